What follows belongs to an exercise in optimizing a design on an open flow for a short achievable clock period and few clock cycles per item; a production flow would make more cautious choices.
RTL that was checked went through simulation tests only; none was proved equivalent to the original.
The runs stand in the order in which they began. Some may have run side by side, so a run need not build on the results above it, and the first need not be the original design.
Not every run is shown, and edits may drop behaviour that the tests do not exercise.
Only the layout flow was run in runs 2, 3, 5 and 8; the RTL was not checked for function there.

**design/flow/config.mk**
```make
export PLATFORM = sky130hd
export DESIGN_NAME = divider_top
export DESIGN_NICKNAME = divider_top
export VERILOG_FILES = /design/flow/design.v
export SDC_FILE = /design/flow/constraint.sdc
export NUM_CORES = 4
export LEC_CHECK = 0
export CAP_MARGIN = 20
export CORE_MARGIN = 2
export CORE_UTILIZATION = 40
export SLEW_MARGIN = 20
```
**design/flow/constraint.sdc**
```tcl
create_clock -name core_clock -period 27.0 [get_ports {clk}]
set_input_delay 5.4000 -clock core_clock [delete_from_list [all_inputs] [get_ports {clk}]]
set_output_delay 5.4000 -clock core_clock [all_outputs]
set_load 0.01 [all_outputs]
```
**design/flow/design.v**
```verilog
package div_pkg;
    typedef enum logic [1:0] {
        DIV,
        DIVU,
        REM,
        REMU
    } div_fn_t;
    typedef enum logic [1:0] {
        NORMAL,
        DIV0,
        OVFL
    } div_case_t;
    typedef enum logic [1:0] {
        IDLE,
        ITERATE,
        CALC_REM
    } div_state_t;
endpackage
`timescale 1ns/1ps
import div_pkg::*;
module div_operand_prep (
    input  logic [32-1:0]            op1,
    input  logic [32-1:0]            op2,
    input  logic [2:0]                       funct3,
    output div_pkg::div_fn_t                 div_fn,
    output div_pkg::div_case_t               div_case,
    output logic [32-1:0]            op1_abs,
    output logic [32-1:0]            op2_abs,
    output logic                             op1_neg,
    output logic                             op2_neg,
    output logic [32+4-1:0] x_init,
    output logic [$clog2(32 + 4 + 1)-1:0]            shift_init
);
    localparam OP_LN = 32;
    localparam HB_LN = $clog2(32);
    localparam SH_LN = $clog2(32 + 4 + 1);
    logic             is_signed;
    logic [HB_LN-1:0] hb_chain [0:OP_LN];
    logic [HB_LN-1:0] hb_idx;
    logic [OP_LN-1:0] d_norm;
    logic [OP_LN-1:0] x_frac;
    always_comb begin
        case (funct3[1:0])
            2'd0:    div_fn = DIV;
            2'd1:    div_fn = DIVU;
            2'd2:    div_fn = REM;
            default: div_fn = REMU;
        endcase
    end
    assign is_signed = (div_fn == DIV) || (div_fn == REM);
    assign op1_neg = is_signed & op1[OP_LN-1];
    assign op2_neg = is_signed & op2[OP_LN-1];
    assign op1_abs = op1_neg ? -op1 : op1;
    assign op2_abs = op2_neg ? -op2 : op2;
    assign hb_chain[0] = '0;
    for (genvar i = 0; i < OP_LN; i++) begin : g_hb
        assign hb_chain[i+1] = op2_abs[i] ? HB_LN'(i) : hb_chain[i];
    end
    assign hb_idx = hb_chain[OP_LN];
    assign d_norm = op2_abs << (HB_LN'(OP_LN - 1) - hb_idx);
    assign x_frac = -d_norm;
    assign x_init = {x_frac, {4{1'b0}}};
    assign shift_init = SH_LN'(hb_idx) + SH_LN'(4 + 1);
    always_comb begin
        if (op2 == '0) begin
            div_case = DIV0;
        end else if (is_signed && (op1 == {1'b1, {(OP_LN-1){1'b0}}}) && (op2 == '1)) begin
            div_case = OVFL;
        end else begin
            div_case = NORMAL;
        end
    end
endmodule
`timescale 1ns/1ps
module goldschmidt_iter (
    input  logic                             clk,
    input  logic                             rst_n,
    input  logic                             load,
    input  logic [32-1:0]            op1_abs,
    input  logic [32+4-1:0] x_init,
    input  logic [$clog2(32 + 4 + 1)-1:0]            shift_init,
    output logic [32-1:0]            quo_trial
);
    localparam C_LN  = 32 + 4;
    localparam SH_LN = $clog2(32 + 4 + 1);
    localparam ST_LN = $clog2(5 + 1);
    logic [C_LN-1:0]   x_q;
    logic [C_LN-1:0]   num_q;
    logic [SH_LN-1:0]  shift_q;
    logic [ST_LN-1:0]  steps_q;
    logic              step;
    logic [C_LN-1:0]   x_cur;
    logic [C_LN-1:0]   num_cur;
    logic [SH_LN-1:0]  shift_cur;
    logic [2*C_LN-1:0] x_sq;
    logic [C_LN:0]     mul_factor;
    logic [2*C_LN:0]   num_prod;
    logic              carry;
    logic [C_LN-1:0]   num_nxt;
    logic [C_LN:0]     num_ext;
    logic [C_LN:0]     half_m1;
    logic [C_LN:0]     num_rnd;
    logic [C_LN:0]     quo_wide;
    assign step = (steps_q != '0);
    assign x_cur     = load ? x_init : x_q;
    assign num_cur   = load ? {op1_abs, {4{1'b0}}} : num_q;
    assign shift_cur = load ? shift_init : shift_q;
    assign x_sq = x_cur * x_cur;
    assign mul_factor = {1'b1, x_cur};
    assign num_prod   = num_cur * mul_factor;
    assign carry   = num_prod[2*C_LN];
    assign num_nxt = carry ? num_prod[2*C_LN:C_LN+1] : num_prod[2*C_LN-1:C_LN];
    always_ff @(posedge clk or negedge rst_n) begin
        if (!rst_n) begin
            steps_q <= '0;
            shift_q <= '0;
        end else begin
            if (load) begin
                steps_q <= ST_LN'(5 - 1);
            end else if (step) begin
                steps_q <= steps_q - 1'b1;
            end
            if (load || step) begin
                shift_q <= shift_cur - SH_LN'(carry);
            end
        end
    end
    always_ff @(posedge clk) begin
        if (load || step) begin
            x_q   <= x_sq[2*C_LN-1:C_LN];
            num_q <= num_nxt;
        end
    end
    assign num_ext  = {1'b0, num_q};
    assign half_m1  = ((C_LN+1)'(1) << (shift_q - 1'b1)) - 1'b1;
    assign num_rnd  = num_ext + half_m1 + (C_LN+1)'(num_ext[shift_q]);
    assign quo_wide = num_rnd >> shift_q;
    assign quo_trial = quo_wide[32-1:0];
endmodule
`timescale 1ns/1ps
import div_pkg::*;
module div_result (
    input  logic                  clk,
    input  logic                  rst_n,
    input  logic                  load,
    input  logic                  finish_fast,
    input  logic                  finish_calc,
    input  div_pkg::div_fn_t      div_fn,
    input  div_pkg::div_case_t    div_case,
    input  logic [32-1:0] op1,
    input  logic [32-1:0] op1_abs,
    input  logic [32-1:0] op2_abs,
    input  logic                  op1_neg,
    input  logic                  op2_neg,
    input  logic [32-1:0] quo_trial,
    output logic [32-1:0] result
);
    localparam OP_LN = 32;
    localparam RW = 2 * 32 + 2;
    div_pkg::div_fn_t            fn_q;
    logic                 op1_neg_q;
    logic                 op2_neg_q;
    logic [OP_LN-1:0]     op1_abs_q;
    logic [OP_LN-1:0]     op2_abs_q;
    logic [2*OP_LN-1:0]   prod;
    logic signed [RW-1:0] dvd_w;
    logic signed [RW-1:0] dvs_w;
    logic signed [RW-1:0] rem_trial;
    logic signed [RW-1:0] rem_fix;
    logic [OP_LN-1:0]     quo_fix;
    logic [OP_LN-1:0]     quo_out;
    logic [OP_LN-1:0]     rem_out;
    logic [OP_LN-1:0]     calc_val;
    logic [OP_LN-1:0]     fast_val;
    logic                 live_is_quo;
    always_ff @(posedge clk) begin
        if (load) begin
            fn_q      <= div_fn;
            op1_neg_q <= op1_neg;
            op2_neg_q <= op2_neg;
            op1_abs_q <= op1_abs;
            op2_abs_q <= op2_abs;
        end
    end
    assign prod      = quo_trial * op2_abs_q;
    assign dvd_w     = $signed({{(RW-OP_LN){1'b0}}, op1_abs_q});
    assign dvs_w     = $signed({{(RW-OP_LN){1'b0}}, op2_abs_q});
    assign rem_trial = dvd_w - $signed({2'b00, prod});
    always_comb begin
        quo_fix = quo_trial;
        rem_fix = rem_trial;
        if (rem_trial < 0) begin
            quo_fix = quo_trial - 1'b1;
            rem_fix = rem_trial + dvs_w;
        end else if (rem_trial >= dvs_w) begin
            quo_fix = quo_trial + 1'b1;
            rem_fix = rem_trial - dvs_w;
        end
    end
    assign quo_out  = (op1_neg_q ^ op2_neg_q) ? -quo_fix : quo_fix;
    assign rem_out  = op1_neg_q ? -rem_fix[OP_LN-1:0] : rem_fix[OP_LN-1:0];
    assign calc_val = ((fn_q == DIV) || (fn_q == DIVU)) ? quo_out : rem_out;
    assign live_is_quo = (div_fn == DIV) || (div_fn == DIVU);
    always_comb begin
        case (div_case)
            DIV0:    fast_val = live_is_quo ? '1 : op1;
            OVFL:    fast_val = live_is_quo ? op1 : '0;
            default: fast_val = '0;
        endcase
    end
    always_ff @(posedge clk or negedge rst_n) begin
        if (!rst_n) begin
            result <= '0;
        end else if (finish_fast) begin
            result <= fast_val;
        end else if (finish_calc) begin
            result <= calc_val;
        end
    end
endmodule
`timescale 1ns/1ps
import div_pkg::*;
module div_ctrl (
    input  logic               clk,
    input  logic               rst_n,
    input  logic               start,
    input  logic               ack,
    input  div_pkg::div_case_t div_case,
    output logic               load,
    output logic               finish_fast,
    output logic               finish_calc,
    output logic               done
);
    localparam CNT_LN = $clog2(5 + 1);
    div_pkg::div_state_t state_q;
    div_pkg::div_state_t state_nxt;
    logic [CNT_LN-1:0] cnt_q;
    logic [CNT_LN-1:0] cnt_nxt;
    logic              done_nxt;
    logic              waiting;
    logic              accept;
    assign waiting = done && !ack;
    assign accept = (state_q == IDLE) && start && !waiting;
    assign load        = accept;
    assign finish_fast = accept && (div_case != NORMAL);
    assign finish_calc = (state_q == CALC_REM);
    always_comb begin
        state_nxt = state_q;
        cnt_nxt   = cnt_q;
        case (state_q)
            IDLE: begin
                if (accept && (div_case == NORMAL)) begin
                    state_nxt = ITERATE;
                    cnt_nxt   = CNT_LN'(1);
                end
            end
            ITERATE: begin
                if (cnt_q == CNT_LN'(5 - 1)) begin
                    state_nxt = CALC_REM;
                end else begin
                    cnt_nxt = cnt_q + 1'b1;
                end
            end
            CALC_REM: begin
                state_nxt = IDLE;
                cnt_nxt   = '0;
            end
            default: begin
                state_nxt = IDLE;
                cnt_nxt   = '0;
            end
        endcase
    end
    assign done_nxt = waiting || finish_fast || finish_calc;
    always_ff @(posedge clk or negedge rst_n) begin
        if (!rst_n) begin
            state_q <= IDLE;
            cnt_q   <= '0;
            done    <= 1'b0;
        end else begin
            state_q <= state_nxt;
            cnt_q   <= cnt_nxt;
            done    <= done_nxt;
        end
    end
endmodule
`timescale 1ns/1ps
module divider_top (
    input  logic                  clk,
    input  logic                  rst_n,
    input  logic [32-1:0] op1,
    input  logic [32-1:0] op2,
    input  logic [2:0]            funct3,
    input  logic                  start,
    input  logic                  ack,
    output logic [32-1:0] result,
    output logic                  done
);
    div_pkg::div_fn_t                 div_fn;
    div_pkg::div_case_t               div_case;
    logic [32-1:0]            op1_abs;
    logic [32-1:0]            op2_abs;
    logic                             op1_neg;
    logic                             op2_neg;
    logic [32+4-1:0] x_init;
    logic [$clog2(32 + 4 + 1)-1:0]            shift_init;
    logic [32-1:0]            quo_trial;
    logic                             load;
    logic                             finish_fast;
    logic                             finish_calc;
    div_operand_prep u_prep (
        .op1        (op1),
        .op2        (op2),
        .funct3     (funct3),
        .div_fn     (div_fn),
        .div_case   (div_case),
        .op1_abs    (op1_abs),
        .op2_abs    (op2_abs),
        .op1_neg    (op1_neg),
        .op2_neg    (op2_neg),
        .x_init     (x_init),
        .shift_init (shift_init)
    );
    goldschmidt_iter u_iter (
        .clk        (clk),
        .rst_n      (rst_n),
        .load       (load),
        .op1_abs    (op1_abs),
        .x_init     (x_init),
        .shift_init (shift_init),
        .quo_trial  (quo_trial)
    );
    div_result u_result (
        .clk         (clk),
        .rst_n       (rst_n),
        .load        (load),
        .finish_fast (finish_fast),
        .finish_calc (finish_calc),
        .div_fn      (div_fn),
        .div_case    (div_case),
        .op1         (op1),
        .op1_abs     (op1_abs),
        .op2_abs     (op2_abs),
        .op1_neg     (op1_neg),
        .op2_neg     (op2_neg),
        .quo_trial   (quo_trial),
        .result      (result)
    );
    div_ctrl u_ctrl (
        .clk         (clk),
        .rst_n       (rst_n),
        .start       (start),
        .ack         (ack),
        .div_case    (div_case),
        .load        (load),
        .finish_fast (finish_fast),
        .finish_calc (finish_calc),
        .done        (done)
    );
endmodule
```
**design/flow/run.sh**
```bash
#!/bin/bash
# synth_recipe.tcl (not shown) runs the flow's synth.tcl, then flattens the netlist and writes it again
# the make line also repeats each setting of config.mk as NAME=value (left out here)
make -C /OpenROAD-flow-scripts/flow DESIGN_CONFIG=/design/flow/config.mk WORK_HOME=/design/flow/orfs CLKGATE_MAP_FILE= SYNTH_SCRIPT=/design/flow/synth_recipe.tcl finish
```
==> results.txt, run 1 <==
most frequent cell after synthesis inv_1; Post-synth top cells inv_1 (3622), fa_1 (3190), nand2_1 (2104); Critical Path End Type register; CTS hold repair buffers 0; placed insts 19900; Final GP Congestion 1.01; H-tree Lvls 4; cell mode on critical path fa_1; Core ar. 336000 um^2; worst hold path cell count 2; Final Hold Violating Endpoints 0; crit path kind in2reg; GRT overflow 0; initial antenna violation count 29; Final #Nets 19600; filler cell count 33900; IO Port Bufs 102; Synth Instances 15700; post-DR wirelength/cell 25.7 um; largest net degree at the start of global routing 97; post-synthesis cell type count 108; cell at the slowest stage of the critical path nor2_1; Core Util, Final 42.4%; CP Buf/Inv Count 13; area grow syn2layout 5.58%; run status finished clean; postcts setup bufs 0; max incr delay on CP 0.77 ns; Period minus WS final 24.60 ns; via count 110000; largest cells by area after synthesis fa_1 (47%), inv_1 (10%), ha_1 (9.3%); Fmax 40.7 MHz; Worst Tran Pin Value 1.34 ns; top sig layer met5; Top delay family on crit path compound AO/OA/AOI/OAI gates; number of flops mapped to enable cells by yosys 139; IO Count 104; ys async rst share 25.3%; post-route ant nets 0; Cell Area, Synth 135000 um^2; Seq/Total Area, Yosys 3.97%; ratio of cells with drive above 1 in the final layout 4.06%; wl on met1 191 mm; Worst-Skew Late Latency 0.58 ns; Slew Viols, Final 0; Max Buffers Root-to-Sink 3; Syn Area/Cell 8.58 um^2; met2 WL post-DR 235 mm; Initial Util 40.1%; max-cap viol count 0; critical path arrival 24.85 ns; worst hold path class reg2reg; fin crit share 91.1%; final setup TNS 0 ns; top cell type's share of synthesized area 47.3%; CTS buffer count 25; die height 585 um; first-pass GRT wire length 759 mm; CP max FO 28; GRT Overall Usage 30.2%; RSZ-0062 raised after global routing false; final setup fails 0; first drt pass iteration count 6; vias in the first global route 115000; post-CTS sizing 0; #FFs+latches synth 186; Finished Layout Cells 19900; Die ar. 342000 um^2; DRT Wirelength 513 mm; dpl hpwl 408 mm; root buf cell clkbuf_16; Worst EP required 27.25 ns; startpoint types primary input; clock sinks 186; R2R cell count 64; CTS tree done; cell taking the most area after synthesis fa_1; syn_nets 20000; Primary FF master, synth edfxtp_1; Via density 5.54; wire length on met3 45.0 mm; Worst slew margin 9.85%; die width 585 um; First DRT Iteration DRCs 9438; Syn. warnings 5; DRC viols 0; Crit path depth 60; # rows 213; Worst-path clk slew 0.06 ns; skew final 0.0400 ns
==> worst min-delay path, cell delays in order (launching register included) <==
cell and delay [ns]:
dfrtp_1 0.34, nand2_1 0.05, nand3_1 0.06
==> layout by cell type, fill, tap and decap left out, types with 63 or more instances in the layout <==
master,instances
a21o_1,131
nand2_1,2099
nand3_1,149
a31oi_1,67
mux2i_1,63
edfxtp_1,139
a21oi_1,341
ha_1,1001
nor2_1,1362
and3_1,209
and2_1,316
o211ai_1,65
fa_1,3190
nand4_1,79
xnor2_1,197
buf_4,337
xor2_1,111
clkdlybuf4s50_1,101
o21ai_0,289
nor3_1,277
inv_1,3617
==> routing by layer <==
| metal | GRT usage, % | up-vias |
|---|---|---|
| met1 | 37.2 | 56600 |
| li1 | - | 47100 |
| met4 | 20.2 | 12 |
| met5 | 0 | - |
| met2 | 48.6 | 5338 |
| met3 | 5.53 | 1257 |
==> through the flow <==
step / worst slack [ns] / hold slack [ns] / area, um^2
after global placement: 2.16 / 0.467 / 142000
after detailed placement: 2.24 / 0.484 / 142000
after CTS: 2.77 / 0.497 / 142000
final: 2.40 / 0.485 / 142000
after global routing: 1.43 / 0.526 / 142000
after floorplan: 6.67 / 0.474 / 135000
==> worst paths after layout <==
path	end	startpoint	slack (ns)
setup reg to reg	u_result.result[30]	u_iter.shift_q[0]	3.81
setup / recovery	u_iter.num_q[13]	op2[0]	2.40
hold / removal	u_result.result[14]	u_result.result[14]	0.48
max in group asynchronous	u_iter.shift_q[0]	rst_n	21.45
min in group asynchronous	u_ctrl.cnt_q[1]	rst_n	4.97
hold reg to reg	u_result.result[14]	u_result.result[14]	0.48
==> state kept, by name (all words and copies together), names as in the netlist <==
signal and cells:
u_iter.shift_q 6, u_result.fn_q 1, u_result.op2_abs_q 32, u_result.op1_abs_q 32, u_iter.num_q 36, u_iter.steps_q 3, u_iter.x_q 36, u_result.op2_neg_q 1
u_result.result 32, u_ctrl.state_q 2, u_ctrl.done 1, u_result.op1_neg_q 1, u_ctrl.cnt_q 3
==> final cells by class <==
type | instances | area (um^2) | area share, %
antenna | 17 | 42.5 | 0.0299
clock buffer | 26 | 639 | 0.449
clock inverter | 6 | 61.3 | 0.0430
inverter | 3676 | 13800 | 9.69
multi-input combinational | 11000 | 113000 | 79.5
sequential | 186 | 5350 | 3.76
tap | 4515 | 5650 | 3.97
timing repair buffer | 443 | 3610 | 2.54
==> kinds of logic (layout without fill, tap and decap cells) <==
family	count (synthesis)	in the layout	share of synthesized area (%)
AOI/OAI and AO/OA	1546	1546	7.74
xor gates and xnor gates	312	312	2.03
adders and majority gates	4192	4192	56.6
buffers and inverters	4497	4151	12.6
DFF	186	186	3.97
muxes	122	122	1.07
other	0	17	0
and+or+nand+nor	4876	4876	16.0
Testbench counts, summed over its fixed seeds: cycles 186,655, items 32,000.
Power of run 1 is not shown: default switching activity piles up to over one toggle a cycle in this logic, so the estimate is an artifact.
==> run 2, diff against run 1 <==
==> design/flow/design.v (replaced) <==
`timescale 1ns/1ps
module divider_top (
    input  logic        clk,
    input  logic        rst_n,
    input  logic [31:0] op1,
    input  logic [31:0] op2,
    input  logic [2:0]  funct3,
    input  logic        start,
    input  logic        ack,
    output logic [31:0] result,
    output logic        done
);
    localparam int RB   = 2;                   
    localparam int G    = 3;                   
    localparam int M    = RB * G;              
    localparam int NCMX = 31 / M + 1;          
    localparam int WW   = NCMX * M;            
    localparam int NM   = (1 << RB) - 1;       
    localparam int XW   = 32 + RB;             
    localparam int CW   = $clog2(NCMX + 1);
    logic        sgn, a_neg, b_neg, b_zero;
    logic [31:0] a_abs, b_abs;
    logic [5:0]  la, lb;
    logic signed [6:0] kdiff;
    logic [CW-1:0] ncyc;
    assign sgn    = ~funct3[0];
    assign a_neg  = sgn & op1[31];
    assign b_neg  = sgn & op2[31];
    assign a_abs  = a_neg ? -op1 : op1;
    assign b_abs  = b_neg ? -op2 : op2;
    assign b_zero = (op2 == 32'd0);
    function automatic logic [5:0] lzc32(input logic [31:0] v);
        lzc32 = 6'd32;
        for (int i = 0; i < 32; i++)
            if (v[i]) lzc32 = 6'(31 - i);
    endfunction
    assign la    = lzc32(a_abs);
    assign lb    = lzc32(b_abs);
    assign kdiff = $signed({1'b0, lb}) - $signed({1'b0, la});
    always_comb begin
        if (b_zero || kdiff < 0) ncyc = '0;
        else                     ncyc = CW'(kdiff / M + 1);
    end
    logic [31:0]   r_init;
    logic [WW-1:0] w_init;
    always_comb begin
        logic [32+WW-1:0] cat;
        cat = {{WW{1'b0}}, a_abs};
        {r_init, w_init} = cat << (WW - ncyc * M);
    end
    logic [XW-1:0] mult_init [1:NM];
    always_comb begin
        for (int j = 1; j <= NM; j++)
            mult_init[j] = ~(XW'(b_abs) * XW'(j));
    end
    logic          busy_q;
    logic [CW-1:0] cnt_q;
    logic          accept;
    logic [31:0]   rem_q;
    logic [WW-1:0] w_q;
    logic [XW-1:0] mult_q [1:NM];
    logic [31:0]   quo_q, quom_q;
    logic          rem_sel_q, rneg_q, qneg_q;
    assign accept = start & ~busy_q & (~done | ack);
    logic [31:0] rem_nxt;
    logic [WW-1:0] w_nxt;
    logic [31:0] quo_nxt, quom_nxt;
    always_comb begin
        logic [31:0] r;
        logic [31:0] q, qm;
        logic [XW-1:0] x;
        logic [XW:0]   d [1:NM];
        logic [RB-1:0] dig;
        logic [XW-1:0] nx;
        r  = rem_q;
        q  = quo_q;
        qm = quom_q;
        for (int s = 0; s < G; s++) begin
            x = {r, w_q[WW-1-RB*s -: RB]};
            dig = '0;
            for (int j = 1; j <= NM; j++) begin
                d[j] = {1'b0, x} + {1'b0, mult_q[j]} + (XW+1)'(1);
                if (d[j][XW]) dig = RB'(j);
            end
            nx = x;
            for (int j = 1; j <= NM; j++)
                if (dig == RB'(j)) nx = d[j][XW-1:0];
            r = nx[31:0];
            if (dig != '0) qm = {q[31-RB:0], dig - 1'b1};
            else           qm = {qm[31-RB:0], {RB{1'b1}}};
            q = {q[31-RB:0], dig};
        end
        rem_nxt  = r;
        quo_nxt  = q;
        quom_nxt = qm;
        w_nxt    = w_q << M;
    end
    always_ff @(posedge clk or negedge rst_n) begin
        if (!rst_n) begin
            busy_q <= 1'b0;
            cnt_q  <= '0;
            done   <= 1'b0;
        end else begin
            if (accept) begin
                busy_q <= (ncyc != '0);
                cnt_q  <= ncyc;
                done   <= (ncyc == '0);
            end else if (busy_q) begin
                cnt_q <= cnt_q - 1'b1;
                if (cnt_q == CW'(1)) begin
                    busy_q <= 1'b0;
                    done   <= 1'b1;
                end
            end else if (ack) begin
                done <= 1'b0;
            end
        end
    end
    always_ff @(posedge clk) begin
        if (accept) begin
            rem_q     <= r_init;
            w_q       <= w_init;
            for (int j = 1; j <= NM; j++) mult_q[j] <= mult_init[j];
            quo_q     <= b_zero ? 32'hffff_ffff : 32'd0;
            quom_q    <= b_zero ? 32'd0 : 32'hffff_ffff;
            rem_sel_q <= funct3[1];
            rneg_q    <= a_neg;
            qneg_q    <= a_neg ^ b_neg;
        end else if (busy_q) begin
            rem_q  <= rem_nxt;
            w_q    <= w_nxt;
            quo_q  <= quo_nxt;
            quom_q <= quom_nxt;
        end
    end
    assign result = rem_sel_q ? (rneg_q ? -rem_q : rem_q)
                              : (qneg_q ? ~quom_q : quo_q);
endmodule
==> run 2 against run 1 <==
Effect of this change: first-iteration DRC count decreased by 70%; flip-flop and latch count increased by 19; global-route usage down 4.1 points; via count down 71%; highest routed layer is now met4; die area shrank 76%; critical path depth is 12 lower; sequential share of layout area rose by 14 points; clock skew rose by 0.0083 ns; fmax grew 40%; critical endpoint is now rem_q[25]; clock-buffer cell count is 2 lower; still clean; area after synthesis down 76%; non-clock buffer count decreased by 299.
==> results.txt, run 2 <==
post-route ant nets 0; Max Buffers Root-to-Sink 3; filler cell count 8032; largest net degree at the start of global routing 87; Period minus WS final 17.58 ns; via count 31500; Via density 6.06; Core ar. 79000 um^2; register area 6130 um^2; area grow syn2layout 8.69%; number of flops mapped to enable cells by yosys 200; Syn. warnings 4; GRT Overall Usage 26.1%; startpoint types primary input; postcts setup bufs 0; Worst-Skew Late Latency 0.57 ns; Largest regs mult_q x65, w_q x36; fin crit share 65.1%; Syn Area/Cell 7.78 um^2; most frequent cell after synthesis nand2_1; Critical Path End Type register; Primary FF master, synth edfxtp_1; Worst EP required 27.37 ns; final setup margin 9.42 ns; Initial Util 40.4%; Top delay family on crit path compound AO/OA/AOI/OAI gates; initial antenna violation count 0; First DRT Iteration DRCs 2808; Final GP Congestion 0.975; Final Hold Violating Endpoints 0; Worst Tran Pin Value 1.04 ns; DRT Wirelength 110 mm; skew final 0.0483 ns; root buf cell clkbuf_16; Die ar. 82000 um^2; worst hold path class reg2reg; ys async rst share 2.44%; die width 286 um; Seq/Total Area, Yosys 19.2%; CTS hold repair buffers 0; post-CTS sizing 0; Largest register FFs 65; cell at the slowest stage of the critical path clkdlybuf4s50_1; # rows 103; post-synthesis cell type count 108; final setup fails 0; Synth Instances 4099; post-DR wirelength/cell 21.3 um; ratio of cells with drive above 1 in the final layout 4.64%; CP Buf/Inv Count 4; syn_nets 4523; vias in the first global route 29000; DP Area 34000 um^2; die height 286 um; #FFs+latches synth 205; dpl hpwl 88.7 mm; clock sinks 205; CTS tree done; Final #Nets 4547; IO Port Bufs 102; most frequent cells in the layout nand2_1 (433), a21oi_1 (413), ha_1 (341); critical path arrival 17.95 ns; largest cells by area after synthesis edfxtp_1 (19%), ha_1 (13%), a21oi_1 (6.5%); Worst slew margin 28.4%; final setup TNS 0 ns; cell mode on critical path o21ai_0; IO Count 104; Largest Register mult_q; CTS buffer count 23; cell taking the most area after synthesis edfxtp_1; RSZ-0062 raised after global routing false; Post-synth top cells nand2_1 (434), a21oi_1 (414), ha_1 (341); Worst-path clk slew 0.07 ns; max incr delay on CP 0.71 ns; GRT overflow 0; first-pass GRT wire length 169 mm; area occupied by multi-input gates 24600 um^2; Fmax 56.9 MHz; DRC viols 0; Slew Viols, Final 0; most common cell after layout, fill and taps aside nand2_1; Cell Area, Synth 31900 um^2; CP max FO 40; pre-CTS setup slack 9.02 ns; first drt pass iteration count 6; max-cap viol count 0; design area 34700 um^2; top cell type's share of synthesized area 18.8%; H-tree Lvls 1; crit path kind in2reg; run status finished clean
## run 2: cell types whose count changed after synthesis, sizes merged, moves of 59 or more
cell and change:
inv -3486, fa -3178, nand2 -1670, nor2 -1052, ha -660, clkbuf -584, and2 -290, nor3 -183
and3 -172, buf -92, edfxtp +61, nand4 -59
## run 2: final timing paths
| path | cells after the start | from | to | slack, ns |
|---|---|---|---|---|
| worst min register to register | 2 | w_q[9] | w_q[15] | 0.52 |
| worst max-delay path | 48 | op2[31] | rem_q[25] | 9.42 |
| worst max register to register | 46 | mult_q[3][0] | rem_q[1] | 12.75 |
| worst min-delay path | 2 | w_q[9] | w_q[15] | 0.52 |
| max in group asynchronous | 1 | rst_n | cnt_q[0] | 21.75 |
| min in group asynchronous | 1 | rst_n | cnt_q[1] | 5.06 |
## run 2: per-stage QoR
stage,instances,hold slack [ns],utilization (%)
final,5191,0.521,43.9
after CTS,5189,0.524,43.9
after floorplan,4099,0.489,-
after global routing,5189,0.553,43.9
after global placement,5148,0.494,43.0
after detailed placement,5148,0.503,43.0
## run 2: cell type report
type,count,area share [%]
Multi-Input combinational cell,3586,70.9
Sequential cell,205,17.7
Antenna cell,2,0.0144
Inverter,163,1.77
Timing Repair Buffer,144,3.85
Tap cell,1050,3.79
Clock inverter,17,0.303
Clock buffer,24,1.67
## run 2: cell families after synthesis
kind of cell | Yosys count | share of synthesized area, %
simple gates | 1305 | 19.3
xor+xnor | 347 | 9.60
fa+ha+maj | 355 | 14.2
mux | 124 | 4.13
flops | 205 | 19.2
compound gates | 1455 | 29.6
buf+inv | 308 | 3.88
## run 2: worst min-delay path: cells and delay by family (launching register included)
| kind | cells | cell delay, ns |
|---|---|---|
| AND/OR/NAND/NOR | 1 | 0.04 |
| flip-flops | 1 | 0.32 |
| AO/OA/AOI/OAI | 1 | 0.05 |
## run 2: routing by layer
layer / wire (um) / track usage (%)
met3: 6730 / 2.15
met5: 0 / 0
met1: 51100 / 37.3
met2: 48100 / 41.2
met4: 4470 / 9.25
Power of run 2 is left out for the same reason.
==> run 3, diff against run 2 <==
--- a/design/flow/design.v
+++ b/design/flow/design.v
@@ -10,8 +10,8 @@
     output logic [31:0] result,
     output logic        done
 );
-    localparam int RB   = 2;                   
-    localparam int G    = 3;                   
+    localparam int RB   = 3;                   
+    localparam int G    = 2;                   
     localparam int M    = RB * G;              
     localparam int NCMX = 31 / M + 1;          
     localparam int WW   = NCMX * M;            
==> run 3 against run 2 <==
Effect of this change: critical path type unchanged; area after synthesis increased by 43%; flip-flop and latch count increased by 66; core utilization increased by 0.21 points; fmax decreased by 5.0%; final cell count increased by 41%; global-route usage increased by 4.9 points.
==> results.txt, run 3 <==
largest family of logic cells by synthesized area compound AO/OA/AOI/OAI gates; XOR/XNOR Fraction of Synth Area 10.1%; initial antenna violation count 7; Die ar. 117000 um^2; number of flops mapped to enable cells by yosys 266; vias in the first global route 44300; Initial Util 40.4%; postcts setup bufs 0; Critical Path End Type register; max-cap viol count 0; cell taking the most area after synthesis edfxtp_1; Max Buffers Root-to-Sink 3; post-route ant nets 0; post-synthesis compound-gate area fraction 29.6%; most common cell after layout, fill and taps aside ha_1; post-synthesis cell type count 116; First DRT Iteration DRCs 4615; Fmax 54.0 MHz; first drt pass iteration count 6; CTS hold repair buffers 0; syn_nets 6429; startpoint types primary input; hold_ws 0.525 ns; Worst-path clk slew 0.06 ns; die height 342 um; Syn Area/Cell 7.98 um^2; RSZ-0062 raised after global routing false; multiplexer share of the synthesized area 2.89%; Adder-Cell Fraction of Synth Area 18.3%; first-pass GRT wire length 274 mm; CP max FO 40; filler cell count 11300; final setup fails 0; worst hold path class reg2reg; Final Hold Violating Endpoints 0; Seq/Total Area, Yosys 17.8%; ys async rst share 1.85%; Final #Nets 6519; Worst slew margin 14.4%; simple-gate area share of the yosys netlist 17.7%; post-DR wirelength/cell 25.5 um; Worst EP required 27.33 ns; post-CTS sizing 0; final setup TNS 0 ns; GRT overflow 0; Cell Area, Synth 45600 um^2; IO Count 104; Primary FF master, synth edfxtp_1; via count 46100; max incr delay on CP 0.88 ns; skew final 0.0290 ns; die width 342 um; Slew Viols, Final 0; worst hold endpoint w_q[23]; DP Area 48700 um^2; Period minus WS final 18.50 ns; critical path arrival 18.83 ns; #FFs+latches synth 271; top cell type's share of synthesized area 17.5%; CTS buffer count 35; worst hold path cell count 2; most frequent cells in the layout ha_1 (602), a21oi_1 (601), nand2_1 (459); design area 49700 um^2; Worst Tran Pin Value 1.28 ns; area grow syn2layout 9.08%; cell at the slowest stage of the critical path xnor2_1; Largest Register mult_q; DRT Wirelength 187 mm; largest net degree at the start of global routing 67; ratio of cells with drive above 1 in the final layout 4.96%; Via density 6.29; GRT Overall Usage 31.0%; Synth Instances 5716; # rows 123; dpl hpwl 154 mm; cell mode on critical path a21oi_1; Worst R2R Start w_q[34]; Register-to-Register Setup Slack 14.53 ns; Largest regs mult_q x131, w_q x36; Syn. warnings 4; IO Port Bufs 102; CTS tree done; run status finished clean; Worst-Skew Late Latency 0.61 ns; hold wc startpoint w_q[17]; crit path kind in2reg; root buf cell clkbuf_16; Core ar. 113000 um^2; Largest register FFs 131; Post-synth top cells ha_1 (602), a21oi_1 (601), nand2_1 (460); H-tree Lvls 2; DRC viols 0; clock sinks 271; R2R cell count 36; Final GP Congestion 0.986; largest cells by area after synthesis edfxtp_1 (18%), ha_1 (17%), a21oi_1 (6.6%); most frequent cell after synthesis ha_1; worst r2r dst rem_q[9]; fin crit share 68.5%
-- run 3: critical path: cells and delay by family --
| kind | cells | cell delay, ns |
|---|---|---|
| compound gates | 18 | 3.88 |
| simple gates | 11 | 3.10 |
| buf+inv | 8 | 2.91 |
| fa+ha+maj | 7 | 2.16 |
| xor+xnor | 2 | 1.33 |
-- run 3: cells by family after synthesis --
kind of cell | after synthesis
DFF | 271
and+or+nand+nor | 1670
adders and majority gates | 643
buffers and inverters | 409
AOI/OAI and AO/OA | 2071
muxes | 125
xor gates and xnor gates | 527
-- run 3: how the worst max path moves through the flow --
stage | end | startpoint | cells past startpoint | slack (ns)
finish | rem_q[19] | op2[0] | 46 | 8.50
global route | rem_q[19] | op2[0] | 46 | 7.81
CTS | rem_q[19] | op2[0] | 46 | 8.79
detailed placement | rem_q[19] | op2[0] | 46 | 8.16
global placement | rem_q[19] | op2[0] | 46 | 8.20
floorplan | rem_q[5] | op2[3] | 47 | 11.69
-- run 3: metal layers --
metal / track usage (%) / vias up / part of all wire (%)
met5: 0 / - / 0.032
met4: 14.2 / 8 / 5.1
met3: 3.79 / 335 / 7.3
met2: 51.0 / 1864 / 45
met1: 40.6 / 22100 / 43
li1: - / 21800 / -
-- run 3: area by class of cell --
type	count	area [um^2]	area share (%)
Antenna cell	1	2.50	0.00503
Clock buffer	40	937	1.88
Clock inverter	19	148	0.297
Inverter	259	977	1.96
Multi-Input combinational cell	5036	35900	72.2
Sequential cell	271	8110	16.3
Tap cell	1500	1880	3.77
Timing Repair Buffer	203	1780	3.58
-- run 3: per-stage QoR --
step	util, %	cells	setup slack [ns]
detailed placement	43.1	7269	8.16
global route	44.1	7328	7.81
CTS	44.1	7328	8.79
finish	44.1	7329	8.50
global placement	43.1	7269	8.20
floorplan	-	5716	11.69
Power of run 3 is left out for the same reason.
==> run 4, diff against run 3 <==
--- a/design/flow/design.v
+++ b/design/flow/design.v
@@ -20,8 +20,6 @@
     localparam int CW   = $clog2(NCMX + 1);
     logic        sgn, a_neg, b_neg, b_zero;
     logic [31:0] a_abs, b_abs;
-    logic [5:0]  la, lb;
-    logic signed [6:0] kdiff;
     logic [CW-1:0] ncyc;
     assign sgn    = ~funct3[0];
     assign a_neg  = sgn & op1[31];
@@ -29,24 +27,27 @@
     assign a_abs  = a_neg ? -op1 : op1;
     assign b_abs  = b_neg ? -op2 : op2;
     assign b_zero = (op2 == 32'd0);
-    function automatic logic [5:0] lzc32(input logic [31:0] v);
-        lzc32 = 6'd32;
-        for (int i = 0; i < 32; i++)
-            if (v[i]) lzc32 = 6'(31 - i);
-    endfunction
-    assign la    = lzc32(a_abs);
-    assign lb    = lzc32(b_abs);
-    assign kdiff = $signed({1'b0, lb}) - $signed({1'b0, la});
+    logic [NCMX-1:0] reach;
+    logic [NCMX:0]   csel;
     always_comb begin
-        if (b_zero || kdiff < 0) ncyc = '0;
-        else                     ncyc = CW'(kdiff / M + 1);
+        for (int c = 0; c < NCMX; c++)
+            reach[c] = ~b_zero & ((a_abs >> (c * M)) >= b_abs);
+        csel[0] = ~reach[0];
+        for (int c = 1; c < NCMX; c++)
+            csel[c] = reach[c-1] & ~reach[c];
+        csel[NCMX] = reach[NCMX-1];
+        ncyc = '0;
+        for (int c = 1; c <= NCMX; c++)
+            if (csel[c]) ncyc = CW'(c);
     end
     logic [31:0]   r_init;
     logic [WW-1:0] w_init;
     always_comb begin
         logic [32+WW-1:0] cat;
-        cat = {{WW{1'b0}}, a_abs};
-        {r_init, w_init} = cat << (WW - ncyc * M);
+        cat = '0;
+        for (int c = 0; c <= NCMX; c++)
+            if (csel[c]) cat = cat | ({{WW{1'b0}}, a_abs} << (WW - c * M));
+        {r_init, w_init} = cat;
     end
     logic [XW-1:0] mult_init [1:NM];
     always_comb begin
@@ -69,22 +70,30 @@
         logic [31:0] r;
         logic [31:0] q, qm;
         logic [XW-1:0] x;
-        logic [XW:0]   d [1:NM];
+        logic [XW:0]   d [0:NM];
         logic [RB-1:0] dig;
         logic [XW-1:0] nx;
+        logic [NM+1:0] ge;
+        logic [NM:0]   oh;
         r  = rem_q;
         q  = quo_q;
         qm = quom_q;
         for (int s = 0; s < G; s++) begin
             x = {r, w_q[WW-1-RB*s -: RB]};
-            dig = '0;
+            ge[0] = 1'b1;
+            d[0]  = {1'b0, x};
             for (int j = 1; j <= NM; j++) begin
                 d[j] = {1'b0, x} + {1'b0, mult_q[j]} + (XW+1)'(1);
-                if (d[j][XW]) dig = RB'(j);
+                ge[j] = d[j][XW];
             end
-            nx = x;
-            for (int j = 1; j <= NM; j++)
-                if (dig == RB'(j)) nx = d[j][XW-1:0];
+            ge[NM+1] = 1'b0;
+            dig = '0;
+            nx  = '0;
+            for (int j = 0; j <= NM; j++) begin
+                oh[j] = ge[j] & ~ge[j+1];
+                if (oh[j]) dig = dig | RB'(j);
+                nx = nx | ({XW{oh[j]}} & d[j][XW-1:0]);
+            end
             r = nx[31:0];
             if (dig != '0) qm = {q[31-RB:0], dig - 1'b1};
             else           qm = {qm[31-RB:0], {RB{1'b1}}};
==> run 4 against run 3 <==
Effect of this change: still clean on timing, DRC and antenna; flip-flop and latch count unchanged; clock skew down 0.0090 ns; critical endpoint is now rem_q[14]; largest cell class unchanged; highest routed layer unchanged; sequential share of layout area up 0.22 points.
==> results.txt, run 4 <==
largest net degree at the start of global routing 104; Worst EP required 27.27 ns; cell mode on critical path a21o_1; Slew Viols, Final 0; most common cell after layout, fill and taps aside ha_1; number of flops mapped to enable cells by yosys 266; GRT Overall Usage 29.3%; Worst-path clk slew 0.06 ns; Initial Util 40.4%; hold wc startpoint w_q[18]; top cell type's share of synthesized area 19.8%; Post-synth top cells ha_1 (707), a21oi_1 (522), nand2_1 (465); ys async rst share 1.85%; worst r2r dst quom_q[10]; Final #Nets 6409; final setup margin 13.84 ns; first-pass GRT wire length 259 mm; Max Buffers Root-to-Sink 3; # rows 122; CTS buffer count 36; Worst-Skew Late Latency 0.59 ns; Critical Path End Type register; Worst R2R Start rem_q[2]; Fmax 76.0 MHz; CP Cell Sequence clkdlybuf4s50_1 > nor4_1 > nor3b_1 > nand3b_1 > nor3_1 > and2_1 > a21oi_1 > xor2_1 > inv_1 > ha_1 > a21o_1 > a21o_1 > a21o_1 > a21oi_1 > nor2b_1 > o21ai_0 > nand2b_1 > a221oi_1 > nor2_2 > buf_4 > nand2_1 > o22ai_1 > a211oi_1 > a31oi_1; most frequent cell after synthesis ha_1; Largest Register mult_q; Via density 6.32; first drt pass iteration count 8; cell at the slowest stage of the critical path a211oi_1; Primary FF master, synth edfxtp_1; RSZ-0062 raised after global routing false; crit path kind in2reg; post-synthesis cell type count 94; Register-to-Register Setup Slack 15.26 ns; Seq/Total Area, Yosys 18.1%; Synth Instances 5492; Largest regs mult_q x131, w_q x36; Worst slew margin 24.0%; postcts setup bufs 0; GRT overflow 0; Die ar. 115000 um^2; initial antenna violation count 6; First DRT Iteration DRCs 3782; max incr delay on CP 0.96 ns; vias in the first global route 43000; Core ar. 111000 um^2; largest cells by area after synthesis ha_1 (20%), edfxtp_1 (18%), xnor2_1 (6.1%); ratio of cells with drive above 1 in the final layout 4.06%; worst hold path cell count 2; Syn. warnings 4; CTS tree done; dpl hpwl 143 mm; #FFs+latches synth 271; root buf cell clkbuf_16; via count 44900; syn_nets 6314; cell taking the most area after synthesis ha_1; startpoint types primary input; die height 338 um; Final Hold Violating Endpoints 0; Period minus WS final 13.16 ns; Worst Tran Pin Value 1.14 ns; run status finished clean; Syn Area/Cell 8.15 um^2; critical path arrival 13.43 ns; area grow syn2layout 9.68%; final setup fails 0; DRC viols 0; CP max FO 31; R2R cell count 36; die width 338 um; fin crit share 48.7%; skew final 0.0200 ns; Cell Area, Synth 44700 um^2; post-DR wirelength/cell 24.8 um; worst hold path class reg2reg; Final GP Congestion 0.980; DRT Wirelength 176 mm; pre-CTS setup slack 13.42 ns; H-tree Lvls 2; max-cap viol count 0; post-CTS sizing 0; final setup TNS 0 ns; clock sinks 271; worst hold endpoint w_q[24]; most frequent cells in the layout ha_1 (707), a21oi_1 (520), nand2_1 (464); IO Count 104; Largest register FFs 131; post-route ant nets 0; IO Port Bufs 102; CTS hold repair buffers 0
run 4: cells by family after synthesis:
family	Yosys count	share of synthesized area (%)
adder cells (fa/ha/maj)	751	21.7
XOR/XNOR	515	10.1
AND/OR/NAND/NOR	1531	16.5
buffers and inverters	377	3.23
flip-flops	271	18.1
AO/OA/AOI/OAI	2034	30.1
multiplexers	13	0.296
run 4: worst max-delay path, delay by kind of cell:
family	cells	cell delay [ns]
AO/OA/AOI/OAI	10	2.92
AND/OR/NAND/NOR	9	2.83
buffers and inverters	3	1.00
XOR/XNOR	1	0.87
adder cells (fa/ha/maj)	1	0.39
run 4: worst max path at each step:
stage,start,end,slack [ns],depth (start not counted)
floorplan,funct3[0],mult_q[7][32],16.05,23
global placement,op2[2],rem_q[14],13.48,24
detailed placement,op2[2],rem_q[14],13.42,24
CTS,op2[2],rem_q[14],14.01,24
global route,op2[2],rem_q[2],13.45,24
finish,op2[2],rem_q[14],13.84,24
run 4: area by class of cell:
| type | count | area (um^2) |
|---|---|---|
| multi-input combinational | 4844 | 35300 |
| clock buffer | 46 | 970 |
| inverter | 235 | 890 |
| antenna | 1 | 2.50 |
| tap | 1488 | 1860 |
| timing repair buffer | 199 | 1760 |
| fill | 11200 | 61800 |
| clock inverter | 17 | 186 |
| sequential | 271 | 8110 |
run 4: metal layers:
layer  vias to the layer above  track usage (%)  share of wire (%)
met4                         6             14.7                5.6
met2                      1978             48.0                 45
li1                      21100                -                  -
met3                       378             3.85                8.0
met5                         -                0              0.023
met1                     21400             37.8                 41
run 4: per-stage QoR:
| step | cells | util [%] | instance area (um^2) | hold WS, ns |
|---|---|---|---|---|
| final | 7101 | 44.3 | 49100 | 0.524 |
| after global routing | 7100 | 44.3 | 49100 | 0.556 |
| after CTS | 7099 | 44.3 | 49000 | 0.527 |
| after detailed placement | 7036 | 43.2 | 47900 | 0.514 |
| after global placement | 7036 | 43.2 | 47900 | 0.502 |
| after floorplan | 5492 | - | 44700 | 0.496 |
Testbench counts for the RTL of run 4, summed over its fixed seeds: cycles 65,707, items 32,000.
Power of run 4 is left out for the same reason.
==> run 5, diff against run 4 <==
==> design/flow/design.v (replaced) <==
`timescale 1ns/1ps
module divider_top (
    input  logic        clk,
    input  logic        rst_n,
    input  logic [31:0] op1,
    input  logic [31:0] op2,
    input  logic [2:0]  funct3,
    input  logic        start,
    input  logic        ack,
    output logic [31:0] result,
    output logic        done
);
    localparam int RB   = 3;                       
    localparam int G    = 2;                       
    localparam int RO   = 2;                       
    localparam int M    = RB * G;                  
    localparam int NCMX = (32 - RO + M - 1) / M;   
    localparam int WW   = NCMX * M + RO;           
    localparam int NM   = (1 << RB) - 1;           
    localparam int NO   = (1 << RO) - 1;           
    localparam int NMX  = (NM > NO) ? NM : NO;
    localparam int XW   = 32 + RB;
    localparam int OW   = 32 + RO;
    localparam int MW   = 32 + ((RB > RO) ? RB : RO);
    localparam int CW   = $clog2(NCMX + 1);
    logic        sgn, a_neg, b_neg, b_zero;
    logic [31:0] a_abs;
    function automatic logic [31:0] mag(input logic [31:0] v, input logic neg);
        logic [31:0] below;
        below[0] = 1'b0;
        for (int i = 1; i < 32; i++) below[i] = below[i-1] | v[i-1];
        mag = v ^ ({32{neg}} & below);
    endfunction
    assign sgn    = ~funct3[0];
    assign a_neg  = sgn & op1[31];
    assign b_neg  = sgn & op2[31];
    assign a_abs  = mag(op1, a_neg);
    assign b_zero = (op2 == 32'd0);
    logic [31:0]     ua, ub;
    logic [NCMX-1:0] reach;
    logic [NCMX:0]   csel;
    logic [CW-1:0]   ncyc;
    assign ua = op1 ^ {32{a_neg}};
    assign ub = op2 ^ {32{b_neg}};
    always_comb begin
        for (int c = 0; c < NCMX; c++) begin
            logic [32:0] t;
            logic        cs;
            cs = a_neg;
            t  = {1'b0, ua >> (c * M + RO)} + {1'b0, ~ub} + {32'd0, cs} + {32'd0, ~b_neg};
            reach[c] = ~b_zero & t[32];
        end
        csel[0] = ~reach[0];
        for (int c = 1; c < NCMX; c++)
            csel[c] = reach[c-1] & ~reach[c];
        csel[NCMX] = reach[NCMX-1];
        ncyc = '0;
        for (int c = 1; c <= NCMX; c++)
            if (csel[c]) ncyc = CW'(c);
    end
    logic [31:0]   r_init;
    logic [WW-1:0] w_init;
    always_comb begin
        logic [32+WW-1:0] cat;
        cat = '0;
        for (int c = 0; c <= NCMX; c++)
            if (csel[c]) cat = cat | ({{WW{1'b0}}, a_abs} << (WW - c * M - RO));
        {r_init, w_init} = cat;
    end
    logic [MW-1:0] mult_init [1:NMX];
    always_comb begin
        logic [MW-1:0] b1, m, k;
        b1 = MW'(ub);
        for (int j = 1; j <= NMX; j++) begin
            k = b_neg ? MW'(j) : '0;
            case (j)
                1:       m = b1 + k;
                2:       m = (b1 << 1) + k;
                3:       m = (b1 << 1) + b1 + k;
                4:       m = (b1 << 2) + k;
                5:       m = (b1 << 2) + b1 + k;
                6:       m = (b1 << 2) + (b1 << 1) + k;
                7:       m = (b1 << 3) - b1 + k;
                8:       m = (b1 << 3) + k;
                9:       m = (b1 << 3) + b1 + k;
                10:      m = (b1 << 3) + (b1 << 1) + k;
                11:      m = (b1 << 3) + (b1 << 1) + b1 + k;
                12:      m = (b1 << 3) + (b1 << 2) + k;
                13:      m = (b1 << 3) + (b1 << 2) + b1 + k;
                14:      m = (b1 << 4) - (b1 << 1) + k;
                default: m = (b1 << 4) - b1 + k;
            endcase
            mult_init[j] = ~m;
        end
    end
    logic          busy_q;
    logic [CW-1:0] cnt_q;
    logic          accept;
    logic [31:0]   rem_q;
    logic [WW-1:0] w_q;
    logic [MW-1:0] mult_q [1:NMX];
    logic [31:0]   quo_q, quom_q;
    logic          rem_sel_q, rneg_q, qneg_q;
    assign accept = start & ~busy_q & (~done | ack);
    logic [31:0]   rem_nxt;
    logic [WW-1:0] w_nxt;
    logic [31:0]   quo_nxt, quom_nxt;
    always_comb begin
        logic [31:0]   r;
        logic [31:0]   q, qm;
        logic [XW-1:0] x;
        logic [MW:0]   d [0:NM];
        logic [NM+1:0] ge;
        logic [NM:0]   oh;
        logic [RB-1:0] dig;
        logic [XW-1:0] nx;
        r  = rem_q;
        q  = quo_q;
        qm = quom_q;
        for (int s = 0; s < G; s++) begin
            x = {r, w_q[WW-1-RB*s -: RB]};
            ge[0] = 1'b1;
            d[0]  = (MW+1)'(x);
            for (int j = 1; j <= NM; j++) begin
                d[j]  = (MW+1)'(x) + {1'b0, mult_q[j]} + (MW+1)'(1);
                ge[j] = d[j][MW];
            end
            ge[NM+1] = 1'b0;
            dig = '0;
            nx  = '0;
            for (int j = 0; j <= NM; j++) begin
                oh[j] = ge[j] & ~ge[j+1];
                if (oh[j]) dig = dig | RB'(j);
                nx = nx | ({XW{oh[j]}} & d[j][XW-1:0]);
            end
            r = nx[31:0];
            if (dig != '0) qm = {q[31-RB:0], dig - 1'b1};
            else           qm = {qm[31-RB:0], {RB{1'b1}}};
            q = {q[31-RB:0], dig};
        end
        rem_nxt  = r;
        quo_nxt  = q;
        quom_nxt = qm;
        w_nxt    = w_q << M;
    end
    always_ff @(posedge clk or negedge rst_n) begin
        if (!rst_n) begin
            busy_q <= 1'b0;
            cnt_q  <= '0;
            done   <= 1'b0;
        end else begin
            if (accept) begin
                busy_q <= (ncyc != '0);
                cnt_q  <= ncyc;
                done   <= (ncyc == '0);
            end else if (busy_q) begin
                cnt_q <= cnt_q - 1'b1;
                if (cnt_q == CW'(1)) begin
                    busy_q <= 1'b0;
                    done   <= 1'b1;
                end
            end else if (ack) begin
                done <= 1'b0;
            end
        end
    end
    always_ff @(posedge clk) begin
        if (accept) begin
            rem_q     <= r_init;
            w_q       <= w_init;
            for (int j = 1; j <= NMX; j++) mult_q[j] <= mult_init[j];
            quo_q     <= b_zero ? 32'hffff_ffff : 32'd0;
            quom_q    <= b_zero ? 32'd0 : 32'hffff_ffff;
            rem_sel_q <= funct3[1];
            rneg_q    <= a_neg;
            qneg_q    <= (a_neg ^ b_neg) & ~b_zero;
        end else if (busy_q) begin
            rem_q  <= rem_nxt;
            w_q    <= w_nxt;
            quo_q  <= quo_nxt;
            quom_q <= quom_nxt;
        end
    end
    logic [OW-1:0] ox;
    logic [NO+1:0] oge;
    logic [NO:0]   ooh;
    logic [RO-1:0] odig;
    logic [OW-1:0] orem;
    logic [31:0]   qpos, qmin;
    always_comb begin
        logic [MW:0]   t;
        logic [OW-1:0] v;
        logic [OW-1:0] mneg;
        ox     = {rem_q, w_q[WW-1 -: RO]};
        mneg   = {OW{rneg_q}};
        oge[0] = 1'b1;
        for (int j = 1; j <= NO; j++) begin
            t      = (MW+1)'(ox) + {1'b0, mult_q[j]} + (MW+1)'(1);
            oge[j] = t[MW];
        end
        oge[NO+1] = 1'b0;
        odig = '0;
        orem = '0;
        for (int j = 0; j <= NO; j++) begin
            ooh[j] = oge[j] & ~oge[j+1];
            if (ooh[j]) odig = odig | RO'(j);
            if (j == 0) v = (ox ^ mneg) + OW'(rneg_q);
            else        v = (ox ^ mneg) + (mult_q[j][OW-1:0] ^ mneg) + OW'(1);
            orem = orem | ({OW{ooh[j]}} & v);
        end
        qpos = {quo_q[31-RO:0], odig};
        if (odig != '0) qmin = {quo_q[31-RO:0], odig - 1'b1};
        else            qmin = {quom_q[31-RO:0], {RO{1'b1}}};
    end
    assign result = rem_sel_q ? orem[31:0] : (qneg_q ? ~qmin : qpos);
endmodule
==> design/flow/flow/run.sh (new file) <==
#!/bin/bash
set -euo pipefail
bash standard.sh finish SETUP_SLACK_MARGIN=18 > standard_flow.log 2>&1
==> design/flow/standard.sh (new file) <==
#!/bin/bash
# synth_recipe.tcl (not shown) runs the flow's synth.tcl, then flattens the netlist and writes it again
# the make line also repeats each setting of config.mk as NAME=value (left out here)
make -C /OpenROAD-flow-scripts/flow DESIGN_CONFIG=/design/flow/config.mk WORK_HOME=/design/flow/orfs CLKGATE_MAP_FILE= SYNTH_SCRIPT=/design/flow/synth_recipe.tcl "${@:-finish}"
removed: design/flow/run.sh
==> run 5 against run 4 <==
Effect of this change: clock skew up 0.013 ns; global-route usage up 2.2 points; non-clock buffer count up 471; critical path depth down 2; final cell count up 26%; worst setup slack better by 2.4 ns; flip-flop and latch count down 6; core utilization up 5.8 points; die area up 17%; fmax up 22%.
==> results.txt, run 5 <==
run status finished clean; post-route ant nets 0; R2R cell count 37; post-DR wirelength/cell 25.4 um; max-cap viol count 0; Via density 6.37; cell taking the most area after synthesis ha_1; syn_nets 7632; Core Util, Final 50.1%; GRT overflow 0; # rows 132; worst hold path class reg2reg; Largest Register mult_q; Primary FF master, synth edfxtp_1; Syn Area/Cell 7.71 um^2; IO Count 104; area grow syn2layout 23.9%; largest net degree at the start of global routing 97; filler cell count 12200; startpoint types register; clock sinks 265; initial antenna violation count 4; Period minus WS final 10.76 ns; Largest register FFs 133; CP max FO 8; Syn. warnings 4; hold_ws 0.528 ns; CTS tree done; Worst-Skew Late Latency 0.62 ns; via count 57100; largest cells by area after synthesis ha_1 (18%), edfxtp_1 (15%), xnor2_1 (7.6%); most used routing layer met2; pre-CTS setup slack 13.69 ns; Worst Tran Pin Value 1.37 ns; root buf cell clkbuf_16; final setup fails 0; Slew Viols, Final 0; most common cell after layout, fill and taps aside ha_1; final setup TNS 0 ns; Die ar. 134000 um^2; Core ar. 130000 um^2; met1 Use GR 42.3%; GR met3 Demand/Resource 3.79%; crit path kind reg2out; most frequent cell after synthesis ha_1; Worst slew margin 8.22%; Worst-path clk slew 0.06 ns; CTS hold repair buffers 0; GRT Overall Usage 31.6%; number of flops mapped to enable cells by yosys 260; DRT Wirelength 227 mm; first drt pass iteration count 6; met2 Resource Use GR 50.7%; RSZ-0062 raised after global routing true; Worst EP required 21.60 ns; vias in the first global route 53600; Fmax 92.9 MHz; most frequent cells in the layout ha_1 (686), a21oi_1 (588), nand2_1 (546); #FFs+latches synth 265; Synth Instances 6810; ratio of cells with drive above 1 in the final layout 17.9%; DRC viols 0; die width 366 um; fin crit share 39.9%; Max Buffers Root-to-Sink 3; dpl hpwl 163 mm; H-tree Lvls 2; critical path arrival 5.36 ns; worst hold path cell count 2; final setup margin 16.24 ns; Post-synth top cells ha_1 (740), a21oi_1 (694), nand2_1 (559); Largest regs mult_q x133, rem_q x32, w_q x32; top cell type's share of synthesized area 17.6%; First DRT Iteration DRCs 6895; IO Port Bufs 102; post-synthesis cell type count 125; Critical Path End Type output port; Seq/Total Area, Yosys 15.1%; Initial Util 40.4%; skew final 0.0330 ns; Final GP Congestion 0.979; CTS buffer count 36; Final #Nets 8019; Final Hold Violating Endpoints 0; first-pass GRT wire length 328 mm; die height 366 um; ys async rst share 1.89%; Cell Area, Synth 52500 um^2
[run 5: final timing paths]
path	to	slack, ns	start
min in group asynchronous	done	5.01	rst_n
hold reg to reg	w_q[12]	0.53	w_q[6]
max in group asynchronous	cnt_q[1]	21.78	rst_n
hold / removal	w_q[12]	0.53	w_q[6]
setup / recovery	result[26]	16.24	mult_q[2][10]
setup reg to reg	rem_q[11]	17.86	mult_q[5][1]
[run 5: kinds of logic (layout without fill, tap and decap cells)]
| group | after synthesis | count (layout) | synth area share (%) |
|---|---|---|---|
| flip-flops | 265 | 265 | 15.1 |
| other | 0 | 4 | 0 |
| AO/OA/AOI/OAI | 2468 | 2470 | 30.9 |
| XOR/XNOR | 740 | 740 | 12.4 |
| adder cells (fa/ha/maj) | 757 | 757 | 18.2 |
| multiplexers | 36 | 36 | 0.689 |
| AND/OR/NAND/NOR | 1982 | 1988 | 18.5 |
| buffers and inverters | 562 | 968 | 4.30 |
[run 5: area by class of cell]
type	instances	area [um^2]	area share, %
Timing Repair inverter	3	33.8	0.0519
Clock inverter	26	260	0.400
Antenna cell	4	10.0	0.0154
Sequential cell	265	7930	12.2
Tap cell	1742	2180	3.35
Timing Repair Buffer	670	6530	10.0
Clock buffer	39	933	1.44
Inverter	230	922	1.42
Multi-Input combinational cell	5991	46200	71.1
[run 5: worst max-delay path: stages (launching register included)]
cell and delay, ns:
edfxtp_1 0.75, ha_1 0.45, a21o_1 0.21, a21o_1 0.21, a21oi_2 0.18, o21ai_2 0.12, a31oi_4 0.25, o311ai_4 0.15
a211o_1 0.34, a21boi_2 0.22, nor2b_2 0.07, o21a_1 0.19, and2_4 0.21, nor2_4 0.11, ha_4 0.19, buf_6 0.13
buf_12 0.11, buf_4 0.10, buf_6 0.09, a211oi_2 0.06, a211oi_2 0.32, a21oi_1 0.08, buf_2 0.16
[run 5: per-stage QoR]
stage | area (um^2) | instances
finish | 65000 | 8970
floorplan | 53200 | 6810
global placement | 55800 | 8442
CTS | 62400 | 8832
detailed placement | 55800 | 8442
global route | 65000 | 8966
[run 5: repair_timing]
| item | CTS | global route |
|---|---|---|
| endpoints found under the hold margin | 0 | 0 |
| setup endpoints to repair | 197 | 170 |
| cloned | 29 | 8 |
| resized for setup | 734 | 290 |
| pin swaps | 248 | 231 |
| setup buffers | 296 | 125 |
[run 5: per-layer routing]
layer | routed length (um) | part of all wire, % | vias up
li1 | - | - | 26200
met3 | 20500 | 9.0 | 560
met5 | 0 | 0 | -
met1 | 93200 | 41 | 27400
met4 | 12600 | 5.5 | 0
met2 | 101000 | 44 | 2940
Power of run 5 is left out for the same reason.
==> run 6, diff against run 5 <==
==> design/flow/design.v: back to that of run 4 <==
==> run 6 against run 5 <==
Effect of this change: clock-buffer cell count fell by 1; global-route usage grew 0.11 points; sequential share of layout area is 1.7 points higher; final cell count is 15% lower; flip-flop and latch count up 6; die area down 15%; hold slack improved by 0.0065 ns; critical path type is now in2reg.
==> results.txt, run 6 <==
crit path kind in2reg; top cell type's share of synthesized area 19.8%; run status finished clean; #FFs+latches synth 271; DRC viols 0; Largest regs mult_q x131, w_q x36; Syn Area/Cell 8.15 um^2; Synth Instances 5492; Worst Tran Pin Value 1.20 ns; Final #Nets 6893; Critical Path End Type register; startpoint types primary input; filler cell count 10100; syn_nets 6314; Syn. warnings 4; design area 58400 um^2; post-synthesis cell type count 94; First DRT Iteration DRCs 5122; largest cells by area after synthesis ha_1 (20%), edfxtp_1 (18%), xnor2_1 (6.1%); number of flops mapped to enable cells by yosys 266; RSZ-0062 raised after global routing true; Largest Register mult_q; Max Buffers Root-to-Sink 3; ratio of cells with drive above 1 in the final layout 21.9%; cell taking the most area after synthesis ha_1; first-pass GRT wire length 278 mm; Die ar. 115000 um^2; vias in the first global route 45600; DP Area 48800 um^2; first drt pass iteration count 8; Primary FF master, synth edfxtp_1; IO Port Bufs 102; Worst-Skew Late Latency 0.57 ns; Final Hold Violating Endpoints 0; initial antenna violation count 2; final setup fails 0; fin crit share 38.9%; critical path arrival 10.72 ns; post-DR wirelength/cell 26.0 um; Slew Viols, Final 0; Period minus WS final 10.51 ns; Cell Area, Synth 44700 um^2; Worst EP required 27.21 ns; worst hold path class reg2reg; CTS tree done; DRT Wirelength 197 mm; Seq/Total Area, Yosys 18.1%; CP max FO 8; Fmax 95.2 MHz; largest net degree at the start of global routing 127; CTS buffer count 34; max-cap viol count 0; post-route ant nets 0; Largest register FFs 131; Worst-path clk slew 0.06 ns; IO Count 104; Post-synth top cells ha_1 (707), a21oi_1 (522), nand2_1 (465); most common cell after layout, fill and taps aside ha_1; most frequent cells in the layout ha_1 (656), a21oi_1 (449), buf_4 (441); dpl hpwl 144 mm; # rows 122; die height 338 um; H-tree Lvls 2; GRT overflow 0; Via density 6.35; skew final 0.0202 ns; Final GP Congestion 0.986; Worst slew margin 17.8%; final setup TNS 0 ns; die width 338 um; GRT Overall Usage 31.7%; ys async rst share 1.85%; Core ar. 111000 um^2; CTS hold repair buffers 0; Initial Util 40.4%; via count 48200; most frequent cell after synthesis ha_1; clock sinks 271; root buf cell clkbuf_16; area grow syn2layout 30.6%
-- run 6: changes by cell type in the layout (fill, tap and decap cells not counted), moves of 52 or more --
cell,change
a21oi_1,-139
buf_4,+56
nand2_1,-124
nand2b_1,-52
nor2_1,-133
nor2b_1,-84
o21ai_0,-102
xnor2_1,-142
xor2_1,-106
-- run 6: path summary, 6_finish.rpt --
kind | start | end | slack, ns | cells past startpoint
worst min register to register | w_q[1] | w_q[7] | 0.53 | 1
worst max-delay path | op2[12] | w_q[32] | 16.49 | 20
max in group asynchronous | rst_n | cnt_q[1] | 21.73 | 1
worst min-delay path | w_q[1] | w_q[7] | 0.53 | 1
worst max register to register | rem_q[4] | rem_q[30] | 17.90 | 32
min in group asynchronous | rst_n | cnt_q[0] | 5.06 | 1
-- run 6: cell families (layout without fill, tap and decap cells) --
group | Yosys count | count (layout) | synth area share [%]
XOR/XNOR | 515 | 515 | 10.1
adder cells (fa/ha/maj) | 751 | 751 | 21.7
buffers and inverters | 377 | 973 | 3.23
flip-flops | 271 | 271 | 18.1
multiplexers | 13 | 13 | 0.296
AO/OA/AOI/OAI | 2034 | 2034 | 30.1
AND/OR/NAND/NOR | 1531 | 1538 | 16.5
other | 0 | 1 | 0
-- run 6: cell type report --
type | count | area, um^2 | share of cell area [%]
Antenna cell | 1 | 2.50 | 0.00428
Clock buffer | 38 | 866 | 1.48
Clock inverter | 22 | 241 | 0.413
Inverter | 235 | 971 | 1.66
Multi-Input combinational cell | 4851 | 40100 | 68.7
Sequential cell | 271 | 8110 | 13.9
Tap cell | 1488 | 1860 | 3.19
Timing Repair Buffer | 678 | 6240 | 10.7
-- run 6: critical path: stages --
cell and delay, ns:
buf_8 0.09, or4_4 0.55, or4_4 0.48, nor3_4 0.40
and2_4 0.24, clkinvlp_4 0.21, o21a_4 0.28, xor2_4 0.17
inv_2 0.07, buf_4 0.13, buf_4 0.14, ha_1 0.28
o21ai_0 0.08, nor2_1 0.15, o21ai_0 0.15, a41oi_1 0.83
nor3_4 0.06, buf_12 0.20, a222oi_1 0.53, a31oi_4 0.23
-- run 6: metrics by stage --
stage	util, %	instances	setup slack [ns]	hold WS (ns)
floorplan	-	5492	16.93	0.496
global placement	44.0	7026	13.70	0.505
detailed placement	44.0	7026	13.69	0.515
CTS	49.8	7393	16.83	0.528
global route	52.7	7583	16.43	0.556
finish	52.7	7584	16.49	0.534
-- run 6: routing by layer --
layer  track usage, %  share of wire, %
met1             40.5                39
met2             49.9                44
met3             4.60               9.2
met4             20.5               7.6
met5                0            0.0066
-- run 6: timing repair --
item / 4_1_cts / 5_1_grt
pin swaps: 211 / 200
gates cloned: 6 / 8
setup buffers: 301 / 182
setup endpoints to repair: 195 / 169
gates resized for setup: 698 / 335
Testbench counts for the RTL of run 6, summed over its fixed seeds: cycles 65,707, items 32,000.
Power of run 6 is left out for the same reason.
==> run 7, diff against run 6 <==
==> design/flow/design.v (replaced) <==
`timescale 1ns/1ps
module divider_top (
    input  logic        clk,
    input  logic        rst_n,
    input  logic [31:0] op1,
    input  logic [31:0] op2,
    input  logic [2:0]  funct3,
    input  logic        start,
    input  logic        ack,
    output logic [31:0] result,
    output logic        done
);
    localparam int RB   = 3;                       
    localparam int G    = 2;                       
    localparam int RO   = 2;                       
    localparam int M    = RB * G;                  
    localparam int NCMX = (32 - RO + M - 1) / M;   
    localparam int WW   = NCMX * M + RO;           
    localparam int NM   = (1 << RB) - 1;           
    localparam int NO   = (1 << RO) - 1;           
    localparam int NMX  = (NM > NO) ? NM : NO;
    localparam int XW   = 32 + RB;
    localparam int OW   = 32 + RO;
    localparam int MW   = 32 + ((RB > RO) ? RB : RO);
    localparam int CW   = $clog2(NCMX + 1);
    logic        sgn, a_neg, b_neg, b_zero;
    logic [31:0] a_abs;
    function automatic logic [31:0] mag(input logic [31:0] v, input logic neg);
        logic [31:0] below;
        below[0] = 1'b0;
        for (int i = 1; i < 32; i++) below[i] = below[i-1] | v[i-1];
        mag = v ^ ({32{neg}} & below);
    endfunction
    assign sgn    = ~funct3[0];
    assign a_neg  = sgn & op1[31];
    assign b_neg  = sgn & op2[31];
    assign a_abs  = mag(op1, a_neg);
    assign b_zero = (op2 == 32'd0);
    logic [31:0]     ua, ub;
    logic [NCMX-1:0] reach;
    logic [NCMX:0]   csel;
    logic [CW-1:0]   ncyc;
    assign ua = op1 ^ {32{a_neg}};
    assign ub = op2 ^ {32{b_neg}};
    always_comb begin
        for (int c = 0; c < NCMX; c++) begin
            logic [32:0] t;
            logic        cs;
            cs = a_neg;
            t  = {1'b0, ua >> (c * M + RO)} + {1'b0, ~ub} + {32'd0, cs} + {32'd0, ~b_neg};
            reach[c] = ~b_zero & t[32];
        end
        csel[0] = ~reach[0];
        for (int c = 1; c < NCMX; c++)
            csel[c] = reach[c-1] & ~reach[c];
        csel[NCMX] = reach[NCMX-1];
        ncyc = '0;
        for (int c = 1; c <= NCMX; c++)
            if (csel[c]) ncyc = CW'(c);
    end
    logic [31:0]   r_init;
    logic [WW-1:0] w_init;
    assign {r_init, w_init} = {{WW{1'b0}}, a_abs} << (WW - RO);
    logic [MW-1:0] mult_init [1:NMX];
    always_comb begin
        logic [MW-1:0] e, ne, t1, t3, t5, t7;
        logic [MW-1:0] s_a, s_b;
        e  = b_neg ? {{(MW-32){op2[31]}}, op2} : MW'(op2);
        ne = ~e;
        t1 = b_neg ? (e + {MW{1'b1}}) : ne;
        s_a = ~((e << 1) ^ e);
        s_b = ((e << 1) | e) << 1;
        t3 = b_neg ? (s_a + s_b) : ~((e << 1) + e);
        s_a = ~((e << 2) ^ e);
        s_b = ((e << 2) | e) << 1;
        t5 = b_neg ? (s_a + s_b) : ~((e << 2) + e);
        t7 = b_neg ? ((e << 3) + ne) : ~((e << 3) + ne + 1'b1);
        for (int j = 1; j <= NMX; j++) begin
            case (j)
                1:       mult_init[j] = t1;
                2:       mult_init[j] = {t1[MW-2:0], 1'b1};
                3:       mult_init[j] = t3;
                4:       mult_init[j] = {t1[MW-3:0], 2'b11};
                5:       mult_init[j] = t5;
                6:       mult_init[j] = {t3[MW-2:0], 1'b1};
                7:       mult_init[j] = t7;
                default: mult_init[j] = ~(MW'(j) * (b_neg ? -e : e));
            endcase
        end
    end
    logic          busy_q;
    logic [CW-1:0] cnt_q;
    logic          accept;
    logic [31:0]   rem_q;
    logic [WW-1:0] w_q;
    logic [MW-1:0] mult_q [1:NMX];
    logic [31:0]   quo_q, quom_q;
    logic          rem_sel_q, rneg_q, qneg_q;
    logic          first_q;
    logic [NCMX:1] csel_q;
    assign accept = start & ~busy_q & (~done | ack);
    logic [31:0]   rem_nxt;
    logic [WW-1:0] w_nxt;
    logic [31:0]   quo_nxt, quom_nxt;
    always_comb begin
        logic [31:0]   r;
        logic [WW-1:0] w0;
        logic [32+WW-1:0] cat;
        logic [31:0]   q, qm;
        logic [XW-1:0] x;
        logic [MW:0]   d [0:NM];
        logic [NM+1:0] ge;
        logic [NM:0]   oh;
        logic [RB-1:0] dig;
        logic [XW-1:0] nx;
        cat = first_q ? '0 : {rem_q, w_q};
        for (int c = 1; c <= NCMX; c++)
            if (first_q & csel_q[c])
                cat = cat | ({{WW{1'b0}}, rem_q, w_q[WW-1 -: RO]} << (WW - c * M - RO));
        {r, w0} = cat;
        q  = quo_q;
        qm = quom_q;
        for (int s = 0; s < G; s++) begin
            x = {r, w0[WW-1-RB*s -: RB]};
            ge[0] = 1'b1;
            d[0]  = (MW+1)'(x);
            for (int j = 1; j <= NM; j++) begin
                d[j]  = (MW+1)'(x) + {1'b0, mult_q[j]} + (MW+1)'(1);
                ge[j] = d[j][MW];
            end
            ge[NM+1] = 1'b0;
            dig = '0;
            nx  = '0;
            for (int j = 0; j <= NM; j++) begin
                oh[j] = ge[j] & ~ge[j+1];
                if (oh[j]) dig = dig | RB'(j);
                nx = nx | ({XW{oh[j]}} & d[j][XW-1:0]);
            end
            r = nx[31:0];
            if (dig != '0) qm = {q[31-RB:0], dig - 1'b1};
            else           qm = {qm[31-RB:0], {RB{1'b1}}};
            q = {q[31-RB:0], dig};
        end
        rem_nxt  = r;
        quo_nxt  = q;
        quom_nxt = qm;
        w_nxt    = w0 << M;
    end
    always_ff @(posedge clk or negedge rst_n) begin
        if (!rst_n) begin
            busy_q <= 1'b0;
            cnt_q  <= '0;
            done   <= 1'b0;
        end else begin
            if (accept) begin
                busy_q <= (ncyc != '0);
                cnt_q  <= ncyc;
                done   <= (ncyc == '0);
            end else if (busy_q) begin
                cnt_q <= cnt_q - 1'b1;
                if (cnt_q == CW'(1)) begin
                    busy_q <= 1'b0;
                    done   <= 1'b1;
                end
            end else if (ack) begin
                done <= 1'b0;
            end
        end
    end
    always_ff @(posedge clk) begin
        if (accept) begin
            rem_q     <= r_init;
            w_q       <= w_init;
            for (int j = 1; j <= NMX; j++) mult_q[j] <= mult_init[j];
            quo_q     <= b_zero ? 32'hffff_ffff : 32'd0;
            quom_q    <= b_zero ? 32'd0 : 32'hffff_ffff;
            rem_sel_q <= funct3[1];
            rneg_q    <= a_neg;
            first_q   <= 1'b1;
            csel_q    <= csel[NCMX:1];
            qneg_q    <= (a_neg ^ b_neg) & ~b_zero;
        end else if (busy_q) begin
            rem_q  <= rem_nxt;
            w_q    <= w_nxt;
            quo_q  <= quo_nxt;
            quom_q <= quom_nxt;
            first_q <= 1'b0;
        end
    end
    logic [OW-1:0] ox;
    logic [NO+1:0] oge;
    logic [NO:0]   ooh;
    logic [RO-1:0] odig;
    logic [OW-1:0] orem;
    logic [31:0]   qpos, qmin;
    always_comb begin
        logic [MW:0]   t;
        logic [OW-1:0] v;
        logic [OW-1:0] mneg;
        ox     = {rem_q, w_q[WW-1 -: RO]};
        mneg   = {OW{rneg_q}};
        oge[0] = 1'b1;
        for (int j = 1; j <= NO; j++) begin
            t      = (MW+1)'(ox) + {1'b0, mult_q[j]} + (MW+1)'(1);
            oge[j] = t[MW];
        end
        oge[NO+1] = 1'b0;
        odig = '0;
        orem = '0;
        for (int j = 0; j <= NO; j++) begin
            ooh[j] = oge[j] & ~oge[j+1];
            if (ooh[j]) odig = odig | RO'(j);
            if (j == 0) v = (ox ^ mneg) + OW'(rneg_q);
            else        v = (ox ^ mneg) + (mult_q[j][OW-1:0] ^ mneg) + OW'(1);
            orem = orem | ({OW{ooh[j]}} & v);
        end
        qpos = {quo_q[31-RO:0], odig};
        if (odig != '0) qmin = {quo_q[31-RO:0], odig - 1'b1};
        else            qmin = {quom_q[31-RO:0], {RO{1'b1}}};
    end
    assign result = rem_sel_q ? orem[31:0] : (qneg_q ? ~qmin : qpos);
endmodule
==> run 7 against run 6 <==
Effect of this change: final area rose by 27%; fmax up 3.1%; highest routed layer unchanged; flip-flop and latch count decreased by 3; register-to-register slack improved by 0.13 ns; die area is 32% higher; sequential share of layout area shrank 3.4 points; hold slack worse by 0.075 ns; still clean on timing, DRC and antenna; global-route usage grew 3.1 points; worst setup slack better by 0.32 ns; area after synthesis up 33%; first-iteration DRC count rose by 31%.
==> results.txt, run 7 <==
Syn Area/Cell 7.69 um^2; initial antenna violation count 9; dpl hpwl 205 mm; most frequent cells in the layout ha_1 (869), nand2_1 (636), a21oi_1 (624); Period minus WS final 10.19 ns; fin crit share 37.7%; GRT Overall Usage 34.7%; # rows 141; ys async rst share 1.87%; CP Cell Sequence buf_4 > ha_1 > o21a_1 > o211ai_1 > a31oi_2 > or4_4 > a21oi_4 > o311a_1 > buf_12 > nor2_4 > nor2_4 > ha_4 > nor2b_4 > a221oi_4 > nor2_1 > a31oi_2 > buf_2; worst hold path class reg2reg; first-pass GRT wire length 398 mm; Final GP Congestion 1.04; vias in the first global route 62400; Worst Tran Pin Value 1.30 ns; max incr delay on CP 0.56 ns; Worst slew margin 12.5%; Register-to-Register Setup Slack 18.03 ns; Setup crit end result[14]; GRT overflow 0; Largest Register mult_q; Primary FF master, synth edfxtp_1; Seq/Total Area, Yosys 13.1%; worst r2r dst rem_q[25]; Adder-Cell Fraction of Synth Area 21.3%; Core Util, Final 50.2%; Critical Path End Type output port; final setup TNS 0 ns; Top delay family on crit path compound AO/OA/AOI/OAI gates; post-synthesis compound-gate area fraction 31.6%; Max Buffers Root-to-Sink 3; Worst R2R Start first_q; IO Count 104; run status finished clean; skew final 0.0538 ns; die height 389 um; Slew Viols, Final 0; most common cell after layout, fill and taps aside ha_1; Post-synth top cells ha_1 (987), a21oi_1 (683), nand2_1 (653); pre-CTS setup slack 14.19 ns; cell taking the most area after synthesis ha_1; XOR/XNOR Fraction of Synth Area 11.0%; post-DR wirelength/cell 27.4 um; area grow syn2layout 24.8%; CTS hold repair buffers 0; Synth Instances 7723; largest net degree at the start of global routing 92; Largest register FFs 136; die width 389 um; IO Port Bufs 102; CTS tree done; ratio of cells with drive above 1 in the final layout 18.4%; cell at the slowest stage of the critical path a221oi_4; Worst-path clk slew 0.06 ns; Initial Util 40.2%; syn_nets 8797; worst setup path start mult_q[1][5]; root buf cell clkbuf_16; top cell type's share of synthesized area 20.8%; final setup fails 0; Final #Nets 9304; startpoint types register; Fmax 98.2 MHz; Core ar. 147000 um^2; worst hold path cell count 2; largest family of logic cells by synthesized area compound AO/OA/AOI/OAI gates; simple-gate area share of the yosys netlist 18.5%; RSZ-0062 raised after global routing true; critical path arrival 4.79 ns; CTS buffer count 37; first drt pass iteration count 7; largest cells by area after synthesis ha_1 (21%), edfxtp_1 (12%), xnor2_1 (7.4%); DRT Wirelength 279 mm; Cell Area, Synth 59400 um^2; design area 74100 um^2; Worst EP required 21.60 ns; clock sinks 268; crit path kind reg2out; via count 65700; final setup margin 16.81 ns; Syn. warnings 4; CP max FO 16; post-route ant nets 0; post-synthesis cell type count 116; multiplexer share of the synthesized area 0.451%; max-cap viol count 0; CP Buf/Inv Count 3; most frequent cell after synthesis ha_1; DRC viols 0; Final Hold Violating Endpoints 0; Largest regs mult_q x136, rem_q x32; R2R cell count 31; #FFs+latches synth 268; n_diodes 0; number of flops mapped to enable cells by yosys 236; Crit path depth 17; DP Area 63600 um^2; H-tree Lvls 2; Worst-Skew Late Latency 0.62 ns; Die ar. 152000 um^2; Via density 6.45; First DRT Iteration DRCs 6711
## run 7: cell types whose count changed in the layout (fill, tap and decap cells not counted), sizes merged, moves of 162 or more
cell | before | now
nor2 | 378 | 546
ha | 707 | 987
nand2 | 468 | 656
o21ai | 362 | 524
a21oi | 522 | 687
xnor2 | 314 | 502
## run 7: final cells by class
| cell class | count | area (um^2) |
|---|---|---|
| timing repair buffer | 742 | 7100 |
| timing repair inverter | 3 | 22.5 |
| fill | 14100 | 73400 |
| tap | 1930 | 2410 |
| multi-input combinational | 6848 | 54300 |
| inverter | 330 | 1340 |
| sequential | 268 | 7760 |
| clock inverter | 25 | 254 |
| clock buffer | 39 | 955 |
## run 7: worst min-delay path by stage
stage,from,end
after floorplan,w_q[10],w_q[10]
after global placement,w_q[17],w_q[17]
after detailed placement,w_q[11],w_q[11]
after CTS,w_q[11],w_q[11]
after global routing,w_q[6],w_q[6]
final,w_q[11],w_q[11]
## run 7: metal layers
metal	global-route usage, %	vias up	wire [um]
met4	24.7	10	25400
met5	0	-	98
met3	4.31	804	23600
met2	55.1	3236	120000
li1	-	30200	-
met1	43.6	31400	110000
## run 7: worst reg2reg max path, delay by kind of cell (launching register included)
| kind | cells | cell delay, ns |
|---|---|---|
| compound gates | 16 | 4.52 |
| simple gates | 8 | 2.20 |
| buf+inv | 4 | 0.69 |
| fa+ha+maj | 2 | 0.67 |
| flops | 1 | 0.35 |
| xor+xnor | 1 | 0.20 |
## run 7: metrics by stage
step	hold slack (ns)	cells
finish	0.459	10200
global route	0.483	10200
CTS	0.463	10000
detailed placement	0.454	9654
global placement	0.446	9654
floorplan	0.436	7723
## run 7: kinds of logic (layout without fill, tap and decap cells)
family / after synthesis / in the layout
compound gates: 2806 / 2806
mux: 26 / 26
flops: 268 / 268
fa+ha+maj: 1003 / 1003
simple gates: 2258 / 2266
xor+xnor: 747 / 747
buf+inv: 615 / 1139
## run 7: timing repair
item	in CTS	in global routing
endpoints found under the setup margin	185	124
setup buffers	276	156
cloned	26	9
pin swaps	150	213
gates resized for setup	818	403
Testbench counts for the RTL of run 7, summed over its fixed seeds: cycles 60,636, items 32,000.
Power of run 7 is left out for the same reason.
==> run 8, diff against run 7 <==
--- a/design/flow/design.v
+++ b/design/flow/design.v
@@ -92,8 +92,10 @@
     logic [CW-1:0] cnt_q;
     logic          accept;
     logic [31:0]   rem_q;
+    logic [OW-1:0] oxx_q;               
     logic [WW-1:0] w_q;
     logic [MW-1:0] mult_q [1:NMX];
+    logic [OW-1:0] multx_q [1:NO];      
     logic [31:0]   quo_q, quom_q;
     logic          rem_sel_q, rneg_q, qneg_q;
     logic          first_q;
@@ -171,7 +173,9 @@
         if (accept) begin
             rem_q     <= r_init;
             w_q       <= w_init;
+            oxx_q     <= {r_init, w_init[WW-1 -: RO]} ^ {OW{a_neg}};
             for (int j = 1; j <= NMX; j++) mult_q[j] <= mult_init[j];
+            for (int j = 1; j <= NO; j++) multx_q[j] <= mult_init[j][OW-1:0] ^ {OW{a_neg}};
             quo_q     <= b_zero ? 32'hffff_ffff : 32'd0;
             quom_q    <= b_zero ? 32'd0 : 32'hffff_ffff;
             rem_sel_q <= funct3[1];
@@ -182,6 +186,7 @@
         end else if (busy_q) begin
             rem_q  <= rem_nxt;
             w_q    <= w_nxt;
+            oxx_q  <= {rem_nxt, w_nxt[WW-1 -: RO]} ^ {OW{rneg_q}};
             quo_q  <= quo_nxt;
             quom_q <= quom_nxt;
             first_q <= 1'b0;
@@ -210,8 +215,8 @@
         for (int j = 0; j <= NO; j++) begin
             ooh[j] = oge[j] & ~oge[j+1];
             if (ooh[j]) odig = odig | RO'(j);
-            if (j == 0) v = (ox ^ mneg) + OW'(rneg_q);
-            else        v = (ox ^ mneg) + (mult_q[j][OW-1:0] ^ mneg) + OW'(1);
+            if (j == 0) v = oxx_q + OW'(rneg_q);
+            else        v = oxx_q + multx_q[j] + OW'(1);
             orem = orem | ({OW{ooh[j]}} & v);
         end
         qpos = {quo_q[31-RO:0], odig};
==> run 8 against run 7 <==
Effect of this change: critical path depth increased by 1; still clean on timing, DRC and antenna; critical endpoint is now result[31]; first-iteration DRC count increased by 22%; register-to-register slack about the same; die area increased by 5.5%; fmax decreased by 2.1%; via count increased by 2.4%; sequential share of layout area increased by 3.4 points.
==> results.txt, run 8 <==
Initial Util 40.2%; cell taking the most area after synthesis ha_1; GRT overflow 0; Worst Tran Pin Value 1.30 ns; clock sinks 364; number of flops mapped to enable cells by yosys 332; worst hold path class reg2reg; initial antenna violation count 13; Slew Viols, Final 0; GRT Overall Usage 36.7%; IO Port Bufs 102; Primary FF master, synth edfxtp_1; vias in the first global route 60500; die height 400 um; Critical Path End Type output port; Syn Area/Cell 8.12 um^2; DRC viols 0; RSZ-0062 raised after global routing true; Cell Area, Synth 62700 um^2; Largest register FFs 136; first drt pass iteration count 8; largest net degree at the start of global routing 79; via count 67300; most frequent cells in the layout ha_1 (1008), a21oi_1 (700), nor2_1 (548); largest cells by area after synthesis ha_1 (21%), edfxtp_1 (16%), xnor2_1 (7.6%); R2R cell count 41; top cell type's share of synthesized area 21.5%; Via density 6.49; syn_nets 8879; final setup margin 16.59 ns; first-pass GRT wire length 429 mm; Max Buffers Root-to-Sink 3; ratio of cells with drive above 1 in the final layout 16.6%; skew final 0.0334 ns; ys async rst share 1.37%; Final GP Congestion 1.04; Worst R2R Start csel_q[2]; die width 400 um; pre-CTS setup slack 14.62 ns; Core ar. 156000 um^2; most common cell after layout, fill and taps aside ha_1; #FFs+latches synth 364; final setup fails 0; Finished Layout Cells 10400; post-synthesis cell type count 110; final setup TNS 0 ns; First DRT Iteration DRCs 8219; filler cell count 15000; crit path kind reg2out; H-tree Lvls 2; post-DR wirelength/cell 29.9 um; post-route ant nets 0; IO Count 104; placed insts 9826; DRT Wirelength 310 mm; root buf cell clkbuf_16; Fmax 96.1 MHz; Final Hold Violating Endpoints 0; Worst-path clk slew 0.06 ns; max-cap viol count 0; Die ar. 160000 um^2; Period minus WS final 10.41 ns; area grow syn2layout 22.7%; Worst slew margin 12.3%; dpl hpwl 236 mm; fin crit share 38.5%; startpoint types register; Seq/Total Area, Yosys 17.0%; Largest regs mult_q x136, multx_q x64; Synth Instances 7714; # rows 145; most frequent cell after synthesis ha_1; Syn. warnings 5; Register-to-Register Setup Slack 18.03 ns; critical path arrival 5.01 ns; Worst-Skew Late Latency 0.65 ns; CP max FO 8; Final #Nets 9436; run status finished clean; Post-synth top cells ha_1 (1075), a21oi_1 (766), nor2_1 (572); hold wc startpoint w_q[6]; Core Util, Final 49.3%; worst setup path start w_q[31]; CTS tree done; Worst EP required 21.60 ns; worst r2r dst quom_q[12]; CTS buffer count 45; Largest Register mult_q; Setup crit end result[31]
## run 8: changes by cell type after synthesis, moves of 45 or more
cell,change
ha_1,+88
a21oi_1,+83
a31oi_1,-55
a22oi_1,-49
edfxtp_1,+96
nand2_1,-139
clkbuf_1,-45
o21ai_0,-117
## run 8: what timing repair did
action / in CTS / in global routing
setup buffers: 274 / 155
endpoints found under the setup margin: 255 / 167
hold buffers: 0 / 0
pin swaps: 141 / 160
gates resized for setup: 704 / 356
cloned: 17 / 10
## run 8: layout make-up
type / count / area, um^2 / share of cell area [%]
multi-input combinational: 6809 / 54100 / 70.4
sequential: 364 / 10600 / 13.8
timing repair buffer: 725 / 6680 / 8.68
tap: 2058 / 2570 / 3.35
inverter: 322 / 1300 / 1.70
clock buffer: 50 / 1150 / 1.50
clock inverter: 33 / 323 / 0.420
timing repair inverter: 4 / 50.0 / 0.0651
antenna: 6 / 15.0 / 0.0195
## run 8: metrics by stage
| stage | cell area (um^2) | hold slack (ns) |
|---|---|---|
| detailed placement | 66900 | 0.449 |
| global placement | 66900 | 0.444 |
| global route | 76900 | 0.477 |
| CTS | 73700 | 0.459 |
| finish | 76900 | 0.459 |
| floorplan | 62900 | 0.436 |
## run 8: cell families after synthesis
family,synth area share [%]
compound gates,28.8
simple gates,16.6
buf+inv,3.37
flops,17.0
xor+xnor,11.3
fa+ha+maj,22.1
mux,0.879
## run 8: worst min-delay path by stage
stage                    to  slack (ns)  depth (start not counted)
floorplan           w_q[10]        0.44                          2
global placement     w_q[6]        0.44                          2
detailed placement   w_q[6]        0.45                          2
CTS                  w_q[6]        0.46                          2
global route         w_q[6]        0.48                          2
finish               w_q[6]        0.46                          2
## run 8: per-layer routing
metal | track usage [%] | part of all wire (%) | vias to the layer above
met4 | 21.1 | 7.5 | 14
met5 | 0 | 0.042 | -
met3 | 8.52 | 10 | 907
met2 | 54.1 | 41 | 3532
met1 | 48.8 | 41 | 32400
li1 | - | - | 30400
## run 8: critical path, cell delays in order (launching register included)
cell	delay, ns
edfxtp_1	0.51
ha_1	0.33
o21a_1	0.10
o21a_1	0.18
o21a_1	0.19
o211ai_1	0.23
a21oi_2	0.11
a2111oi_2	0.32
buf_4	0.22
o31ai_4	0.08
a22o_4	0.30
buf_12	0.16
nor2_4	0.13
ha_4	0.24
buf_6	0.13
mux2_4	0.30
a21oi_4	0.37
o32a_1	0.28
buf_2	0.15
Power of run 8 is not shown: the default activity estimate is doubtful for this run.
==> run 9, diff against run 8 <==
--- a/design/flow/design.v
+++ b/design/flow/design.v
@@ -197,7 +197,9 @@
     logic [NO:0]   ooh;
     logic [RO-1:0] odig;
     logic [OW-1:0] orem;
-    logic [31:0]   qpos, qmin;
+    logic [31-RO:0] qhi_nz, qhi_z;
+    logic [RO-1:0] qlo;
+    logic [31:0]   qres;
     always_comb begin
         logic [MW:0]   t;
         logic [OW-1:0] v;
@@ -219,9 +221,11 @@
             else        v = oxx_q + multx_q[j] + OW'(1);
             orem = orem | ({OW{ooh[j]}} & v);
         end
-        qpos = {quo_q[31-RO:0], odig};
-        if (odig != '0) qmin = {quo_q[31-RO:0], odig - 1'b1};
-        else            qmin = {quom_q[31-RO:0], {RO{1'b1}}};
-    end
-    assign result = rem_sel_q ? orem[31:0] : (qneg_q ? ~qmin : qpos);
+        qhi_nz = qneg_q ? ~quo_q[31-RO:0] : quo_q[31-RO:0];
+        qhi_z  = qneg_q ? ~quom_q[31-RO:0] : quo_q[31-RO:0];
+        if (odig != '0) qlo = qneg_q ? ~(odig - 1'b1) : odig;
+        else            qlo = qneg_q ? '0 : '0;
+        qres = {oge[1] ? qhi_nz : qhi_z, qlo};
+    end
+    assign result = rem_sel_q ? orem[31:0] : qres;
 endmodule
--- a/design/flow/config.mk
+++ b/design/flow/config.mk
@@ -5,7 +5,7 @@
 export SDC_FILE = /design/flow/constraint.sdc
 export NUM_CORES = 4
 export LEC_CHECK = 0
-export CAP_MARGIN = 20
+export CAP_MARGIN = 30
 export CORE_MARGIN = 2
 export CORE_UTILIZATION = 40
 export SLEW_MARGIN = 20
==> run 9 against run 8 <==
Effect of this change: still clean on timing, DRC and antenna; die area up 2.5%; fmax up 5.2%; worst setup slack better by 0.52 ns; critical path type unchanged; highest routed layer unchanged.
==> results.txt, run 9 <==
syn_nets 9166; Seq/Total Area, Yosys 16.6%; # rows 147; Worst EP required 21.60 ns; #FFs+latches synth 364; initial antenna violation count 15; CP Buf/Inv Count 4; Syn Area/Cell 8.03 um^2; post-route ant nets 0; Worst-Skew Late Latency 0.66 ns; DP Area 68600 um^2; vias in the first global route 64400; run status finished clean; post-DR wirelength/cell 29.9 um; Core ar. 160000 um^2; Via density 6.53; CP Cell Sequence ha_4 > nand3_4 > nor3_4 > nand4_1 > buf_6 > nor4_4 > o2111ai_4 > a31oi_4 > buf_12 > clkinvlp_4 > or4_4 > a21oi_2 > a31oi_1 > a41oi_2 > buf_2; Top delay family on crit path simple AND/OR/NAND/NOR gates; met2 Resource Use GR 54.4%; IO Count 104; Period minus WS final 9.89 ns; worst hold endpoint w_q[8]; First DRT Iteration DRCs 8563; Finished Layout Cells 10700; largest cells by area after synthesis ha_1 (21%), edfxtp_1 (16%), xnor2_1 (7.7%); RSZ-0062 raised after global routing true; Post-synth top cells ha_1 (1075), a21oi_1 (804), nand2_1 (578); worst hold path cell count 2; die width 405 um; ys async rst share 1.37%; die height 405 um; CTS buffer count 43; design area 79100 um^2; Fmax 101 MHz; cell taking the most area after synthesis ha_1; largest net degree at the start of global routing 133; ratio of cells with drive above 1 in the final layout 17.6%; Max Buffers Root-to-Sink 3; Cell Area, Synth 64200 um^2; most common cell after layout, fill and taps aside ha_1; GRT Overall Usage 37.2%; clock sinks 364; R2R cell count 39; Worst Tran Pin Value 1.30 ns; Crit path depth 15; worst hold path class reg2reg; Largest register FFs 136; Primary FF master, synth edfxtp_1; Final Hold Violating Endpoints 0; top cell type's share of synthesized area 20.9%; most used routing layer met2; final setup fails 0; CTS tree done; max incr delay on CP 0.55 ns; GRT overflow 0; CTS hold repair buffers 0; Slew Viols, Final 0; Core Util, Final 49.5%; Largest Register mult_q; DRC viols 0; Syn. warnings 5; Worst slew margin 12.7%; final setup TNS 0 ns; GR met3 Demand/Resource 9.11%; startpoint types register; CP max FO 5; Register-to-Register Setup Slack 18.05 ns; root buf cell clkbuf_16; worst r2r dst quom_q[23]; first-pass GRT wire length 445 mm; IO Port Bufs 102; most frequent cell after synthesis ha_1; first drt pass iteration count 7; fin crit share 36.6%; H-tree Lvls 2; Final GP Congestion 1.04; hold wc startpoint w_q[8]; Synth Instances 8001; most frequent cells in the layout ha_1 (993), a21oi_1 (725), nand2_1 (559); post-synthesis cell type count 107; via count 70100; skew final 0.0666 ns; area grow syn2layout 23.2%; met1 Use GR 49.7%; crit path kind reg2out; cell at the slowest stage of the critical path edfxtp_1; number of flops mapped to enable cells by yosys 332; placed insts 10100; Initial Util 40.1%; Worst-path clk slew 0.07 ns; Worst R2R Start first_q; DRT Wirelength 321 mm; Critical Path End Type output port; Final #Nets 9768; Die ar. 164000 um^2; max-cap viol count 0; dpl hpwl 245 mm; critical path arrival 4.49 ns; Largest regs mult_q x136, multx_q x64
-- run 9: cell types whose count changed in the layout (fill, tap and decap cells not counted), moves of 27 or more --
cell and delta:
xor2_1 -37, or2_2 +28, nand2_1 +54, o21ai_0 +100, inv_1 +27, buf_4 +34
nor2_1 -49
-- run 9: kinds of logic after synthesis --
family | synth area share (%)
flip-flops | 16.6
XOR/XNOR | 10.8
AO/OA/AOI/OAI | 29.5
AND/OR/NAND/NOR | 17.3
adder cells (fa/ha/maj) | 21.5
multiplexers | 0.810
buffers and inverters | 3.55
-- run 9: per-layer routing --
metal / share of wire [%] / vias up
li1: - / 31600
met5: 0.029 / -
met2: 41 / 3885
met1: 41 / 33800
met4: 6.8 / 4
met3: 12 / 777
-- run 9: final cells by class --
cell class                 instances  area (um^2)
fill                           15500        80900
multi-input combinational       7039        55500
sequential                       364        10600
timing repair buffer             795         7410
tap                             2086         2610
inverter                         357         1490
clock buffer                      47         1090
clock inverter                    30          308
timing repair inverter             3         40.0
antenna                           14         35.0
-- run 9: worst max-delay path by stage --
stage | from | slack, ns | endpoint
after detailed placement | first_q | 14.37 | quom_q[23]
after global placement | first_q | 14.05 | quom_q[29]
after floorplan | funct3[0] | 17.96 | cnt_q[1]
after global routing | mult_q[3][20] | 17.04 | result[31]
final | rem_q[23] | 17.11 | result[31]
after CTS | rem_q[23] | 17.22 | result[31]
-- run 9: repair_timing --
item	4_1_cts	5_1_grt
pin swaps	144	188
setup endpoints to repair	327	252
setup buffers	265	212
gates resized for setup	755	513
gates cloned	10	9
-- run 9: worst min-delay path: stages, from the launching register on --
cell	delay [ns]
dfxtp_1	0.31
nand2_1	0.05
o21ai_0	0.06
-- run 9: through the flow --
step / worst slack [ns] / hold WS, ns
after floorplan: 17.96 / 0.436
after global placement: 14.05 / 0.446
after detailed placement: 14.37 / 0.459
after CTS: 17.22 / 0.470
after global routing: 17.04 / 0.486
final: 17.11 / 0.467
Testbench counts for the RTL of run 9, summed over its fixed seeds: cycles 60,636, items 32,000.
Power of run 9 is not shown: default switching activity piles up to over one toggle a cycle in this logic, so the estimate is an artifact.
==> run 10, diff against run 9 <==
--- a/design/flow/config.mk
+++ b/design/flow/config.mk
@@ -5,7 +5,8 @@
 export SDC_FILE = /design/flow/constraint.sdc
 export NUM_CORES = 4
 export LEC_CHECK = 0
-export CAP_MARGIN = 30
+export CAP_MARGIN = 20
 export CORE_MARGIN = 2
-export CORE_UTILIZATION = 40
+export CORE_UTILIZATION = 50
+export PLACE_DENSITY = 0.65
 export SLEW_MARGIN = 20
==> run 10 against run 9 <==
Effect of this change: still clean on timing, DRC and antenna; fmax is 2.2% higher; via count up 1.1%; largest cell class unchanged; core utilization rose by 12 points; area after synthesis unchanged; first-iteration DRC count rose by 10%; final area shrank 0.45%; die area down 20%; worst setup slack better by 0.22 ns.
==> results.txt, run 10 <==
critical path arrival 4.27 ns; Synth Instances 8001; Worst-path clk slew 0.06 ns; Largest regs mult_q x136, multx_q x64; root buf cell clkbuf_16; Cell Area, Synth 64200 um^2; cell taking the most area after synthesis ha_1; initial antenna violation count 14; wl on met1 121 mm; Core ar. 128000 um^2; DRC viols 0; Final GP Congestion 1.10; worst setup path start rem_q[24]; Worst R2R Start first_q; met2 WL post-DR 124 mm; syn_nets 9166; die width 362 um; RSZ-0062 raised after global routing true; post-route ant nets 0; GRT overflow 0; H-tree Lvls 2; via count 70900; most frequent cells in the layout ha_1 (964), a21oi_1 (725), nand2_1 (559); First DRT Iteration DRCs 9417; # rows 131; max-cap viol count 0; Fmax 103 MHz; Syn Area/Cell 8.03 um^2; Final #Nets 9736; GRT Overall Usage 45.1%; run status finished clean; CTS hold repair buffers 0; Critical Path End Type output port; Seq/Total Area, Yosys 16.6%; most common cell after layout, fill and taps aside ha_1; Primary FF master, synth edfxtp_1; Post-synth top cells ha_1 (1075), a21oi_1 (804), nand2_1 (578); ys async rst share 1.37%; Via density 6.90; DRT Wirelength 316 mm; first drt pass iteration count 12; area grow syn2layout 22.7%; die height 362 um; wire length on met3 45.0 mm; Worst EP required 21.60 ns; Final Hold Violating Endpoints 0; startpoint types register; hold wc startpoint w_q[6]; Core Util, Final 61.8%; Worst Tran Pin Value 1.31 ns; ratio of cells with drive above 1 in the final layout 17.7%; vias in the first global route 64000; CP max FO 5; post-synthesis cell type count 107; Largest register FFs 136; Largest Register mult_q; Syn. warnings 5; first-pass GRT wire length 435 mm; skew final 0.0608 ns; clock sinks 364; top cell type's share of synthesized area 20.9%; final setup fails 0; Max Buffers Root-to-Sink 3; fin crit share 35.8%; IO Port Bufs 102; largest net degree at the start of global routing 166; Worst-Skew Late Latency 0.66 ns; Slew Viols, Final 0; Worst slew margin 12.9%; most frequent cell after synthesis ha_1; worst hold path class reg2reg; dpl hpwl 232 mm; Die ar. 131000 um^2; filler cell count 11200; CTS buffer count 44; post-DR wirelength/cell 30.7 um; largest cells by area after synthesis ha_1 (21%), edfxtp_1 (16%), xnor2_1 (7.7%); CTS tree done; IO Count 104; Period minus WS final 9.67 ns; #FFs+latches synth 364; crit path kind reg2out; top sig layer met5; Initial Util 50.4%; number of flops mapped to enable cells by yosys 332; final setup TNS 0 ns
## run 10: final cells by class
type                            count  area, um^2  area share, %
Multi-Input combinational cell   7041       55900           70.9
Clock inverter                     32         359          0.456
Timing Repair Buffer              760        7190           9.13
Inverter                          357        1460           1.85
Clock buffer                       50        1120           1.43
Timing Repair inverter              3        36.3         0.0461
Antenna cell                        9        22.5         0.0286
Tap cell                         1662        2080           2.64
Sequential cell                   364       10600           13.5
## run 10: through the flow
stage | cells | instance area, um^2 | setup slack, ns | hold WS, ns
5_1_grt | 10300 | 78800 | 17.20 | 0.503
3_3_place_gp | 9686 | 67800 | 14.51 | 0.444
2_1_floorplan | 8001 | 64300 | 17.96 | 0.436
6_report | 10300 | 78800 | 17.33 | 0.464
4_1_cts | 10100 | 75200 | 17.39 | 0.462
3_5_place_dp | 9686 | 67800 | 14.29 | 0.451
## run 10: timing repair
action / in CTS / in global routing
resized for setup: 847 / 425
setup buffers: 314 / 163
setup endpoints to repair: 245 / 171
pin swaps: 175 / 203
gates cloned: 15 / 9
## run 10: layer usage
metal,track usage [%],vias to the layer above
met1,58.7,33700
li1,-,31600
met5,0,-
met2,63.9,4589
met4,27.1,16
met3,15.4,958
## run 10: kinds of logic (layout without fill, tap and decap cells)
family          count (synthesis)  in the layout  share of synthesized area [%]
compound gates               2869           2869                           29.5
simple gates                 2234           2237                           17.3
fa+ha+maj                    1094           1094                           21.5
xor+xnor                      790            790                           10.8
buf+inv                       599           1202                           3.55
flops                         364            364                           16.6
mux                            51             51                          0.810
other cells                     0              9                              0
## run 10: path summary, 6_finish.rpt
| path | cells after the start | slack (ns) | to |
|---|---|---|---|
| setup / recovery | 15 | 17.33 | result[31] |
| hold / removal | 2 | 0.46 | w_q[6] |
| setup reg to reg | 33 | 17.98 | oxx_q[2] |
| hold reg to reg | 2 | 0.46 | w_q[6] |
| max in group asynchronous | 1 | 21.81 | busy_q |
| min in group asynchronous | 1 | 4.97 | cnt_q[0] |
## run 10: worst max-delay path, cell delays in order, from the launching register on
cell        delay (ns)
edfxtp_1          0.43
buf_6             0.17
ha_4              0.28
nand3_4           0.08
nor3_4            0.18
nand4_1           0.21
nor4_4            0.36
o2111ai_2         0.18
a31oi_4           0.32
buf_12            0.20
clkinvlp_4        0.10
or4_4             0.49
a21oi_2           0.13
a31oi_2           0.06
a41oi_2           0.23
buf_2             0.19
Power of run 10 is left out for the same reason.
==> run 11, diff against run 10 <==
--- a/design/flow/config.mk
+++ b/design/flow/config.mk
@@ -5,8 +5,8 @@
 export SDC_FILE = /design/flow/constraint.sdc
 export NUM_CORES = 4
 export LEC_CHECK = 0
-export CAP_MARGIN = 20
+export CAP_MARGIN = 25
 export CORE_MARGIN = 2
 export CORE_UTILIZATION = 50
-export PLACE_DENSITY = 0.65
+export PLACE_DENSITY = 0.7
 export SLEW_MARGIN = 20
==> run 11 against run 10 <==
Effect of this change: clock-buffer cell count decreased by 1; global-route usage increased by 0.074 points; via count decreased by 1.0%; synthesized cell count unchanged; core utilization decreased by 0.64 points; wire length decreased by 0.14%; fmax decreased by 2.2%; final area decreased by 1.0%; die area unchanged; area after synthesis unchanged; critical endpoint unchanged.
==> results.txt, run 11 <==
run status finished clean; Final Hold Violating Endpoints 0; Post-synth top cells ha_1 (1075), a21oi_1 (804), nand2_1 (578); Synth Instances 8001; #FFs+latches synth 364; Slew Viols, Final 0; placed insts 9702; post-route ant nets 0; Largest regs mult_q x136, multx_q x64; Initial Util 50.4%; IO Count 104; area grow syn2layout 21.4%; most frequent cell after synthesis ha_1; Largest Register mult_q; pre-CTS setup slack 14.05 ns; ratio of cells with drive above 1 in the final layout 16.3%; Fmax 101 MHz; IO Port Bufs 102; multiplexer share of the synthesized area 0.810%; Primary FF master, synth edfxtp_1; via count 70100; fin crit share 36.6%; Seq/Total Area, Yosys 16.6%; Period minus WS final 9.89 ns; initial antenna violation count 12; most common cell after layout, fill and taps aside ha_1; root buf cell clkbuf_16; die width 362 um; die height 362 um; skew final 0.0435 ns; largest family of logic cells by synthesized area compound AO/OA/AOI/OAI gates; met2 Resource Use GR 65.3%; final setup TNS 0 ns; CP Cell Sequence ha_4 > nand3_4 > nor3_4 > nand4_1 > buf_6 > nor4_4 > o2111ai_4 > a31oi_4 > buf_12 > clkinvlp_4 > or4_1 > a21oi_1 > a31oi_1 > a41oi_2 > buf_2; dpl hpwl 238 mm; most frequent cells in the layout ha_1 (1000), a21oi_1 (733), nand2_1 (563); Adder-Cell Fraction of Synth Area 21.5%; post-synthesis compound-gate area fraction 29.5%; # rows 131; max incr delay on CP 0.54 ns; Syn Area/Cell 8.03 um^2; simple-gate area share of the yosys netlist 17.3%; most used routing layer met2; first drt pass iteration count 7; Die ar. 131000 um^2; Cell Area, Synth 64200 um^2; XOR/XNOR Fraction of Synth Area 10.8%; final setup margin 17.11 ns; first-pass GRT wire length 435 mm; DRT Wirelength 315 mm; max-cap viol count 0; Critical Path End Type output port; GRT Overall Usage 45.2%; H-tree Lvls 2; cell at the slowest stage of the critical path edfxtp_1; Worst Tran Pin Value 1.21 ns; Max Buffers Root-to-Sink 3; syn_nets 9166; Syn. warnings 5; largest net degree at the start of global routing 174; Final #Nets 9675; Worst-Skew Late Latency 0.66 ns; Via density 6.87; GR met3 Demand/Resource 16.5%; Largest register FFs 136; clock sinks 364; CTS buffer count 41; ys async rst share 1.37%; vias in the first global route 64400; Core ar. 128000 um^2; RSZ-0062 raised after global routing true; post-synthesis cell type count 107; DRC viols 0; final setup fails 0; crit path kind reg2out; worst hold path class reg2reg; number of flops mapped to enable cells by yosys 332; cell taking the most area after synthesis ha_1; met1 Use GR 57.3%; GRT overflow 0; CTS tree done; First DRT Iteration DRCs 9501; CP max FO 4; post-DR wirelength/cell 30.9 um; critical path arrival 4.49 ns; startpoint types register; Worst-path clk slew 0.06 ns; Worst EP required 21.60 ns; top cell type's share of synthesized area 20.9%; largest cells by area after synthesis ha_1 (21%), edfxtp_1 (16%), xnor2_1 (7.7%); Finished Layout Cells 10200; Worst slew margin 19.1%; Final GP Congestion 1.07
==> run 11: cell counts after synthesis <==
No cell type changed its count.
==> run 11: metal layers <==
metal	part of all wire, %	wire length, um
met5	0.019	61
met4	7.5	23600
met3	14	44300
met2	40	126000
met1	38	121000
==> run 11: what timing repair did <==
action                                  CTS  global route
gates resized for setup                 811           413
pin swaps                               158           164
gates cloned                             21             9
hold buffers                              0             0
endpoints found under the setup margin  248           164
setup buffers                           241           155
==> run 11: final cells by class <==
class	count	area, um^2
antenna	8	20.0
clock buffer	49	1060
clock inverter	27	384
fill	11300	49600
inverter	357	1460
multi-input combinational	7040	55200
sequential	364	10600
tap	1662	2080
timing repair buffer	706	7120
==> run 11: cells by family after synthesis <==
logic type	after synthesis
AOI/OAI and AO/OA	2869
and+or+nand+nor	2234
adders and majority gates	1094
xor gates and xnor gates	790
buffers and inverters	599
DFF	364
muxes	51
==> run 11: path summary, 6_finish.rpt <==
path,cells after the start,slack (ns),endpoint,from
hold / removal,2,0.46,w_q[6],w_q[6]
hold reg to reg,2,0.46,w_q[6],w_q[6]
setup reg to reg,37,17.97,oxx_q[25],rem_q[23]
max in group asynchronous,1,21.74,busy_q,rst_n
min in group asynchronous,1,5.01,cnt_q[2],rst_n
setup / recovery,15,17.11,result[31],rem_q[23]
==> run 11: per-stage QoR <==
step	utilization, %	instance area [um^2]	hold slack [ns]
2_1_floorplan	-	64300	0.436
3_3_place_gp	53.2	67800	0.446
3_5_place_dp	53.3	67900	0.461
4_1_cts	58.4	74500	0.463
5_1_grt	61.1	77900	0.483
6_report	61.1	78000	0.458
==> run 11: critical path, delay by kind of cell, from the launching register on <==
kind	cells	cell delay (ns)
and+or+nand+nor	5	1.25
buffers and inverters	4	0.75
adders and majority gates	1	0.36
AOI/OAI and AO/OA	5	0.93
DFF	1	0.54
Power of run 11 is left out for the same reason.

port drivers added, routing unchanged:
How much do the figures lean on ideal ports? The routed layouts below were timed once more, with nothing changed but the port constraints. Step 1 (the two cells are an assumption about what drives the block):
set clk [get_ports {clk}]
set_driving_cell -lib_cell sky130_fd_sc_hd__clkbuf_16 $clk
set_driving_cell -lib_cell sky130_fd_sc_hd__buf_2 [delete_from_list [all_inputs] $clk]
Step 2 also shifts input and output timing later by t, the mid clock arrival at the registers, as if the neighbouring blocks saw the same clock. Three values: no drivers, after step 1, after step 2; two values: the first two.
| run | shift t [ns] | setup WS [ns] | hold slack, ns | worst setup path at the end | worst slew at a driven data input, ns |
|---|---|---|---|---|---|
| run 1 | 0.645 | 2.401 / 2.459 / 1.814 | 0.485 / 0.485 / 0.485 | input to register | 0.37 |
| run 2 | 0.606 | 9.418 / 9.451 / 8.845 | 0.521 / 0.521 / 0.521 | input to register | 0.06 |
| run 3 | 0.676 | 8.495 / 8.558 / 7.881 | 0.525 / 0.525 / 0.525 | input to register | 0.07 |
| run 4 | 0.654 | 13.845 / 13.898 / 13.244 | 0.524 / 0.524 / 0.524 | input to register | 0.06 |
| run 5 | 0.689 | 16.240 / 16.159 / 16.331 | 0.528 / 0.528 / 0.528 | input to register | 0.08 |
| run 6 | 0.634 | 16.495 / 16.499 / 15.865 | 0.534 / 0.534 / 0.534 | input to register | 0.11 |
| run 7 | 0.677 | 16.814 / 16.730 / 17.282 | 0.459 / 0.459 / 0.459 | input to register | 0.05 |
| run 8 | 0.704 | 16.592 / 16.516 / 17.220 | 0.459 / 0.459 / 0.459 | register to output | 0.12 |
| run 9 | 0.702 | 17.111 / 17.035 / 17.431 | 0.467 / 0.467 / 0.467 | input to register | 0.08 |
| run 10 | 0.722 | 17.327 / 17.238 / 17.381 | 0.464 / 0.464 / 0.464 | input to register | 0.05 |
| run 11 | 0.722 | 17.113 / 17.025 / 17.365 | 0.458 / 0.458 / 0.458 | input to register | 0.09 |
After both steps setup and hold are still met in every run listed. The setup slack of run 6, which loses most, moves by +0.004 ns with the drivers and by -0.630 ns with both steps.
